What follows belongs to an exercise in optimizing a design on an open flow for a short achievable clock period and few clock cycles per item; a production flow would make more cautious choices. Function was checked by simulation only, so behaviour that the tests miss may differ from the original. The runs stand in the order in which they began. Some may have run side by side, so a run need not build on the results above it, and the first need not be the original design. The series may have gaps, and a smaller design here may also do less where the tests do not look. The clock port is modelled as an ideal driver; clocking choices that lean on that would not hold on a real chip. Power is estimated from default activity; no workload was simulated.

## run.sh

```bash
#!/bin/bash
# synth_recipe.tcl (not shown) runs the flow's synth.tcl, then flattens the netlist and writes it again
# the make line also repeats each setting of config.mk as NAME=value (left out here)
make -C /OpenROAD-flow-scripts/flow DESIGN_CONFIG=/design/flow/config.mk WORK_HOME=/design/flow/orfs CLKGATE_MAP_FILE= SYNTH_SCRIPT=/design/flow/synth_recipe.tcl finish
```

## config.mk

```make
export PLATFORM = sky130hd
export DESIGN_NAME = soc_bus_top
export DESIGN_NICKNAME = soc_bus_top
export VERILOG_FILES = /design/flow/design.v
export SDC_FILE = /design/flow/constraint.sdc
export NUM_CORES = 4
export LEC_CHECK = 0
export CAP_MARGIN = 20
export CORE_MARGIN = 2
export CORE_UTILIZATION = 45
export SLEW_MARGIN = 20
export SYNTH_MEMORY_MAX_BITS = 16384
```

## constraint.sdc

```tcl
create_clock -name core_clock -period 6.0 [get_ports {core_clk}]
set_input_delay 1.2000 -clock core_clock [delete_from_list [all_inputs] [get_ports {core_clk}]]
set_output_delay 1.2000 -clock core_clock [all_outputs]
set_load 0.01 [all_outputs]
```

## design.v

```verilog
`default_nettype none
package soc_bus_pkg;
    localparam int MEM_WORDS = 256;
    localparam int MEM_INDEX_W = 8;
    localparam int MEM_HIGH_W = 32 - MEM_INDEX_W - 2;
    localparam logic [31:0] IO_BASE = 32'h8000_0000;
    localparam int IO_TAG_W = 20;
    localparam logic [IO_TAG_W-1:0] IO_TAG = IO_BASE[31:32-IO_TAG_W];
    localparam logic [1:0] IO_REG_OUT = 2'd0;
    typedef enum logic [1:0] {
        REGION_MEM  = 2'd0,
        REGION_IO   = 2'd1,
        REGION_NONE = 2'd2
    } region_e;
    typedef struct packed {
        logic [MEM_HIGH_W-1:0]  high;
        logic [MEM_INDEX_W-1:0] index;
        logic [1:0]             offset;
    } mem_view_t;
    typedef struct packed {
        logic [IO_TAG_W-1:0]       tag;
        logic [32-IO_TAG_W-2-1:0]  unused;
        logic [1:0]                reg_sel;
    } io_view_t;
    typedef union packed {
        mem_view_t mem_view;
        io_view_t  io_view;
    } bus_addr_u;
endpackage
`default_nettype wire
`timescale 1ns/1ps
`default_nettype none
module bus_decode (
    input  wire                   core_clk,
    input  wire                   rst,
    input  wire                   req,
    input  wire                   wen,
    input  wire  [31:0]           addr,
    input  wire  [31:0]           wdata,
    input  wire  [3:0]            wmask,
    output logic                  cmd_valid,
    output soc_bus_pkg::region_e  cmd_region,
    output logic                  cmd_wen,
    output logic [7:0]            cmd_index,
    output logic [1:0]            cmd_reg_sel,
    output logic [31:0]           cmd_wdata,
    output logic [3:0]            cmd_wmask
);
    soc_bus_pkg::bus_addr_u addr_u;
    soc_bus_pkg::region_e   region;
    logic                   req_q;
    logic                   req_rise;
    assign addr_u = addr;
    assign req_rise = req & ~req_q;
    always_comb begin
        if (addr_u.mem_view.high == '0) begin
            region = soc_bus_pkg::REGION_MEM;
        end else if (addr_u.io_view.tag == soc_bus_pkg::IO_TAG &&
                     addr_u.io_view.reg_sel == soc_bus_pkg::IO_REG_OUT) begin
            region = soc_bus_pkg::REGION_IO;
        end else begin
            region = soc_bus_pkg::REGION_NONE;
        end
    end
    always_ff @(posedge core_clk) begin
        if (rst) begin
            req_q     <= 1'b0;
            cmd_valid <= 1'b0;
        end else begin
            req_q     <= req;
            cmd_valid <= req_rise;
        end
    end
    always_ff @(posedge core_clk) begin
        if (req_rise) begin
            cmd_region  <= region;
            cmd_wen     <= wen;
            cmd_index   <= addr_u.mem_view.index;
            cmd_reg_sel <= addr_u.io_view.reg_sel;
            cmd_wdata   <= wdata;
            cmd_wmask   <= wmask;
        end
    end
endmodule
`default_nettype wire
`timescale 1ns/1ps
`default_nettype none
module bus_execute (
    input  wire                  core_clk,
    input  wire                  rst,
    input  wire                  cmd_valid,
    input  wire soc_bus_pkg::region_e cmd_region,
    input  wire                  cmd_wen,
    input  wire                  mem_done,
    input  wire  [31:0]          mem_rdata,
    input  wire                  io_done,
    input  wire  [31:0]          io_rdata,
    output logic                 mem_ren,
    output logic                 mem_wen,
    output logic                 io_ren,
    output logic                 io_wen,
    output logic                 rsp_valid,
    output logic [31:0]          rsp_rdata,
    output logic                 rsp_err
);
    logic        state_wait;
    logic        sel_io;
    logic        err_q;
    logic        sel_done;
    logic [31:0] sel_rdata;
    always_ff @(posedge core_clk) begin
        if (rst) begin
            state_wait <= 1'b0;
            sel_io     <= 1'b0;
            err_q      <= 1'b0;
            mem_ren    <= 1'b0;
            mem_wen    <= 1'b0;
            io_ren     <= 1'b0;
            io_wen     <= 1'b0;
        end else begin
            mem_ren <= 1'b0;
            mem_wen <= 1'b0;
            io_ren  <= 1'b0;
            io_wen  <= 1'b0;
            err_q   <= 1'b0;
            if (!state_wait) begin
                if (cmd_valid) begin
                    case (cmd_region)
                        soc_bus_pkg::REGION_MEM: begin
                            mem_ren    <= ~cmd_wen;
                            mem_wen    <= cmd_wen;
                            sel_io     <= 1'b0;
                            state_wait <= 1'b1;
                        end
                        soc_bus_pkg::REGION_IO: begin
                            io_ren     <= ~cmd_wen;
                            io_wen     <= cmd_wen;
                            sel_io     <= 1'b1;
                            state_wait <= 1'b1;
                        end
                        default: begin
                            err_q <= 1'b1;
                        end
                    endcase
                end
            end else if (sel_done) begin
                state_wait <= 1'b0;
            end
        end
    end
    assign sel_done  = sel_io ? io_done : mem_done;
    assign sel_rdata = sel_io ? io_rdata : mem_rdata;
    assign rsp_valid = err_q | (state_wait & sel_done);
    assign rsp_rdata = state_wait ? sel_rdata : 32'd0;
    assign rsp_err   = err_q;
endmodule
`default_nettype wire
`timescale 1ns/1ps
`default_nettype none
module word_memory (
    input  wire                                 core_clk,
    input  wire                                 ren,
    input  wire                                 wen,
    input  wire  [soc_bus_pkg::MEM_INDEX_W-1:0] index,
    input  wire  [31:0]                         wdata,
    input  wire  [3:0]                          wmask,
    output logic [31:0]                         rdata,
    output logic                                done
);
    logic [31:0] mem [soc_bus_pkg::MEM_WORDS];
    always_ff @(posedge core_clk) begin
        if (wen) begin
            for (int b = 0; b < 4; b++) begin
                if (wmask[b]) begin
                    mem[index][8*b +: 8] <= wdata[8*b +: 8];
                end
            end
        end
    end
    always_ff @(posedge core_clk) begin
        if (ren) begin
            rdata <= mem[index];
        end
    end
    always_ff @(posedge core_clk) begin
        done <= ren | wen;
    end
endmodule
`default_nettype wire
`timescale 1ns/1ps
`default_nettype none
module parallel_output (
    input  wire         core_clk,
    input  wire         rst,
    input  wire         ren,
    input  wire         wen,
    input  wire  [31:0] wdata,
    input  wire  [3:0]  wmask,
    output logic [31:0] rdata,
    output logic        done,
    output logic [31:0] io
);
    logic [31:0] out_q;
    always_ff @(posedge core_clk) begin
        if (rst) begin
            out_q <= 32'd0;
            done  <= 1'b0;
        end else begin
            done <= ren | wen;
            if (wen) begin
                for (int b = 0; b < 4; b++) begin
                    if (wmask[b]) begin
                        out_q[8*b +: 8] <= wdata[8*b +: 8];
                    end
                end
            end
        end
    end
    always_ff @(posedge core_clk) begin
        if (ren) begin
            rdata <= out_q;
        end
    end
    assign io = out_q;
endmodule
`default_nettype wire
`timescale 1ns/1ps
`default_nettype none
module bus_result (
    input  wire         core_clk,
    input  wire         rst,
    input  wire         req,
    input  wire         rsp_valid,
    input  wire  [31:0] rsp_rdata,
    input  wire         rsp_err,
    output logic        ack,
    output logic [31:0] rdata,
    output logic        err
);
    always_ff @(posedge core_clk) begin
        if (rst) begin
            ack <= 1'b0;
            err <= 1'b0;
        end else if (rsp_valid) begin
            ack <= 1'b1;
            err <= rsp_err;
        end else if (!req) begin
            ack <= 1'b0;
        end
    end
    always_ff @(posedge core_clk) begin
        if (rsp_valid) begin
            rdata <= rsp_rdata;
        end
    end
endmodule
`default_nettype wire
`timescale 1ns/1ps
`default_nettype none
module soc_bus_top (
    input  wire         core_clk,
    input  wire         rst,
    input  wire         req,
    input  wire         wen,
    input  wire  [31:0] addr,
    input  wire  [31:0] wdata,
    input  wire  [3:0]  wmask,
    output logic        ack,
    output logic [31:0] rdata,
    output logic        err,
    output logic [31:0] io
);
    logic                 cmd_valid;
    soc_bus_pkg::region_e cmd_region;
    logic                 cmd_wen;
    logic [7:0]           cmd_index;
    logic [31:0]          cmd_wdata;
    logic [3:0]           cmd_wmask;
    logic                 mem_ren;
    logic                 mem_wen;
    logic                 mem_done;
    logic [31:0]          mem_rdata;
    logic                 io_ren;
    logic                 io_wen;
    logic                 io_done;
    logic [31:0]          io_rdata;
    logic                 rsp_valid;
    logic [31:0]          rsp_rdata;
    logic                 rsp_err;
    bus_decode decode (
        .core_clk    (core_clk),
        .rst         (rst),
        .req         (req),
        .wen         (wen),
        .addr        (addr),
        .wdata       (wdata),
        .wmask       (wmask),
        .cmd_valid   (cmd_valid),
        .cmd_region  (cmd_region),
        .cmd_wen     (cmd_wen),
        .cmd_index   (cmd_index),
        .cmd_reg_sel (),
        .cmd_wdata   (cmd_wdata),
        .cmd_wmask   (cmd_wmask)
    );
    bus_execute execute (
        .core_clk   (core_clk),
        .rst        (rst),
        .cmd_valid  (cmd_valid),
        .cmd_region (cmd_region),
        .cmd_wen    (cmd_wen),
        .mem_done   (mem_done),
        .mem_rdata  (mem_rdata),
        .io_done    (io_done),
        .io_rdata   (io_rdata),
        .mem_ren    (mem_ren),
        .mem_wen    (mem_wen),
        .io_ren     (io_ren),
        .io_wen     (io_wen),
        .rsp_valid  (rsp_valid),
        .rsp_rdata  (rsp_rdata),
        .rsp_err    (rsp_err)
    );
    word_memory mem (
        .core_clk (core_clk),
        .ren      (mem_ren),
        .wen      (mem_wen),
        .index    (cmd_index),
        .wdata    (cmd_wdata),
        .wmask    (cmd_wmask),
        .rdata    (mem_rdata),
        .done     (mem_done)
    );
    parallel_output pp (
        .core_clk (core_clk),
        .rst      (rst),
        .ren      (io_ren),
        .wen      (io_wen),
        .wdata    (cmd_wdata),
        .wmask    (cmd_wmask),
        .rdata    (io_rdata),
        .done     (io_done),
        .io       (io)
    );
    bus_result result (
        .core_clk  (core_clk),
        .rst       (rst),
        .req       (req),
        .rsp_valid (rsp_valid),
        .rsp_rdata (rsp_rdata),
        .rsp_err   (rsp_err),
        .ack       (ack),
        .rdata     (rdata),
        .err       (err)
    );
endmodule
`default_nettype wire
```

==> impl_metrics.json, run 1 <==
{
  "fin_crit_sh": 0.766,
  "p_per_area_nw_per_um2": 330,
  "clockBufferDepth": 4,
  "yosysMostFrequentCell": "edfxtp_1",
  "path_clk_slew_ps": 60,
  "regArea_um2": 251000,
  "die_h_um": 846,
  "crit_required_ps": 6860,
  "max_slew_margin": 0.185,
  "setup_viol": 0,
  "drcViolationCount": 0,
  "drv_cap": 0,
  "finalSetupTns_ps": 0,
  "routedWlPerCell_um": 33.5,
  "outcome": "complete, no violations",
  "ys_seq_area_frac": 0.788,
  "post-route-min-period_ps": 4590,
  "cts_hold_buf": 0,
  "track_usage": 0.229,
  "rsz0062_at_grt": "no",
  "syn_area_um2": 319000,
  "whs_ps": 449,
  "ys_top_cells_by_count": "edfxtp_1 (8335), mux4_2 (2048), nor2_1 (1049), a22oi_1 (1024), clkbuf_1 (636)",
  "dp.cells": 23418,
  "die-area_um2": 715000,
  "cts_buffers": 804,
  "cts_tree": "built",
  "drive_gt1_frac": 0.237,
  "ys_dominant_reg_cell": "edfxtp_1",
  "synthDistinctLibCells": 27,
  "clock.fmax_mhz": 218,
  "yosysTopAreaCellShare": 0.785,
  "num_vias": 153192,
  "synth_cells": 14456,
  "multiInputGateArea_um2": 64100,
  "antenna_found_initial": 42,
  "async_reset_ff_frac": 0,
  "routed_wl_um": 834000,
  "clk_latency_ps": 1180,
  "cts_max_level": 6,
  "cp-end-kind": "flop",
  "fin_cells": 24912,
  "clock_sinks": 8380,
  "synth_edf_count": 8335,
  "globalplace.congestion": 0.794,
  "root_buffer": "clkbuf_16",
  "hold_path.class": "flop to flop",
  "report.final.slew_viol_count": 0,
  "path_class": "flop to flop",
  "fill_cells": 55313,
  "fin_ws_ps": 1410,
  "syn_to_final_growth_pct": 12.4,
  "vdd.ir_drop.worst_mv": 0.301,
  "synth_area_leaders": "edfxtp_1 (79%), mux4_2 (14%), a22oi_1 (2.4%)",
  "coreArea_um2": 707000,
  "viasPerCell": 6.15,
  "ys_ff_latch": 8380,
  "finalHoldViolations": 0,
  "grt_pass1_wl_um": 1180000,
  "synth_area_per_cell_um2": 22.0,
  "rows": 309,
  "syn_nets": 14528,
  "drt_iter0_markers": 19921,
  "dpl.hpwl_um": 491000,
  "placed_area_um2": 333000,
  "tightest_slew_ps": 1210,
  "dr.pass1.iters": 6,
  "place_ws_ps": 1360,
  "portBuffers": 137,
  "leakage_nw": 108,
  "grt_pass1_vias": 153154,
  "yosys.area.top_type": "edfxtp_1",
  "grt_max_degree": 217,
  "critPathMaxFanout": 45,
  "final_area_um2": 358000,
  "post_cts_buffers": 0,
  "arrival_ps": 5450,
  "fin_skew_ps": 58.7,
  "nets": 14967,
  "cts_resized": 0,
  "ant_nets": 0,
  "start_util": 0.451,
  "grt_overflow_total": 0,
  "crit_path_start_kind": "flop",
  "num_io_pins": 138,
  "die_x_um": 846,
  "yosysWarnings": 5
}
## critical path, stage by stage, from the launching register on
cell and delay (ps):
edfxtp_1 640, buf_12 250, buf_12 330, buf_12 390, mux4_2 590, a22oi_1 320, a21oi_1 150, o41ai_1 1040
buf_4 290, nand4_1 90
## registers in the layout, summed over array words and instances, names as in the netlist, 2 cells and up
signal             cells
pp.out_q              32
decode.cmd_region      2
pp.rdata              32
decode.cmd_wmask       4
decode.cmd_wdata      32
mem.rdata             32
mem.mem             8192
result.rdata          32
decode.cmd_index       8
## metal layers
layer,wire (um),track usage,part of all wire
met1,345000,0.334,0.41
met2,406000,0.370,0.49
met3,63900,0.0342,0.077
met4,19100,0.0503,0.023
met5,46,0,0.000055
## final timing paths
path	from	endpoint	slack [ps]	cells past startpoint
worst min-delay path	decode.cmd_valid	execute.err_q	450	2
worst max-delay path	decode.cmd_index[0]	mem.rdata[20]	1410	9
worst max register to register	decode.cmd_index[0]	mem.rdata[20]	1410	9
worst min register to register	decode.cmd_valid	execute.err_q	450	2
## cell families after synthesis
logic type	after synthesis	share of synthesized area
AO/OA/AOI/OAI	1700	0.0362
flip-flops	8380	0.788
AND/OR/NAND/NOR	1342	0.0168
multiplexers	2082	0.146
buffers and inverters	952	0.0129
## cell usage in the layout, fill, tap and decap left out, types with 3 or more instances in the layout
cell type and instances:
edfxtp_1 8335, mux4_2 2048, nor2_1 1047, a22oi_1 1024, clkbuf_16 810, a21oi_1 547
buf_4 330, clkinv_1 210, clkbuf_1 199, clkdlybuf4s50_1 136, clkinv_2 131, buf_12 111
o41ai_1 78, nand2_1 77, o41ai_2 50, nand2_2 47, bufinv_16 46, nand3_1 40
dfxtp_1 40, nor2b_1 37, mux2i_1 34, nand4_1 33, diode_2 26, inv_6 20
nand2_4 17, clkinvlp_4 14, clkinv_16 11, clkinv_8 11, inv_16 10, and2_1 6
nand2b_1 5, nor2b_4 5, nor4_1 5, nor3_2 4, clkbuf_8 4, dfxtp_2 4
nor3b_1 3, buf_2 3, buf_16 3
## cell type report
| type | instances | share of cell area |
|---|---|---|
| clock buffers | 1013 | 0.0588 |
| well taps | 9330 | 0.0326 |
| diodes | 26 | 0.000182 |
| multi-input cells | 5124 | 0.179 |
| repair buffers | 585 | 0.0173 |
| clock inverters | 454 | 0.0107 |
| flip-flops and latches | 8380 | 0.701 |
## stage by stage
step            util  total power, mW
2_1_floorplan      -             68.9
3_3_place_gp   0.471             70.8
3_5_place_dp   0.471             70.9
4_1_cts        0.507              119
5_1_grt        0.507              121
6_report       0.507              118
## where the power goes
part / switching [mW] / internal, mW
logic: 3.36 / 1.79
registers: 0.0692 / 64.4
clock network: 21.8 / 26.9
total: 25.3 / 93.0
Testbench counts, summed over its fixed seeds: cycles 40,173, transfers 8,192.
==> run 2: changes to the inputs <==
==> design.v (replaced) <==
`default_nettype none
package soc_bus_pkg;
    localparam int MEM_WORDS = 256;
    localparam int MEM_INDEX_W = 8;
    localparam int MEM_HIGH_W = 32 - MEM_INDEX_W - 2;
    localparam logic [31:0] IO_BASE = 32'h8000_0000;
    localparam int IO_TAG_W = 20;
    localparam logic [IO_TAG_W-1:0] IO_TAG = IO_BASE[31:32-IO_TAG_W];
    localparam logic [1:0] IO_REG_OUT = 2'd0;
    typedef enum logic [1:0] {
        REGION_MEM  = 2'd0,
        REGION_IO   = 2'd1,
        REGION_NONE = 2'd2
    } region_e;
    typedef struct packed {
        logic [MEM_HIGH_W-1:0]  high;
        logic [MEM_INDEX_W-1:0] index;
        logic [1:0]             offset;
    } mem_view_t;
    typedef struct packed {
        logic [IO_TAG_W-1:0]       tag;
        logic [32-IO_TAG_W-2-1:0]  unused;
        logic [1:0]                reg_sel;
    } io_view_t;
    typedef union packed {
        mem_view_t mem_view;
        io_view_t  io_view;
    } bus_addr_u;
endpackage
`default_nettype wire
`timescale 1ns/1ps
`default_nettype none
module bus_decode (
    input  wire  [31:0] addr,
    output logic        is_mem,
    output logic        is_io
);
    soc_bus_pkg::bus_addr_u addr_u;
    assign addr_u = addr;
    assign is_mem = (addr_u.mem_view.high == '0);
    assign is_io  = (addr_u.io_view.tag == soc_bus_pkg::IO_TAG) &&
                    (addr_u.io_view.reg_sel == soc_bus_pkg::IO_REG_OUT);
endmodule
`default_nettype wire
`timescale 1ns/1ps
`default_nettype none
module bus_execute (
    input  wire         core_clk,
    input  wire         rst,
    input  wire         ack,
    input  wire         take_mem_w,
    input  wire  [7:0]  addr_index,
    input  wire  [31:0] wdata,
    input  wire  [3:0]  wmask,
    output logic        mem_wpend,
    output logic [7:0]  mem_widx,
    output logic [31:0] mem_wdata,
    output logic [3:0]  mem_wmask
);
    always_ff @(posedge core_clk) begin
        if (rst) begin
            mem_wpend <= 1'b0;
        end else begin
            mem_wpend <= take_mem_w;
        end
    end
    always_ff @(posedge core_clk) begin
        if (!ack) begin
            mem_widx  <= addr_index;
            mem_wdata <= wdata;
            mem_wmask <= wmask;
        end
    end
endmodule
`default_nettype wire
`timescale 1ns/1ps
`default_nettype none
module word_memory (
    input  wire                                 core_clk,
    input  wire                                 wen,
    input  wire  [soc_bus_pkg::MEM_INDEX_W-1:0] widx,
    input  wire  [31:0]                         wdata,
    input  wire  [3:0]                          wmask,
    input  wire  [soc_bus_pkg::MEM_INDEX_W-1:0] ridx,
    output logic [31:0]                         rdata
);
    logic [31:0] mem [soc_bus_pkg::MEM_WORDS];
    always_ff @(posedge core_clk) begin
        if (wen) begin
            for (int b = 0; b < 4; b++) begin
                if (wmask[b]) begin
                    mem[widx][8*b +: 8] <= wdata[8*b +: 8];
                end
            end
        end
    end
    assign rdata = mem[ridx];
endmodule
`default_nettype wire
`timescale 1ns/1ps
`default_nettype none
module parallel_output (
    input  wire         core_clk,
    input  wire         rst,
    input  wire         wen,
    input  wire  [31:0] wdata,
    input  wire  [3:0]  wmask,
    output logic [31:0] io
);
    always_ff @(posedge core_clk) begin
        if (rst) begin
            io <= 32'd0;
        end else if (wen) begin
            for (int b = 0; b < 4; b++) begin
                if (wmask[b]) begin
                    io[8*b +: 8] <= wdata[8*b +: 8];
                end
            end
        end
    end
endmodule
`default_nettype wire
`timescale 1ns/1ps
`default_nettype none
module bus_result (
    input  wire         core_clk,
    input  wire         rst,
    input  wire         req,
    input  wire         is_mem,
    input  wire         is_io,
    input  wire  [31:0] mem_rdata,
    input  wire  [31:0] io_rdata,
    output logic        ack,
    output logic [31:0] rdata,
    output logic        err
);
    always_ff @(posedge core_clk) begin
        if (rst) begin
            ack <= 1'b0;
        end else begin
            ack <= req;
        end
    end
    always_ff @(posedge core_clk) begin
        if (!ack) begin
            err   <= ~is_mem & ~is_io;
            rdata <= ({32{is_mem}} & mem_rdata) | ({32{is_io}} & io_rdata);
        end
    end
endmodule
`default_nettype wire
`timescale 1ns/1ps
`default_nettype none
module soc_bus_top (
    input  wire         core_clk,
    input  wire         rst,
    input  wire         req,
    input  wire         wen,
    input  wire  [31:0] addr,
    input  wire  [31:0] wdata,
    input  wire  [3:0]  wmask,
    output logic        ack,
    output logic [31:0] rdata,
    output logic        err,
    output logic [31:0] io
);
    logic        is_mem;
    logic        is_io;
    logic        take;
    logic [31:0] mem_rdata;
    logic        mem_wpend;
    logic [7:0]  mem_widx;
    logic [31:0] mem_wdata;
    logic [3:0]  mem_wmask;
    bus_decode decode (
        .addr   (addr),
        .is_mem (is_mem),
        .is_io  (is_io)
    );
    assign take = req & ~ack;
    bus_result result (
        .core_clk  (core_clk),
        .rst       (rst),
        .req       (req),
        .is_mem    (is_mem),
        .is_io     (is_io),
        .mem_rdata (mem_rdata),
        .io_rdata  (io),
        .ack       (ack),
        .rdata     (rdata),
        .err       (err)
    );
    parallel_output pp (
        .core_clk (core_clk),
        .rst      (rst),
        .wen      (take & wen & is_io),
        .wdata    (wdata),
        .wmask    (wmask),
        .io       (io)
    );
    bus_execute execute (
        .core_clk  (core_clk),
        .rst       (rst),
        .ack       (ack),
        .take_mem_w(take & wen & is_mem),
        .addr_index(addr[9:2]),
        .wdata     (wdata),
        .wmask     (wmask),
        .mem_wpend (mem_wpend),
        .mem_widx  (mem_widx),
        .mem_wdata (mem_wdata),
        .mem_wmask (mem_wmask)
    );
    word_memory mem (
        .core_clk (core_clk),
        .wen      (mem_wpend),
        .widx     (mem_widx),
        .wdata    (mem_wdata),
        .wmask    (mem_wmask),
        .ridx     (addr[9:2]),
        .rdata    (mem_rdata)
    );
endmodule
`default_nettype wire
==> run 2 against run 1 <==
Clock-buffer cell count rose by 42. Cell area rose by 2.5%. Wire length rose by 28%. Critical path type is now input pin to flop. Die area rose by 1.9%. Area after synthesis rose by 1.9%. Still clean. Global-route usage rose by 5.7 points.
==> impl_metrics.json, run 2 <==
{
  "report.final.slew_viol_count": 0,
  "clk_latency_ps": 1210,
  "final_area_um2": 367000,
  "drt_iter0_markers": 29505,
  "drcViolationCount": 0,
  "num_io_pins": 138,
  "placed_area_um2": 340000,
  "grt_max_degree": 172,
  "fin_skew_ps": 127,
  "synth_edf_count": 8269,
  "max_slew_margin": 0.112,
  "crit_path_start_kind": "input pin",
  "dp.cells": 26025,
  "vdd.ir_drop.worst_mv": 0.382,
  "fin_cells": 27652,
  "synth_area_per_cell_um2": 19.7,
  "viasPerCell": 6.44,
  "grt_use_met3": 0.0977,
  "yosys.area.top_type": "edfxtp_1",
  "start_util": 0.451,
  "rows": 312,
  "ys_top_cells_by_count": "edfxtp_1 (8269), mux2i_1 (1445), mux4_2 (1343), nor2_1 (1238), nand2_1 (579)",
  "cp-end-kind": "flop",
  "outcome": "complete, no violations",
  "die_x_um": 854,
  "ys_dominant_reg_cell": "edfxtp_1",
  "drive_gt1_frac": 0.197,
  "p_per_area_nw_per_um2": 332,
  "clock.fmax_mhz": 180,
  "synthDistinctLibCells": 86,
  "die-area_um2": 729000,
  "root_buffer": "clkbuf_16",
  "cts_tree": "built",
  "num_vias": 178098,
  "ys_ff_latch": 8303,
  "ys_seq_area_frac": 0.767,
  "grt_pass1_wl_um": 1440000,
  "post-route-min-period_ps": 5570,
  "crit_required_ps": 7030,
  "cts_hold_buf": 0,
  "globalplace.congestion": 0.944,
  "clock_sinks": 8303,
  "finalPower_mw": 122,
  "fin_crit_sh": 0.928,
  "drv_cap": 0,
  "routed_wl_um": 1070000,
  "die_h_um": 854,
  "use_met2": 0.412,
  "dr.pass1.iters": 6,
  "ant_nets": 0,
  "grt_use_met1": 0.395,
  "largest_register_ffs": 8192,
  "synth_area_leaders": "edfxtp_1 (76%), mux4_2 (9.3%), mux2i_1 (4.5%)",
  "hold_path.class": "flop to flop",
  "leakage_nw": 115,
  "critPathMaxFanout": 22,
  "async_reset_ff_frac": 0,
  "arrival_ps": 6600,
  "coreArea_um2": 721000,
  "syn_area_um2": 325000,
  "setup_viol": 0,
  "yosysTopAreaCellShare": 0.765,
  "synth_cells": 16507,
  "path_class": "input pin to flop",
  "antenna_found_initial": 104,
  "grt_overflow_total": 0,
  "rsz0062_at_grt": "no",
  "syn_to_final_growth_pct": 13.0,
  "final_common_cell": "edfxtp_1",
  "portBuffers": 137,
  "nets": 17351,
  "cts_resized": 0,
  "finalHoldViolations": 0,
  "clockBufferDepth": 4,
  "post_cts_buffers": 0,
  "track_usage": 0.286,
  "routedWlPerCell_um": 38.6,
  "yosysWarnings": 4,
  "regMostFlops": "mem.mem",
  "busiest_layer": "met2",
  "syn_nets": 16579,
  "grt_pass1_vias": 167172,
  "tightest_slew_ps": 1320,
  "final_cell_mix": "edfxtp_1 (8269), mux2i_1 (1445), mux4_2 (1343), nor2_1 (1197), clkbuf_16 (837)",
  "cts_buffers": 825,
  "whs_ps": 483,
  "dpl.hpwl_um": 711000,
  "yosysMostFrequentCell": "edfxtp_1",
  "cts_max_level": 6,
  "path_clk_slew_ps": 70
}
==> run 2: changes by cell type after synthesis, sizes merged, moves of 88 or more <==
cell and change:
mux2i +1411, a22oi -952, mux4 -690, o221ai +459, nand2 +438, o22ai +356
o21ai +307, buf +287, clkbuf -216, nor2 +191, nor3 +132, a21oi -118
o41ai -102, a31oi +88
==> run 2: critical path: stages <==
cell and delay [ps]:
buf_8 360, nand2b_4 380, buf_12 300, buf_4 260, o221ai_1 710, o22ai_1 590, a22oi_1 680, o2111ai_2 650
a2111o_1 830, o41ai_2 420
==> run 2: where the power goes <==
part / leakage (nW) / internal [mW] / switching (mW) / total (mW)
logic: 28.0 / 2.00 / 4.89 / 6.89
registers: 74.7 / 64.1 / 0.116 / 64.2
clock network: 12.8 / 28.4 / 22.2 / 50.7
total: 115 / 94.5 / 27.2 / 122
==> run 2: final cells by class <==
| type | count | area (um^2) |
|---|---|---|
| fill | 57422 | 354000 |
| sequential | 8303 | 249000 |
| multi-input combinational | 7174 | 69900 |
| clock buffer | 1055 | 21900 |
| tap | 9577 | 12000 |
| timing repair buffer | 969 | 9610 |
| clock inverter | 463 | 4240 |
| antenna | 105 | 263 |
| inverter | 6 | 50.0 |
==> run 2: cell families after synthesis <==
logic type             after synthesis  share of synthesized area
DFF                               8303                      0.767
muxes                             2874                      0.141
and+or+nand+nor                   2236                     0.0284
AOI/OAI and AO/OA                 2064                     0.0431
buffers and inverters             1030                     0.0205
==> run 2: through the flow <==
step           setup TNS (ps)  utilization  worst slack (ps)
2_1_floorplan               0            -              1950
3_3_place_gp             -662        0.472              -662
3_5_place_dp             -380        0.472              -380
4_1_cts                     0        0.509               873
5_1_grt                     0        0.509               626
6_report                    0        0.509               432
==> run 2: per-layer routing <==
| metal | part of all wire | wire length (um) | vias to the layer above |
|---|---|---|---|
| met4 | 0.053 | 57100 | 36 |
| met3 | 0.13 | 143000 | 2005 |
| met5 | 0.00034 | 362 | - |
| met2 | 0.43 | 464000 | 12140 |
| met1 | 0.38 | 404000 | 94086 |
| li1 | - | - | 69831 |
==> run 2: path summary, 6_finish.rpt <==
path              startpoint              end  slack [ps]  cells past startpoint
min                pp.io[26]        pp.io[26]         480                      2
max                  addr[4]  result.rdata[1]         430                     10
max reg2reg  mem.mem[165][1]  result.rdata[1]        1530                      7
min reg2reg        pp.io[26]        pp.io[26]         480                      2
Testbench counts for the RTL of run 2, summed over its fixed seeds: cycles 16,384, transfers 8,192.
==> run 3: changes to the inputs <==
--- a/design.v
+++ b/design.v
@@ -108,14 +108,12 @@
     output logic [31:0] io
 );
-    always_ff @(posedge core_clk) begin
-        if (rst) begin
-            io <= 32'd0;
-        end else if (wen) begin
-            for (int b = 0; b < 4; b++) begin
-                if (wmask[b]) begin
-                    io[8*b +: 8] <= wdata[8*b +: 8];
-                end
-            end
-        end
+    logic [31:0] bwe;
+    always_comb begin
+        for (int b = 0; b < 4; b++) begin
+            bwe[8*b +: 8] = {8{wen & wmask[b]}};
+        end
+    end
+    always_ff @(posedge core_clk) begin
+        io <= ((io & ~bwe) | (wdata & bwe)) & {32{~rst}};
     end
 endmodule
@@ -142,9 +140,11 @@
         end
     end
-    always_ff @(posedge core_clk) begin
-        if (!ack) begin
-            err   <= ~is_mem & ~is_io;
-            rdata <= ({32{is_mem}} & mem_rdata) | ({32{is_io}} & io_rdata);
-        end
+    logic        err_new;
+    logic [31:0] rdata_new;
+    assign err_new   = ~is_mem & ~is_io;
+    assign rdata_new = ({32{is_mem}} & mem_rdata) | ({32{is_io}} & io_rdata);
+    always_ff @(posedge core_clk) begin
+        err   <= (err & ack) | (err_new & ~ack);
+        rdata <= (rdata & {32{ack}}) | (rdata_new & {32{~ack}});
     end
 endmodule
--- a/config.mk
+++ b/config.mk
@@ -6,7 +6,12 @@
 export NUM_CORES = 4
 export LEC_CHECK = 0
+export ABC_CLOCK_PERIOD_IN_PS = 2000
 export CAP_MARGIN = 20
 export CORE_MARGIN = 2
-export CORE_UTILIZATION = 45
+export CORE_UTILIZATION = 60
+export CTS_CLUSTER_DIAMETER = 100
+export CTS_CLUSTER_SIZE = 30
+export SETUP_SLACK_MARGIN = 3.1
 export SLEW_MARGIN = 20
 export SYNTH_MEMORY_MAX_BITS = 16384
+export TNS_END_PERCENT = 100
==> run 3 against run 2 <==
Final cell count shrank 11%. Clock skew shrank 75 ps. Cell area grew 0.40%. Fmax grew 48%. First-iteration DRC count grew 12%.
==> impl_metrics.json, run 3 <==
{
  "die_h_um": 740,
  "clock_sinks": 8303,
  "critPathMaxFanout": 72,
  "dp.cells": 23557,
  "num_vias": 182160,
  "reg2reg_setup_slack_ps": 2900,
  "ant_nets": 0,
  "hold_depth": 2,
  "arrival_ps": 4660,
  "largest_register_ffs": 8192,
  "fin_crit_sh": 0.626,
  "reg_top3": "mem.mem x8192, execute.mem_wdata x32, pp.io x32",
  "syn_nets": 16492,
  "intPower_mw": 76.7,
  "grt_pass1_vias": 171260,
  "clock.fmax_mhz": 266,
  "synth_edf_count": 8269,
  "clk_latency_ps": 1070,
  "yosysTopAreaCellShare": 0.764,
  "die-area_um2": 548000,
  "cts_buffers": 314,
  "synth_area_leaders": "edfxtp_1 (76%), mux4_2 (9.1%), mux2i_1 (4.6%)",
  "path_class": "input pin to flop",
  "leakage_nw": 114,
  "crit_path_start_kind": "input pin",
  "drcViolationCount": 0,
  "timing.rr.start": "execute.mem_widx[6]",
  "syn_to_final_growth_pct": 13.3,
  "syn_area_um2": 325000,
  "hold_path_end": "pp.io[11]",
  "async_reset_ff_frac": 0,
  "track_usage": 0.408,
  "p_per_area_nw_per_um2": 270,
  "grt_overflow_total": 0,
  "synth_cells": 16420,
  "cp-end-kind": "flop",
  "max_slew_margin": 0.0963,
  "num_io_pins": 138,
  "antenna_found_initial": 90,
  "fin_skew_ps": 51.9,
  "dr.pass1.iters": 7,
  "grt_pass1_wl_um": 1500000,
  "portBuffers": 137,
  "p_seq_frac": 0.645,
  "ys_top_cells_by_count": "edfxtp_1 (8269), mux2i_1 (1488), mux4_2 (1319), nor2_1 (1272), nand2_1 (515)",
  "outcome": "complete, no violations",
  "final_common_cell": "edfxtp_1",
  "ys_seq_area_frac": 0.766,
  "vdd.ir_drop.worst_mv": 0.284,
  "regMostFlops": "mem.mem",
  "cts_max_level": 5,
  "viasPerCell": 7.37,
  "finalSetupTns_ps": 0,
  "yosysWarnings": 4,
  "crit_required_ps": 6910,
  "cts_hold_buf": 0,
  "post-route-min-period_ps": 3750,
  "synth_area_per_cell_um2": 19.8,
  "routed_wl_um": 1140000,
  "final_cell_mix": "edfxtp_1 (8269), mux2i_1 (1459), mux4_2 (1329), buf_4 (852), nor2_4 (742)",
  "grt_max_degree": 208,
  "yosys.area.top_type": "edfxtp_1",
  "hp-start": "pp.io[11]",
  "start_util": 0.602,
  "drt_iter0_markers": 32989,
  "clockBufferDepth": 4,
  "p_comb_frac": 0.083,
  "path_clk_slew_ps": 110,
  "die_x_um": 740,
  "cts_tree": "built",
  "synthDistinctLibCells": 92,
  "dpl.hpwl_um": 722000,
  "finalPower_mw": 99.3,
  "report.final.slew_viol_count": 0,
  "rsz0062_at_grt": "yes",
  "clockPowerShare": 0.273,
  "switchingPower_mw": 22.6,
  "root_buffer": "clkbuf_16",
  "nets": 17419,
  "hold_path.class": "flop to flop",
  "coreArea_um2": 540000,
  "drive_gt1_frac": 0.299,
  "routedWlPerCell_um": 46.0,
  "finalHoldViolations": 0,
  "ys_dominant_reg_cell": "edfxtp_1",
  "drv_cap": 0,
  "tightest_slew_ps": 1360,
  "r2r_end": "mem.mem[183][30]",
  "fin_cells": 24704,
  "rows": 270,
  "rr_worst_depth": 4,
  "ys_ff_latch": 8303,
  "yosysMostFrequentCell": "edfxtp_1",
  "setup_viol": 0,
  "globalplace.congestion": 0.960,
  "swShare": 0.228
}
[run 3: cell types whose count changed after synthesis, sizes merged, moves of 14 or more]
cell    delta
o21ai     -76
nand2     -63
a21oi     -57
mux2i     +43
nor2      +36
o221ai    +35
clkbuf    -31
buf       +28
a31oi     -27
a22oi     +17
o21a      -14
[run 3: how the worst max path moves through the flow]
stage               slack (ps)                  from  cells after the start             to
floorplan                 1950  execute.mem_wdata[0]                      0  mem.mem[0][0]
global placement          -240               addr[3]                     10           flop
detailed placement        -170               addr[2]                      9           flop
CTS                       2330                  flop                      1      rdata[28]
global route              2260                  flop                      1      rdata[28]
finish                    2250               addr[3]                     10           flop
[run 3: cell type report]
class                      instances  area, um^2
sequential                      8303      249000
fill                           34127      172000
multi-input combinational       7094       80900
timing repair buffer            1622       20600
tap                             7208        9020
clock buffer                     377        8350
antenna                           77         193
clock inverter                    11         126
inverter                           9         114
timing repair inverter             3        22.5
[run 3: power by group through the flow]
stage	clock, mW	sequential (mW)	combinational, mW
finish	27.1	64.0	8.22
global route	28.7	64.0	8.26
CTS	26.9	64.0	7.65
detailed placement	0	65.4	6.66
global placement	0	65.4	6.53
floorplan	0	66.0	3.16
[run 3: repair_timing]
item,CTS,global route
resized for setup,2767,824
setup buffers,365,193
endpoints found under the setup margin,8264,5556
gates cloned,96,16
pin swaps,199,251
[run 3: cells by family (layout without fill, tap and decap cells)]
kind of cell | after synthesis | in the layout | share of synthesized area
flops | 8303 | 8303 | 0.766
mux | 2911 | 2911 | 0.143
simple gates | 2220 | 2226 | 0.0283
compound gates | 1957 | 1957 | 0.0420
buf+inv | 1029 | 2022 | 0.0208
other cells | 0 | 77 | 0
[run 3: routing by layer]
layer / part of all wire / vias to the layer above / GRT usage
met5: 0.00094 / - / 0.00577
met4: 0.067 / 45 / 0.208
met3: 0.16 / 2400 / 0.157
met2: 0.43 / 14214 / 0.578
met1: 0.34 / 96135 / 0.557
li1: - / 69366 / -
[run 3: critical path: stages]
cell and delay (ps):
buf_16 180, or2_4 370, buf_12 210, o221ai_1 460, a21oi_1 160, nor3_4 510
o32ai_2 230, buf_4 240, or4_4 610, o21ai_1 150
[run 3: through the flow]
step	util	cell area, um^2	hold slack [ps]	setup slack, ps
after floorplan	-	327000	547	1950
after global placement	0.624	337000	513	-238
after detailed placement	0.625	338000	516	-171
after CTS	0.670	362000	515	2330
after global routing	0.682	368000	553	2260
final	0.682	368000	515	2250
Testbench counts for the RTL of run 3, summed over its fixed seeds: cycles 16,384, transfers 8,192.
==> run 4: changes to the inputs <==
--- a/design.v
+++ b/design.v
@@ -53,21 +53,23 @@
     input  wire  [31:0] wdata,
     input  wire  [3:0]  wmask,
-    output logic        mem_wpend,
-    output logic [7:0]  mem_widx,
-    output logic [31:0] mem_wdata,
-    output logic [3:0]  mem_wmask
+    output logic [3:0]  mem_bwe,
+    output logic [15:0] mem_whi,
+    output logic [15:0] mem_wlo,
+    output logic [31:0] mem_wdata
 );
     always_ff @(posedge core_clk) begin
         if (rst) begin
-            mem_wpend <= 1'b0;
+            mem_bwe <= 4'd0;
         end else begin
-            mem_wpend <= take_mem_w;
+            mem_bwe <= take_mem_w ? wmask : 4'd0;
         end
     end
     always_ff @(posedge core_clk) begin
         if (!ack) begin
-            mem_widx  <= addr_index;
+            for (int i = 0; i < 16; i++) begin
+                mem_whi[i] <= (addr_index[7:4] == 4'(i));
+                mem_wlo[i] <= (addr_index[3:0] == 4'(i));
+            end
             mem_wdata <= wdata;
-            mem_wmask <= wmask;
         end
     end
@@ -78,17 +80,17 @@
 module word_memory (
     input  wire                                 core_clk,
-    input  wire                                 wen,
-    input  wire  [soc_bus_pkg::MEM_INDEX_W-1:0] widx,
+    input  wire  [3:0]                          bwe,
+    input  wire  [15:0]                         whi,
+    input  wire  [15:0]                         wlo,
     input  wire  [31:0]                         wdata,
-    input  wire  [3:0]                          wmask,
     input  wire  [soc_bus_pkg::MEM_INDEX_W-1:0] ridx,
     output logic [31:0]                         rdata
 );
-    logic [31:0] mem [soc_bus_pkg::MEM_WORDS];
-    always_ff @(posedge core_clk) begin
-        if (wen) begin
+    logic [soc_bus_pkg::MEM_WORDS-1:0][31:0] mem;
+    always_ff @(posedge core_clk) begin
+        for (int w = 0; w < soc_bus_pkg::MEM_WORDS; w++) begin
             for (int b = 0; b < 4; b++) begin
-                if (wmask[b]) begin
-                    mem[widx][8*b +: 8] <= wdata[8*b +: 8];
+                if (whi[w / 16] && wlo[w % 16] && bwe[b]) begin
+                    mem[w][8*b +: 8] <= wdata[8*b +: 8];
                 end
             end
@@ -125,4 +127,5 @@
     input  wire         rst,
     input  wire         req,
+    input  wire         wen,
     input  wire         is_mem,
     input  wire         is_io,
@@ -140,11 +143,7 @@
         end
     end
-    logic        err_new;
-    logic [31:0] rdata_new;
-    assign err_new   = ~is_mem & ~is_io;
-    assign rdata_new = ({32{is_mem}} & mem_rdata) | ({32{is_io}} & io_rdata);
-    always_ff @(posedge core_clk) begin
-        err   <= (err & ack) | (err_new & ~ack);
-        rdata <= (rdata & {32{ack}}) | (rdata_new & {32{~ack}});
+    always_ff @(posedge core_clk) begin
+        err   <= ~is_mem & ~is_io;
+        rdata <= ({32{is_mem & ~wen}} & mem_rdata) | ({32{is_io & ~wen}} & io_rdata);
     end
 endmodule
@@ -169,8 +168,8 @@
     logic        take;
     logic [31:0] mem_rdata;
-    logic        mem_wpend;
-    logic [7:0]  mem_widx;
+    logic [3:0]  mem_bwe;
+    logic [15:0] mem_whi;
+    logic [15:0] mem_wlo;
     logic [31:0] mem_wdata;
-    logic [3:0]  mem_wmask;
     bus_decode decode (
         .addr   (addr),
@@ -183,4 +182,5 @@
         .rst       (rst),
         .req       (req),
+        .wen       (wen),
         .is_mem    (is_mem),
         .is_io     (is_io),
@@ -207,15 +207,15 @@
         .wdata     (wdata),
         .wmask     (wmask),
-        .mem_wpend (mem_wpend),
-        .mem_widx  (mem_widx),
-        .mem_wdata (mem_wdata),
-        .mem_wmask (mem_wmask)
+        .mem_bwe   (mem_bwe),
+        .mem_whi   (mem_whi),
+        .mem_wlo   (mem_wlo),
+        .mem_wdata (mem_wdata)
     );
     word_memory mem (
         .core_clk (core_clk),
-        .wen      (mem_wpend),
-        .widx     (mem_widx),
+        .bwe      (mem_bwe),
+        .whi      (mem_whi),
+        .wlo      (mem_wlo),
         .wdata    (mem_wdata),
-        .wmask    (mem_wmask),
         .ridx     (addr[9:2]),
         .rdata    (mem_rdata)
==> run 4 against run 3 <==
The layout now fails its checks (antenna rules). Core utilization is 2.8 points lower. Sequential power hardly changed. Die area is 0.93% lower. Highest routed layer unchanged.
==> impl_metrics.json, run 4 <==
{
  "hold_path.class": "flop to flop",
  "clock.fmax_mhz": 317,
  "cts_buffers": 315,
  "vdd.ir_drop.worst_mv": 0.348,
  "dr.pass1.iters": 6,
  "die_h_um": 737,
  "globalplace.congestion": 0.871,
  "clock_sinks": 8326,
  "ant_nets": 4,
  "num_vias": 163871,
  "drcViolationCount": 0,
  "final_common_cell": "edfxtp_1",
  "die-area_um2": 543000,
  "coreArea_um2": 535000,
  "finalHoldViolations": 0,
  "post-route-min-period_ps": 3160,
  "synth_cells": 15352,
  "syn_area_um2": 322000,
  "start_util": 0.601,
  "yosys.area.top_type": "edfxtp_1",
  "viasPerCell": 7.13,
  "final_cell_mix": "edfxtp_1 (8256), mux4_2 (1666), and3_1 (1056), mux2i_1 (913), buf_4 (487)",
  "cts_tree": "built",
  "ys_top_cells_by_count": "edfxtp_1 (8256), mux4_2 (1666), and3_1 (1059), mux2i_1 (922), clkbuf_1 (697)",
  "finalSetupTns_ps": 0,
  "drt_iter0_markers": 25771,
  "synth_edf_count": 8256,
  "fin_ws_ps": 2840,
  "rsz0062_at_grt": "yes",
  "max_slew_margin": 0.0722,
  "crit_family": "compound AO/OA/AOI/OAI gates",
  "critPathMaxFanout": 8,
  "yosysTopAreaCellShare": 0.770,
  "clk_latency_ps": 1040,
  "grt_max_degree": 224,
  "path_clk_slew_ps": 120,
  "nets": 15570,
  "ys_ff_latch": 8326,
  "crit_path_start_kind": "input pin",
  "fin_skew_ps": 41.5,
  "syn_to_final_growth_pct": 8.80,
  "largest_register_ffs": 8192,
  "ys_dominant_reg_cell": "edfxtp_1",
  "async_reset_ff_frac": 0,
  "fin_crit_sh": 0.526,
  "grt_pass1_vias": 156769,
  "leakage_nw": 112,
  "routed_wl_um": 911000,
  "yosysWarnings": 4,
  "cp-end-kind": "flop",
  "synthDistinctLibCells": 49,
  "finalPower_mw": 97.3,
  "cts_max_level": 5,
  "p_per_area_nw_per_um2": 278,
  "yosysMostFrequentCell": "edfxtp_1",
  "drv_cap": 0,
  "place_ws_ps": 494,
  "root_buffer": "clkbuf_16",
  "setup_viol": 0,
  "portBuffers": 137,
  "path_buf_inv": 5,
  "clockBufferDepth": 4,
  "crit_chain": "buf_16 > buf_8 > buf_16 > buf_12 > buf_12 > mux4_2 > a22oi_1 > and4_4 > nand4_1 > o31ai_4 > o2111ai_1",
  "fin_cells": 22975,
  "tightest_slew_ps": 1390,
  "routedWlPerCell_um": 39.7,
  "grt_overflow_total": 0,
  "rows": 269,
  "track_usage": 0.327,
  "grt_pass1_wl_um": 1240000,
  "violations": "antenna rules",
  "antenna_found_initial": 95,
  "drive_gt1_frac": 0.216,
  "ys_seq_area_frac": 0.774,
  "slowest_delay_ps": 560,
  "regMostFlops": "mem.mem",
  "dp.cells": 22026,
  "outcome": "failed layout checks",
  "cts_hold_buf": 0,
  "syn_nets": 15424,
  "dpl.hpwl_um": 531000,
  "crit_required_ps": 6860,
  "report.final.slew_viol_count": 0,
  "arrival_ps": 4020,
  "synth_area_per_cell_um2": 21.0,
  "slowest_stage": "mux4_2",
  "path_class": "input pin to flop",
  "synth_area_leaders": "edfxtp_1 (77%), mux4_2 (12%), mux2i_1 (2.9%)",
  "num_io_pins": 138,
  "die_x_um": 737
}
-- run 4: changes by cell type after synthesis, moves of 347 or more --
cell / change
nor2_1: -1140
and3_1: +1049
mux2i_1: -566
o221ai_1: -491
a22oi_1: +416
mux4_2: +347
-- run 4: final timing paths --
| kind | from | endpoint | slack [ps] | cells after the start |
|---|---|---|---|---|
| worst max-delay path | addr[2] | result.rdata[31] | 2840 | 11 |
| worst min-delay path | pp.io[30] | pp.io[30] | 490 | 2 |
| worst max register to register | execute.mem_wlo[11] | mem.mem[4457] | 3080 | 2 |
| worst min register to register | pp.io[30] | pp.io[30] | 490 | 2 |
-- run 4: layout make-up --
type                    count  area [um^2]
clock buffers             406         8460
flip-flops and latches   8326       250000
well taps                7181         8980
fillers                 34668       185000
inverters                   2         11.3
diodes                    190          475
multi-input cells        5890        70100
repair buffers            963        12600
clock inverters            17          155
-- run 4: what timing repair did --
item	in CTS	in global routing
pin swaps	45	94
setup endpoints to repair	106	83
setup buffers	98	144
resized for setup	695	348
gates cloned	49	41
-- run 4: worst register-to-register path: stages (launching register included) --
cell,delay [ps]
edfxtp_1,1130
buf_4,690
and3_1,740
-- run 4: per-layer routing --
metal	part of all wire	global-route usage
met1	0.38	0.489
met2	0.47	0.499
met3	0.12	0.0654
met4	0.030	0.0936
met5	0.00016	0
-- run 4: logic make-up (layout without fill, tap and decap cells) --
logic type      Yosys count  in the layout  share of synthesized area
compound gates         1505           1505                     0.0323
flops                  8326           8326                      0.774
other cells               0            190                          0
simple gates           1723           1733                     0.0307
mux                    2652           2652                      0.147
buf+inv                1146           1388                     0.0154
-- run 4: report_power, final --
| part | total [mW] | internal (mW) | leakage (nW) | switching, mW |
|---|---|---|---|---|
| sequential | 64.2 | 64.1 | 74.9 | 0.0889 |
| clock | 26.9 | 10.1 | 4.19 | 16.8 |
| combinational | 6.20 | 2.14 | 33.1 | 4.06 |
| total | 97.3 | 76.3 | 112 | 21.0 |
-- run 4: through the flow --
step	hold WS, ps	utilization	area (um^2)
2_1_floorplan	493	-	324000
3_3_place_gp	480	0.622	333000
3_5_place_dp	477	0.622	333000
4_1_cts	485	0.646	346000
5_1_grt	512	0.653	350000
6_report	492	0.654	350000
Testbench counts for the RTL of run 4, summed over its fixed seeds: cycles 16,384, transfers 8,192.
==> run 5: changes to the inputs <==
==> flow/run.sh (new file) <==
#!/bin/bash
# The standard layout (standard.sh) with two changes:
#  - the port buffers start as buf_4 (which the repair steps can resize)
#    instead of the default delay-cell buffers;
#  - after CTS, a second setup repair with a wider margin and without the
#    same-footprint limit (post_cts.tcl).
# make's full output goes to flow_make.log here; ORFS's own per-step logs are
# under orfs/logs/.
set -euo pipefail
W=$(pwd)
export POST_CTS_TCL="$W/flow/post_cts.tcl"
export BUFFER_PORTS_ARGS="-buffer_cell sky130_fd_sc_hd__buf_4"
bash standard.sh "POST_CTS_TCL=$POST_CTS_TCL" "BUFFER_PORTS_ARGS=$BUFFER_PORTS_ARGS" finish > "$W/flow_make.log" 2>&1
==> flow/post_cts.tcl (new file) <==
# A second setup repair after CTS, with a wider margin and without the
# same-footprint limit, then legalize again.
log_cmd estimate_parasitics -placement
log_cmd repair_timing -setup -setup_margin [expr {$::env(SETUP_SLACK_MARGIN) + 0.3}] \
  -repair_tns 100 -verbose
set result [catch { detailed_placement } msg]
if { $result != 0 } {
  error "Detailed placement failed after the second repair: $msg"
}
check_placement -verbose
==> standard.sh (new file) <==
#!/bin/bash
# synth_recipe.tcl (not shown) runs the flow's synth.tcl, then flattens the netlist and writes it again
# the make line also repeats each setting of config.mk as NAME=value (left out here)
make -C /OpenROAD-flow-scripts/flow DESIGN_CONFIG=/design/flow/config.mk WORK_HOME=/design/flow/orfs CLKGATE_MAP_FILE= SYNTH_SCRIPT=/design/flow/synth_recipe.tcl "${@:-finish}"
--- a/config.mk
+++ b/config.mk
@@ -7,11 +7,11 @@
 export LEC_CHECK = 0
 export ABC_CLOCK_PERIOD_IN_PS = 2000
-export CAP_MARGIN = 20
+export CAP_MARGIN = 30
 export CORE_MARGIN = 2
 export CORE_UTILIZATION = 60
 export CTS_CLUSTER_DIAMETER = 100
 export CTS_CLUSTER_SIZE = 30
-export SETUP_SLACK_MARGIN = 3.1
-export SLEW_MARGIN = 20
+export SETUP_SLACK_MARGIN = 3.2
+export SLEW_MARGIN = 40
 export SYNTH_MEMORY_MAX_BITS = 16384
 export TNS_END_PERCENT = 100
removed: run.sh
==> run 5 against run 4 <==
The layout still fails its checks (antenna rules). Clock skew is 22 ps higher. Fmax down 1.1%. Area after synthesis is the same. First-iteration DRC count is 4.0% higher.
==> impl_metrics.json, run 5 <==
{
  "num_vias": 165200,
  "ys_ff_latch": 8326,
  "regMostFlops": "mem.mem",
  "largest_register_ffs": 8192,
  "crit_path_start_kind": "input pin",
  "fin_crit_sh": 0.532,
  "dr.pass1.iters": 6,
  "drt_iter0_markers": 26792,
  "syn_to_final_growth_pct": 10.5,
  "setup_viol": 0,
  "dpl.hpwl_um": 533000,
  "drcViolationCount": 0,
  "crit_required_ps": 6880,
  "die_x_um": 737,
  "synthDistinctLibCells": 49,
  "yosys.area.top_type": "edfxtp_1",
  "multiInputGateArea_um2": 71100,
  "slowest_delay_ps": 820,
  "start_util": 0.601,
  "post-route-min-period_ps": 3190,
  "tightest_slew_ps": 1170,
  "yosysWarnings": 4,
  "regArea_um2": 250000,
  "whs_ps": 350,
  "synth_mux_area_frac": 0.147,
  "die-area_um2": 543000,
  "synth-xor-area-share": 0,
  "nets": 15822,
  "final_cell_mix": "edfxtp_1 (8256), mux4_2 (1666), and3_1 (1047), mux2i_1 (898), buf_4 (601)",
  "rsz0062_at_grt": "yes",
  "cp-end-kind": "flop",
  "grt_pass1_vias": 159700,
  "synthSimpleGateAreaFrac": 0.0307,
  "finalSetupTns_ps": 0,
  "synth_comb_area_leader": "multiplexers",
  "yosysMostFrequentCell": "edfxtp_1",
  "critPathMaxFanout": 21,
  "slowest_stage": "a211oi_4",
  "crit_family": "compound AO/OA/AOI/OAI gates",
  "clockPowerShare": 0.276,
  "coreArea_um2": 535000,
  "path_class": "input pin to flop",
  "grt_pass1_wl_um": 1270000,
  "synth_edf_count": 8256,
  "hold_path.class": "input pin to flop",
  "fin_cells": 23212,
  "report.final.slew_viol_count": 0,
  "grt_max_degree": 191,
  "final_common_cell": "edfxtp_1",
  "path_buf_inv": 4,
  "p_seq_frac": 0.655,
  "syn_nets": 15424,
  "fin_skew_ps": 63.7,
  "ys_dominant_reg_cell": "edfxtp_1",
  "fill_cells": 34285,
  "switchingPower_mw": 21.2,
  "synth_area_leaders": "edfxtp_1 (77%), mux4_2 (12%), mux2i_1 (2.9%)",
  "crit_chain": "buf_12 > buf_16 > buf_12 > or3_4 > buf_16 > a221oi_1 > o21ai_1 > nand4_1 > a211oi_4 > o2111ai_2",
  "track_usage": 0.338,
  "violations": "antenna rules",
  "arrival_ps": 4070,
  "leakage_nw": 115,
  "ys_top_cells_by_count": "edfxtp_1 (8256), mux4_2 (1666), and3_1 (1059), mux2i_1 (922), clkbuf_1 (697)",
  "max_slew_margin": 0.222,
  "synth_area_per_cell_um2": 21.0,
  "clock.fmax_mhz": 313,
  "syn_area_um2": 322000,
  "rows": 269,
  "cts_tree": "built",
  "drive_gt1_frac": 0.243,
  "synthAdderAreaFrac": 0,
  "utilization": 0.664,
  "synth_cells": 15352,
  "swShare": 0.216,
  "vdd.ir_drop.worst_mv": 0.302,
  "finalHoldViolations": 0,
  "p_comb_frac": 0.069,
  "viasPerCell": 7.12,
  "timing.rr.start": "mem.mem[1877]",
  "path_clk_slew_ps": 120,
  "routed_wl_um": 924000,
  "ant_nets": 2,
  "cp-startpoint": "addr[9]",
  "p_per_area_nw_per_um2": 275,
  "hp-start": "wdata[2]",
  "clk_latency_ps": 1050,
  "clock_sinks": 8326,
  "ys_seq_area_frac": 0.774,
  "num_io_pins": 138,
  "grt_overflow_total": 0,
  "dp.cells": 22079,
  "synth_compound_area_frac": 0.0323,
  "antenna_found_initial": 95,
  "async_reset_ff_frac": 0,
  "drv_cap": 0,
  "die_h_um": 737,
  "globalplace.congestion": 0.873,
  "yosysTopAreaCellShare": 0.770,
  "portBuffers": 137,
  "outcome": "failed layout checks",
  "routedWlPerCell_um": 39.8,
  "intPower_mw": 76.7
}
[run 5: cell counts after synthesis]
No cell type changed its count.
[run 5: final timing paths]
| path | to | slack (ps) | depth (start not counted) |
|---|---|---|---|
| setup / recovery | result.rdata[21] | 2810 | 10 |
| hold / removal | execute.mem_wdata[2] | 350 | 1 |
| setup reg to reg | result.rdata[21] | 3380 | 5 |
| hold reg to reg | mem.mem[1832] | 640 | 0 |
[run 5: cells by family (layout without fill, tap and decap cells)]
family	after synthesis	after routing
buffers and inverters	1146	1668
AO/OA/AOI/OAI	1505	1505
flip-flops	8326	8326
other	0	152
multiplexers	2652	2652
AND/OR/NAND/NOR	1723	1728
[run 5: cell type report]
cell class,count,area share
Timing Repair Buffer,1220,0.0477
Inverter,2,0.0000387
Antenna cell,152,0.00107
Clock buffer,428,0.0240
Clock inverter,18,0.000513
Sequential cell,8326,0.701
Tap cell,7181,0.0253
Multi-Input combinational cell,5885,0.200
[run 5: routing by layer]
layer	vias to the layer above	routed length, um	GRT usage
li1	65104	-	-
met1	88286	347000	0.498
met5	-	79	0
met2	10536	432000	0.518
met4	12	32800	0.109
met3	1262	112000	0.0675
[run 5: stage by stage]
stage / area [um^2] / setup slack, ps / total power, mW
final: 356000 / 2810 / 97.9
after global routing: 355000 / 2890 / 100
after detailed placement: 334000 / 808 / 71.0
after global placement: 333000 / 337 / 70.8
after floorplan: 324000 / 1950 / 68.9
[run 5: power by group through the flow]
stage	combinational [mW]	clock [mW]	sequential [mW]
2_1_floorplan	2.73	0	66.2
3_3_place_gp	5.35	0	65.5
3_5_place_dp	5.54	0	65.4
5_1_grt	6.97	29.0	64.1
6_report	6.75	27.1	64.1
==> run 6: changes to the inputs <==
--- a/design.v
+++ b/design.v
@@ -53,23 +53,21 @@
     input  wire  [31:0] wdata,
     input  wire  [3:0]  wmask,
-    output logic [3:0]  mem_bwe,
-    output logic [15:0] mem_whi,
-    output logic [15:0] mem_wlo,
-    output logic [31:0] mem_wdata
+    output logic        mem_wpend,
+    output logic [7:0]  mem_widx,
+    output logic [31:0] mem_wdata,
+    output logic [3:0]  mem_wmask
 );
     always_ff @(posedge core_clk) begin
         if (rst) begin
-            mem_bwe <= 4'd0;
+            mem_wpend <= 1'b0;
         end else begin
-            mem_bwe <= take_mem_w ? wmask : 4'd0;
+            mem_wpend <= take_mem_w;
         end
     end
     always_ff @(posedge core_clk) begin
         if (!ack) begin
-            for (int i = 0; i < 16; i++) begin
-                mem_whi[i] <= (addr_index[7:4] == 4'(i));
-                mem_wlo[i] <= (addr_index[3:0] == 4'(i));
-            end
+            mem_widx  <= addr_index;
             mem_wdata <= wdata;
+            mem_wmask <= wmask;
         end
     end
@@ -80,17 +78,17 @@
 module word_memory (
     input  wire                                 core_clk,
-    input  wire  [3:0]                          bwe,
-    input  wire  [15:0]                         whi,
-    input  wire  [15:0]                         wlo,
+    input  wire                                 wen,
+    input  wire  [soc_bus_pkg::MEM_INDEX_W-1:0] widx,
     input  wire  [31:0]                         wdata,
+    input  wire  [3:0]                          wmask,
     input  wire  [soc_bus_pkg::MEM_INDEX_W-1:0] ridx,
     output logic [31:0]                         rdata
 );
-    logic [soc_bus_pkg::MEM_WORDS-1:0][31:0] mem;
-    always_ff @(posedge core_clk) begin
-        for (int w = 0; w < soc_bus_pkg::MEM_WORDS; w++) begin
+    logic [31:0] mem [soc_bus_pkg::MEM_WORDS];
+    always_ff @(posedge core_clk) begin
+        if (wen) begin
             for (int b = 0; b < 4; b++) begin
-                if (whi[w / 16] && wlo[w % 16] && bwe[b]) begin
-                    mem[w][8*b +: 8] <= wdata[8*b +: 8];
+                if (wmask[b]) begin
+                    mem[widx][8*b +: 8] <= wdata[8*b +: 8];
                 end
             end
@@ -168,8 +166,8 @@
     logic        take;
     logic [31:0] mem_rdata;
-    logic [3:0]  mem_bwe;
-    logic [15:0] mem_whi;
-    logic [15:0] mem_wlo;
+    logic        mem_wpend;
+    logic [7:0]  mem_widx;
     logic [31:0] mem_wdata;
+    logic [3:0]  mem_wmask;
     bus_decode decode (
         .addr   (addr),
@@ -207,15 +205,15 @@
         .wdata     (wdata),
         .wmask     (wmask),
-        .mem_bwe   (mem_bwe),
-        .mem_whi   (mem_whi),
-        .mem_wlo   (mem_wlo),
-        .mem_wdata (mem_wdata)
+        .mem_wpend (mem_wpend),
+        .mem_widx  (mem_widx),
+        .mem_wdata (mem_wdata),
+        .mem_wmask (mem_wmask)
     );
     word_memory mem (
         .core_clk (core_clk),
-        .bwe      (mem_bwe),
-        .whi      (mem_whi),
-        .wlo      (mem_wlo),
+        .wen      (mem_wpend),
+        .widx     (mem_widx),
         .wdata    (mem_wdata),
+        .wmask    (mem_wmask),
         .ridx     (addr[9:2]),
         .rdata    (mem_rdata)
==> flow/run.sh (replaced) <==
#!/bin/bash
# The standard layout (standard.sh) with two changes:
#  - the port buffers start as buf_4 (which the repair steps can resize)
#    instead of the default delay-cell buffers;
#  - after CTS, a second setup repair with a wider margin and without the
#    same-footprint limit (post_cts.tcl);
#  - more rounds of antenna repair after global and detailed routing.
# make's full output goes to flow_make.log here; ORFS's own per-step logs are
# under orfs/logs/.
set -euo pipefail
W=$(pwd)
export POST_CTS_TCL="$W/flow/post_cts.tcl"
export BUFFER_PORTS_ARGS="-buffer_cell sky130_fd_sc_hd__buf_4"
bash standard.sh "POST_CTS_TCL=$POST_CTS_TCL" "BUFFER_PORTS_ARGS=$BUFFER_PORTS_ARGS" \
  MAX_REPAIR_ANTENNAS_ITER_GRT=8 MAX_REPAIR_ANTENNAS_ITER_DRT=8 finish > "$W/flow_make.log" 2>&1
--- a/config.mk
+++ b/config.mk
@@ -11,6 +11,6 @@
 export CORE_UTILIZATION = 60
 export CTS_CLUSTER_DIAMETER = 100
-export CTS_CLUSTER_SIZE = 30
-export SETUP_SLACK_MARGIN = 3.2
+export CTS_CLUSTER_SIZE = 24
+export SETUP_SLACK_MARGIN = 3.1
 export SLEW_MARGIN = 40
 export SYNTH_MEMORY_MAX_BITS = 16384
==> run 6 against run 5 <==
The run now finishes clean. Synthesized cell count is 1.5% lower. Total power is 3.2% higher. Wire length is 10% higher. Register-to-register slack worse by 320 ps. Critical endpoint is now result.rdata[31].
==> impl_metrics.json, run 6 <==
{
  "place_ws_ps": 450,
  "clock_sinks": 8303,
  "max_slew_margin": 0.335,
  "rsz0062_at_grt": "yes",
  "fin_cells": 23517,
  "path_class": "input pin to flop",
  "rows": 269,
  "die_x_um": 736,
  "reg2reg_setup_slack_ps": 3060,
  "largest_register_ffs": 8192,
  "r2r_end": "mem.mem[32][14]",
  "synth_edf_count": 8236,
  "ys_dominant_reg_cell": "edfxtp_1",
  "grt_pass1_wl_um": 1380000,
  "synth_area_per_cell_um2": 21.3,
  "fin_crit_sh": 0.574,
  "final_area_um2": 370000,
  "routedWlPerCell_um": 43.3,
  "routed_wl_um": 1020000,
  "crit_chain": "buf_16 > or2_4 > buf_16 > buf_6 > buf_8 > o22ai_4 > o21ai_0 > nand3_1 > nand3_2 > a2111oi_4 > buf_8 > a32o_1",
  "regMostFlops": "mem.mem",
  "hold_depth": 1,
  "slowest_delay_ps": 770,
  "dp.cells": 22148,
  "finalSetupTns_ps": 0,
  "fin_ws_ps": 2560,
  "dpl.hpwl_um": 636000,
  "portBuffers": 137,
  "post-route-min-period_ps": 3440,
  "drt_iter0_markers": 27444,
  "drcViolationCount": 0,
  "async_reset_ff_frac": 0,
  "drive_gt1_frac": 0.354,
  "yosysWarnings": 4,
  "track_usage": 0.375,
  "report.final.slew_viol_count": 0,
  "yosys.area.top_type": "edfxtp_1",
  "crit_path_start_kind": "input pin",
  "final_common_cell": "edfxtp_1",
  "final_cell_mix": "edfxtp_1 (8236), mux4_2 (1881), nor2_4 (986), mux2i_1 (785), buf_4 (748)",
  "yosysMostFrequentCell": "edfxtp_1",
  "start_util": 0.601,
  "ys_seq_area_frac": 0.772,
  "path_clk_slew_ps": 100,
  "arrival_ps": 4440,
  "clock.fmax_mhz": 290,
  "viasPerCell": 7.19,
  "drv_cap": 0,
  "rr_worst_depth": 5,
  "syn_area_um2": 322000,
  "ys_ff_latch": 8303,
  "nets": 16222,
  "setup_viol": 0,
  "synthDistinctLibCells": 67,
  "cp-end-kind": "flop",
  "ant_nets": 0,
  "antenna_found_initial": 55,
  "p_per_area_nw_per_um2": 273,
  "utilization": 0.692,
  "grt_overflow_total": 0,
  "synth_cells": 15121,
  "leakage_nw": 114,
  "timing.rr.start": "execute.mem_widx[2]",
  "coreArea_um2": 535000,
  "synth_area_leaders": "edfxtp_1 (77%), mux4_2 (13%), mux2i_1 (2.5%)",
  "vdd.ir_drop.worst_mv": 0.286,
  "ys_top_cells_by_count": "edfxtp_1 (8236), mux4_2 (1876), nor2_1 (1089), mux2i_1 (807), nand2_1 (481)",
  "syn_to_final_growth_pct": 15.1,
  "dr.pass1.iters": 6,
  "critPathMaxFanout": 19,
  "yosysTopAreaCellShare": 0.768,
  "die-area_um2": 542000,
  "tightest_slew_ps": 997,
  "hold_path.class": "input pin to flop",
  "die_h_um": 736,
  "syn_nets": 15193,
  "finalHoldViolations": 0,
  "endpoint": "result.rdata[31]",
  "clk_latency_ps": 1090,
  "num_io_pins": 138,
  "crit_required_ps": 7000,
  "slowest_stage": "a2111oi_4",
  "grt_max_degree": 169,
  "fill_cells": 32417,
  "fin_skew_ps": 39.4,
  "globalplace.congestion": 0.931,
  "placed_area_um2": 334000,
  "outcome": "complete, no violations",
  "cts_tree": "built",
  "grt_pass1_vias": 163770,
  "cp-startpoint": "addr[3]",
  "num_vias": 169086
}
[run 6: changes by cell type after synthesis, moves of 99 or more]
cell,change
nor2_1,+957
clkbuf_1,-279
a221oi_1,-174
and3_1,-1050
mux4_2,+210
nand2_1,+309
o221ai_1,+289
o21ai_0,-115
nand3_1,-99
o22ai_1,+120
mux2i_1,-115
buf_2,-147
a22oi_1,-363
[run 6: cell families (layout without fill, tap and decap cells)]
family          after synthesis  after routing  synth area share
compound gates             1344           1344            0.0297
buf+inv                     925           2101            0.0174
flops                      8303           8303             0.772
mux                        2700           2700             0.157
other cells                   0             33                 0
simple gates               1849           1855            0.0231
[run 6: final cells by class]
type                            instances  area (um^2)  area share
Timing Repair Buffer                 1557        21600      0.0582
Multi-Input combinational cell       5899        80300       0.217
Sequential cell                      8303       249000       0.672
Tap cell                             7181         8980      0.0243
Antenna cell                           33         82.6    0.000223
Clock buffer                          520        10300      0.0277
Timing Repair inverter                  1         8.76   0.0000236
Clock inverter                         18          225    0.000608
Inverter                                5         80.1    0.000216
[run 6: how the worst min path moves through the flow]
stage	startpoint	endpoint
6_report	wdata[7]	execute.mem_wdata[7]
5_1_grt	wdata[16]	execute.mem_wdata[16]
3_5_place_dp	pp.io[13]	pp.io[13]
3_3_place_gp	pp.io[7]	pp.io[7]
2_1_floorplan	pp.io[27]	result.rdata[27]
[run 6: metrics by stage]
step / hold slack, ps / total power [mW]
detailed placement: 474 / 71.5
global placement: 473 / 71.3
floorplan: 487 / 69.0
finish: 305 / 101
global route: 288 / 103
[run 6: critical path, delay by kind of cell]
family	cells	cell delay, ps
compound gates	4	1320
simple gates	3	750
buf+inv	5	980
[run 6: power breakdown]
group          switching, mW  leakage [nW]  internal (mW)  total (mW)
combinational           4.88          33.9           2.65        7.53
sequential            0.0341          74.6           63.9        63.9
clock                   17.6          5.08           12.0        29.6
[run 6: per-layer routing]
metal / vias to the layer above / part of all wire / global-route usage
li1: 65124 / - / -
met1: 90398 / 0.36 / 0.522
met2: 11722 / 0.45 / 0.558
met3: 1828 / 0.13 / 0.106
met4: 14 / 0.060 / 0.177
met5: - / 0.00011 / 0
Testbench counts for the RTL of run 6, summed over its fixed seeds: cycles 16,384, transfers 8,192.
==> run 7: changes to the inputs <==
==> run.sh (new file) <==
#!/bin/bash
# synth_recipe.tcl (not shown) runs the flow's synth.tcl, then flattens the netlist and writes it again
# the make line also repeats each setting of config.mk as NAME=value (left out here)
make -C /OpenROAD-flow-scripts/flow DESIGN_CONFIG=/design/flow/config.mk WORK_HOME=/design/flow/orfs CLKGATE_MAP_FILE= SYNTH_SCRIPT=/design/flow/synth_recipe.tcl finish
removed: flow/run.sh
removed: flow/post_cts.tcl
removed: standard.sh
==> run 7 against run 6 <==
Still clean on timing, DRC and antenna. Wire length is 2.0% lower. Combinational power is 0.8% lower. Fmax is 2.2% lower. Setup slack worse by 77 ps. Flip-flop and latch count stayed put. Hold slack better by 170 ps. Die area stayed put. Cell area is 1.1% lower. Core utilization is 0.79 points lower. Via count is 1.4% lower. Clock skew is 6.5 ps higher. Critical path type unchanged. Critical endpoint is now result.rdata[23]. Largest power group unchanged. Highest routed layer unchanged.
==> impl_metrics.json, run 7 <==
{
  "routed_wl_um": 997000,
  "post-route-min-period_ps": 3520,
  "max_slew_margin": 0.338,
  "die_h_um": 736,
  "cts_buffers": 383,
  "cts_tree": "built",
  "grt_use_met1": 0.517,
  "antenna_found_initial": 66,
  "utilization": 0.684,
  "start_util": 0.601,
  "cts_hold_buf": 0,
  "clock_sinks": 8303,
  "ant_nets": 0,
  "final_area_um2": 366000,
  "syn_to_final_growth_pct": 13.7,
  "final_common_cell": "edfxtp_1",
  "drt_iter0_markers": 26874,
  "synthDistinctLibCells": 67,
  "routedWlPerCell_um": 42.8,
  "leakage_nw": 111,
  "arrival_ps": 4500,
  "ys_dominant_reg_cell": "edfxtp_1",
  "largest_register_ffs": 8192,
  "globalplace.congestion": 0.926,
  "crit_path_start_kind": "input pin",
  "rr_worst_depth": 5,
  "dp.cells": 22173,
  "num_vias": 166635,
  "grt_max_degree": 161,
  "viasPerCell": 7.16,
  "drv_cap": 0,
  "p_per_area_nw_per_um2": 276,
  "grt_pass1_wl_um": 1340000,
  "grt_overflow_total": 0,
  "yosys.area.top_type": "edfxtp_1",
  "synth_cells": 15121,
  "cts_max_level": 5,
  "crit_required_ps": 6980,
  "dr.pass1.iters": 7,
  "drcViolationCount": 0,
  "rows": 269,
  "num_io_pins": 138,
  "root_buffer": "clkbuf_16",
  "portBuffers": 137,
  "fin_crit_sh": 0.587,
  "path_clk_slew_ps": 100,
  "clockBufferDepth": 4,
  "reg2reg_setup_slack_ps": 2980,
  "tightest_slew_ps": 993,
  "fin_cells": 23288,
  "grt_pass1_vias": 160202,
  "final_cell_mix": "edfxtp_1 (8236), mux4_2 (1881), nor2_4 (932), mux2i_1 (773), buf_4 (645)",
  "hold_path.class": "flop to flop",
  "synth_area_per_cell_um2": 21.3,
  "busiest_layer": "met2",
  "outcome": "complete, no violations",
  "async_reset_ff_frac": 0,
  "report.final.slew_viol_count": 0,
  "hold_depth": 1,
  "yosysMostFrequentCell": "edfxtp_1",
  "grt_use_met3": 0.103,
  "cp-end-kind": "flop",
  "ys_seq_area_frac": 0.772,
  "ys_top_cells_by_count": "edfxtp_1 (8236), mux4_2 (1876), nor2_1 (1089), mux2i_1 (807), nand2_1 (481)",
  "nets": 16000,
  "track_usage": 0.365,
  "placed_area_um2": 335000,
  "synth_area_leaders": "edfxtp_1 (77%), mux4_2 (13%), mux2i_1 (2.5%)",
  "clk_latency_ps": 1080,
  "die_x_um": 736,
  "drive_gt1_frac": 0.337,
  "clock.fmax_mhz": 284,
  "setup_viol": 0,
  "syn_area_um2": 322000,
  "ys_ff_latch": 8303,
  "yosysTopAreaCellShare": 0.768,
  "fin_skew_ps": 45.9,
  "finalHoldViolations": 0,
  "vdd.ir_drop.worst_mv": 0.273,
  "path_class": "input pin to flop",
  "rsz0062_at_grt": "yes",
  "whs_ps": 475,
  "finalSetupTns_ps": 0,
  "critPathMaxFanout": 63,
  "yosysWarnings": 4,
  "coreArea_um2": 535000,
  "synth_edf_count": 8236,
  "fill_cells": 33046,
  "dpl.hpwl_um": 636000,
  "die-area_um2": 542000,
  "use_met2": 0.539,
  "syn_nets": 15193,
  "regMostFlops": "mem.mem"
}
[run 7: per-layer routing]
| metal | part of all wire | up-vias |
|---|---|---|
| li1 | - | 64722 |
| met1 | 0.36 | 89372 |
| met2 | 0.45 | 10928 |
| met3 | 0.13 | 1579 |
| met4 | 0.058 | 34 |
| met5 | 0.00023 | - |
[run 7: path summary, 6_finish.rpt]
path | startpoint | endpoint
min reg2reg | result.ack | execute.mem_wpend
max reg2reg | execute.mem_widx[6] | mem.mem[114][26]
min | result.ack | execute.mem_wpend
max | addr[4] | result.rdata[23]
[run 7: final cells by class]
cell class / count / area, um^2 / area share
Antenna cell: 34 / 85.1 / 0.000232
Clock buffer: 507 / 10200 / 0.0277
Clock inverter: 23 / 333 / 0.000909
Inverter: 5 / 73.8 / 0.000202
Multi-Input combinational cell: 5893 / 79600 / 0.218
Sequential cell: 8303 / 249000 / 0.680
Tap cell: 7181 / 8980 / 0.0245
Timing Repair Buffer: 1340 / 17900 / 0.0490
Timing Repair inverter: 2 / 20.0 / 0.0000547
[run 7: metrics by stage]
step / setup WS [ps] / power (mW)
after floorplan: 1950 / 69.0
after global placement: -1070 / 71.4
after detailed placement: 464 / 71.6
after CTS: 2820 / 101
after global routing: 2720 / 103
final: 2480 / 101
[run 7: critical path, stage by stage]
cell and delay [ps]:
clkbuf_16 170, buf_4 160, buf_12 260, buf_16 280
nand2_1 470, a31oi_2 510, o2111ai_4 280, nor3_4 290
buf_6 230, a32o_1 180
[run 7: logic make-up after synthesis]
logic type / count (synthesis) / synth area share
AOI/OAI and AO/OA: 1344 / 0.0297
and+or+nand+nor: 1849 / 0.0231
DFF: 8303 / 0.772
muxes: 2700 / 0.157
buffers and inverters: 925 / 0.0174
[run 7: power breakdown]
group          internal, mW  switching [mW]
clock network          12.0            17.6
registers              63.9          0.0337
logic                  2.65            4.82
[run 7: repair_timing]
item | in CTS | in global routing
pin swaps | 197 | 129
cloned | 70 | 17
setup buffers | 292 | 136
endpoints found under the setup margin | 8195 | 5184
gates resized for setup | 2816 | 368

static timing again, ports no longer ideal:
Ports are ideal in the flow. The routed layouts listed here were re-timed in OpenROAD.
Step 1 assumes that a clkbuf_16 drives the clock port and a buf_2 every other input.
Step 2 moves the port delays by t, midway between the first and last clock arrival at a register: inputs arrive t later, outputs are due t later. That takes back most of the time a late clock gives input paths.
Slacks: no drivers / after step 1 / after step 2; pairs: no drivers / after step 1.
| run | shift t [ns] | setup slack, ns | latest minus earliest clock arrival (ns) |
|---|---|---|---|
| run 1 | 1.297 | 1.406 / 1.406 / 1.406 | 0.068 / 0.068 |
| run 2 | 1.297 | 0.432 / 0.525 / -0.772 | 0.152 / 0.152 |
| run 3 | 1.188 | 2.245 / 2.035 / 0.848 | 0.053 / 0.053 |
| run 4 | 1.147 | 2.843 / 2.218 / 1.071 | 0.056 / 0.056 |
| run 5 | 1.144 | 2.807 / 2.504 / 1.360 | 0.066 / 0.066 |
| run 6 | 1.191 | 2.557 / 2.399 / 1.208 | 0.048 / 0.048 |
| run 7 | 1.184 | 2.480 / 2.163 / 0.978 | 0.052 / 0.053 |
With both steps, setup timing fails in run 2, where it was met with ideal ports. For run 4, which loses most, drivers alone change the setup slack by -0.625 ns; drivers and shift together by -1.772 ns.
